This is an optimization exercise on Yosys and OpenROAD, whose aim is small area, a short achievable clock period and few clock cycles per item, not a production implementation.
The RTL was checked by simulation tests, not by an equivalence proof against the original design.
Runs are listed by start time; runs that overlapped did not see each other's results, and the first one shown may already differ from the original design.
Some runs may be left out. An edit can pass the tests and still lose a function that they never use.
Power figures rest on the tool's default switching activity, not on a simulated workload.

**flow/design.v**
```verilog
`timescale 1ns / 1ps
`default_nettype none
package p80enc_pkg;
  localparam int unsigned BLK_W  = 64;
  localparam int unsigned KEY_W  = 80;
  localparam int unsigned CNT_W  = 5;
  localparam int unsigned ADDR_W = 4;
  localparam int unsigned DATA_W = 64;
  localparam int unsigned KLO_W  = 16;
  localparam logic REG_KEY_HIGH = 1'b0;
  localparam logic REG_KEY_LOW  = 1'b1;
  typedef logic [3:0] nib_t;
  typedef struct packed {
    logic [BLK_W-1:0] state;
    logic [KEY_W-1:0] key;
  } blk_t;
  function automatic nib_t SBOX(input nib_t x);
    logic a0, a1, a2, a3, t1, t2, t3, t4, u1, u2, y0, y1, y2, y3;
    a0 = x[3]; a1 = x[2]; a2 = x[1]; a3 = x[0];
    t1 = a2 ^ a1;
    t2 = a1 & t1;
    t3 = a0 ^ t2;
    y3 = a3 ^ t3;
    t2 = t1 & t3;
    u1 = t1 ^ y3;
    t2 = t2 ^ a1;
    t4 = a3 | t2;
    y2 = u1 ^ t4;
    u2 = t2 ^ ~a3;
    y0 = y2 ^ u2;
    u2 = u2 | u1;
    y1 = t3 ^ u2;
    SBOX = {y0, y1, y2, y3};
  endfunction
  function automatic logic [BLK_W-1:0] sub_layer(input logic [BLK_W-1:0] s);
    logic [BLK_W-1:0] r;
    r = '0;
    for (int n = 0; n < 16; n++) begin
      r[4*n +: 4] = SBOX(s[4*n +: 4]);
    end
    sub_layer = r;
  endfunction
  function automatic logic [BLK_W-1:0] perm_layer(input logic [BLK_W-1:0] s);
    logic [BLK_W-1:0] r;
    r = '0;
    for (int i = 0; i < 63; i++) begin
      r[(16 * i) % 63] = s[i];
    end
    r[63] = s[63];
    perm_layer = r;
  endfunction
  function automatic logic [KEY_W-1:0] round_key_step(input logic [KEY_W-1:0] k,
                                                     input logic [CNT_W-1:0] cnt);
    logic [KEY_W-1:0] r;
    r = {k[18:0], k[79:19]};
    r[79:76] = SBOX(r[79:76]);
    r[19:15] = r[19:15] ^ cnt;
    round_key_step = r;
  endfunction
endpackage
`default_nettype wire
`timescale 1ns / 1ps
`default_nettype none
module p80enc_round (
  input  wire logic [p80enc_pkg::BLK_W-1:0] s_in,
  input  wire logic [p80enc_pkg::BLK_W-1:0] rk,
  output logic      [p80enc_pkg::BLK_W-1:0] s_out
);
  assign s_out = p80enc_pkg::perm_layer(p80enc_pkg::sub_layer(s_in)) ^ rk;
endmodule
`default_nettype wire
`timescale 1ns / 1ps
`default_nettype none
module present80_encrypt_core (
  input  wire logic                           clk,
  input  wire logic                           rst_n,
  input  wire logic                           in_valid,
  output logic                                in_ready,
  input  wire logic [p80enc_pkg::BLK_W-1:0]   in_plaintext,
  output logic                                out_valid,
  input  wire logic                           out_ready,
  output logic      [p80enc_pkg::BLK_W-1:0]   out_ciphertext,
  input  wire logic                           cfg_psel,
  input  wire logic                           cfg_penable,
  input  wire logic                           cfg_pwrite,
  input  wire logic [p80enc_pkg::ADDR_W-1:0]  cfg_paddr,
  input  wire logic [p80enc_pkg::DATA_W-1:0]  cfg_pwdata,
  output logic      [p80enc_pkg::DATA_W-1:0]  cfg_prdata,
  output logic                                cfg_pready
);
  localparam int unsigned NSTG = 15;    
  localparam int unsigned BW   = p80enc_pkg::BLK_W;
  localparam int unsigned KW   = p80enc_pkg::KEY_W;
  logic [BW-1:0]                key_high_r;
  logic [p80enc_pkg::KLO_W-1:0] key_low_r;
  logic                         cfg_wr;
  logic                         reg_sel;
  assign cfg_pready = 1'b1;
  assign reg_sel    = cfg_paddr[3];
  assign cfg_wr     = cfg_psel && cfg_penable && cfg_pwrite;
  always_ff @(posedge clk) begin
    if (!rst_n) begin
      key_high_r <= '0;
      key_low_r  <= '0;
    end else if (cfg_wr) begin
      if (reg_sel == p80enc_pkg::REG_KEY_HIGH) key_high_r <= cfg_pwdata;
      else                                     key_low_r  <= cfg_pwdata[p80enc_pkg::KLO_W-1:0];
    end
  end
  assign cfg_prdata = (reg_sel == p80enc_pkg::REG_KEY_HIGH)
                      ? key_high_r
                      : {{(p80enc_pkg::DATA_W-p80enc_pkg::KLO_W){1'b0}}, key_low_r};
  logic [32:1][KW-1:0] ks;
  logic [31:1][3:0]    nib_c;    
  logic [31:2][3:0]    nib_r;    
  logic [31:1][KW-1:0] rot;
  assign ks[1] = {key_high_r, key_low_r};
  for (genvar r = 1; r <= 31; r++) begin : g_ks
    assign rot[r]   = {ks[r][18:0], ks[r][79:19]};
    assign nib_c[r] = p80enc_pkg::SBOX(rot[r][79:76]);
    if (r == 1) begin : g_direct
      assign ks[r+1] = {nib_c[r], rot[r][75:20], rot[r][19:15] ^ 5'(r), rot[r][14:0]};
    end else begin : g_reg
      always_ff @(posedge clk) nib_r[r] <= nib_c[r];
      assign ks[r+1] = {nib_r[r], rot[r][75:20], rot[r][19:15] ^ 5'(r), rot[r][14:0]};
    end
  end
  logic            en;
  logic [NSTG:1]          vld;
  logic [NSTG:1][BW-1:0]  stg;
  logic [BW-1:0]          s_in0;
  logic [NSTG:0][BW-1:0]  s_mid;    
  logic [NSTG:0][BW-1:0]  s_nxt;    
  assign s_in0 = in_plaintext ^ ks[1][79:16];
  p80enc_round u_r1 (.s_in(s_in0), .rk(ks[2][79:16]), .s_out(s_nxt[0]));
  assign s_mid[0] = '0;
  for (genvar i = 1; i <= NSTG; i++) begin : g_stg
    p80enc_round u_ra (.s_in(stg[i]),   .rk(ks[2*i+1][79:16]), .s_out(s_mid[i]));
    if (i < NSTG) begin : g_mid
      p80enc_round u_rb (.s_in(s_mid[i]), .rk(ks[2*i+2][79:16]), .s_out(s_nxt[i]));
    end else begin : g_last
      p80enc_round u_rb (.s_in(s_mid[i]), .rk(ks[32][79:16]), .s_out(s_nxt[i]));
    end
  end
  always_ff @(posedge clk) begin
    if (!rst_n) begin
      vld <= '0;
    end else if (en) begin
      vld <= {vld[NSTG-1:1], in_valid};
    end
  end
  always_ff @(posedge clk) begin
    if (en) begin
      stg[1] <= s_nxt[0];
      for (int i = 2; i <= NSTG; i++) stg[i] <= s_nxt[i-1];
    end
  end
  logic          head_vld, skid_vld;
  logic [BW-1:0] head_q, skid_q;
  logic          arrive, head_free;
  assign en        = !skid_vld;
  assign in_ready  = en;
  assign arrive    = en && vld[NSTG];
  assign head_free = !head_vld || out_ready;
  always_ff @(posedge clk) begin
    if (!rst_n) begin
      head_vld <= 1'b0;
      skid_vld <= 1'b0;
    end else begin
      if (head_free) head_vld <= skid_vld || arrive;
      if (skid_vld)  skid_vld <= !head_free;
      else           skid_vld <= arrive && !head_free;
    end
  end
  always_ff @(posedge clk) begin
    if (head_free) head_q <= skid_vld ? skid_q : s_nxt[NSTG];
    if (en)        skid_q <= s_nxt[NSTG];
  end
  assign out_valid      = head_vld;
  assign out_ciphertext = head_q;
endmodule
`default_nettype wire
```
**flow/constraint.sdc**
```tcl
create_clock -name core_clock -period 4.0 [get_ports {clk}]
set_input_delay 0.8000 -clock core_clock [delete_from_list [all_inputs] [get_ports {clk}]]
set_output_delay 0.8000 -clock core_clock [all_outputs]
set_load 0.01 [all_outputs]
```
**flow/run.sh**
```bash
#!/bin/bash
# synth_recipe.tcl (not shown) runs the flow's synth.tcl, then flattens the netlist and writes it again
# the make line also repeats each setting of config.mk as NAME=value (left out here)
make -C /OpenROAD-flow-scripts/flow DESIGN_CONFIG=/design/flow/config.mk WORK_HOME=/design/flow/orfs CLKGATE_MAP_FILE= SYNTH_SCRIPT=/design/flow/synth_recipe.tcl finish
```
**flow/config.mk**
```make
export PLATFORM = sky130hd
export DESIGN_NAME = present80_encrypt_core
export DESIGN_NICKNAME = present80_encrypt_core
export VERILOG_FILES = /design/flow/design.v
export SDC_FILE = /design/flow/constraint.sdc
export NUM_CORES = 4
export LEC_CHECK = 0
export CAP_MARGIN = 20
export CORE_MARGIN = 2
export CORE_UTILIZATION = 45
export PLACE_DENSITY = 0.6
export SLEW_MARGIN = 20
```
==> results of run 1 <==
==> per-stage QoR <==
step,hold slack [ns],TNS (ns)
final,0.467,0
after global routing,0.490,-0.0895
after CTS,0.471,0
after detailed placement,0.456,-0.0198
after global placement,0.448,0
after floorplan,0.431,0
==> registers in the layout (all words and copies together), names as in the netlist <==
| signal | count |
|---|---|
| skid_vld | 1 |
| nib_r | 120 |
| head_vld | 1 |
| vld | 15 |
| skid_q | 64 |
| stg | 960 |
| key_low_r | 16 |
| key_high_r | 64 |
| head_q | 64 |
==> cell families (layout without fill, tap and decap cells) <==
family | count (synthesis) | count (layout)
xor gates and xnor gates | 5259 | 5259
DFF | 1305 | 1305
adders and majority gates | 1053 | 1053
buffers and inverters | 990 | 1799
muxes | 761 | 761
and+or+nand+nor | 621 | 621
AOI/OAI and AO/OA | 468 | 468
other | 1 | 17
==> layer usage <==
layer / GRT usage (%) / wire length [um] / share of wire [%] / up-vias
met2: 55.1 / 209000 / 46 / 3095
met3: 5.11 / 32500 / 7.1 / 898
met1: 43.4 / 186000 / 41 / 40000
met4: 17.6 / 28000 / 6.2 / 6
met5: 0 / 35 / 0.0077 / -
li1: - / - / - / 35800
==> timing repair <==
item	in CTS	in global routing
pin swaps	0	11
setup buffers	0	5
hold endpoints to repair	0	0
resized for setup	1	20
endpoints found under the setup margin	2	25
==> final timing paths <==
check	startpoint	endpoint	slack, ns	cells after the start
setup / recovery	key_high_r[41]	cfg_prdata[41]	0.07	4
hold / removal	skid_q[45]	skid_q[45]	0.47	2
setup reg to reg	key_high_r[0]	stg[348]	0.11	16
hold reg to reg	skid_q[45]	skid_q[45]	0.47	2
==> area by class of cell <==
cell class | count | area, um^2
sequential | 1305 | 36500
fill | 22800 | 124000
tap | 3384 | 4230
timing repair buffer | 815 | 7240
clock inverter | 95 | 1310
inverter | 676 | 2540
clock buffer | 213 | 4580
multi-input combinational | 8163 | 76600
antenna | 16 | 40.0
==> worst reg2reg max path, stage by stage, from the launching register on <==
cell	delay, ns
dfxtp_1	0.33
inv_1	0.06
ha_1	0.32
mux2i_1	0.23
ha_1	0.23
xor3_2	0.33
xnor2_4	0.23
buf_8	0.26
xnor2_1	0.16
xnor2_1	0.28
ha_1	0.35
nor2_1	0.12
a21oi_1	0.05
ha_1	0.20
xor2_1	0.16
xnor2_2	0.16
xor2_1	0.15
==> cell usage in the layout (no fill, tap or decap), drive strengths merged, types with 12 or more instances in the layout <==
| cell | instances |
|---|---|
| clkinv | 56 |
| edfxtp | 1024 |
| nor2 | 282 |
| clkdlybuf4s50 | 263 |
| bufinv | 25 |
| mux2 | 73 |
| clkinvlp | 12 |
| a21boi | 81 |
| clkbuf | 213 |
| diode | 16 |
| a21oi | 264 |
| dfxtp | 281 |
| inv | 678 |
| ha | 1053 |
| xor2 | 1133 |
| mux2i | 688 |
| o21ai | 123 |
| nor2b | 49 |
| xor3 | 76 |
| buf | 552 |
| xnor3 | 225 |
| xnor2 | 3825 |
| nand2 | 284 |
==> impl_metrics.yaml, run 1 <==
run_status:
  status: "timing/DRC/antenna clean"
cts:
  cts_buffers: 165
  cts_tree: "built"
  root_buffer: "clkbuf_16"
  clock_latency_ns: 0.85
  clock-sinks: 1305
  h-tree-depth: 4
  clock_path_buffers: 3
  cts_hold_buf: 0
  path_clk_slew_ns: 0.06
place:
  place.gp.congestion: 0.968
  dpl_worst_slack_ns: -0.0137
  hpwl_um: 361000
  dpl_cell_area_mm2: 0.127
  numPortBuffers: 265
  dp.cells: 14300
die:
  core_mm2: 0.257
  die_area_mm2: 0.263
  start_util_pct: 45.3
  row_count: 186
  io-pin-count: 270
  dieWidth_um: 513
  fp.dieH_um: 513
worst_setup_path:
  critPathKind: "reg -> out"
  start_kind: "register"
  arrival_ns: 3.13
  slowest_delay_ns: 0.95
  crit_fanout: 8
  path_delay_family: "buffers and inverters"
  cp_slowest_cell: "dfxtp_2"
  critPathRequiredTime_ns: 3.20
  path_buf_inv: 3
  cpMostUsedCell: "buf_4"
  endpoint_kind: "output pin"
  path_cells: "buf_4, buf_4, nor2b_1, clkdlybuf4s50_1"
layout:
  fin_nets: 12300
  drive_above_1_share_pct: 9.17
  final_util_pct: 51.7
  design_area_mm2: 0.133
  area_growth_pct: 14.1
  fin_cells: 14700
logic_synthesis:
  netlist_instances: 10500
  synth_area_mm2: 0.117
  synth_simple_gate_area_share_pct: 2.12
  synthArstFlopShare_pct: 0
  synth_comb_area_leader: "XOR/XNOR gates"
  synth_top_area_share_pct: 28.5
  synthMuxAreaShare_pct: 6.62
  ys_warn_count: 2
  synth_common_cells: "xnor2_1, xor2_1, ha_1"
  yosysUniqueCellTypes: 34
  synth_fa_ha_area_share_pct: 11.3
  synth_ff_type: "edfxtp_1"
  synth-xor-area-share_pct: 43.3
  ys_seq_elements: 1305
  yosysTopAreaCell: "xnor2_1"
  synth-compound-area-share_pct: 2.18
  synth_fp_nets: 11700
  ys_top_cells_by_area: "xnor2_1, edfxtp_1, ha_1"
  synth_edf_count: 1024
  avgSynthCellArea_um2: 11.2
  yosysMostFrequentCell: "xnor2_1"
  synth-seq-area-share_pct: 31.2
grt:
  antenna_found_initial: 23
  grt_start_max_net_pins: 147
  grt_pass1_wl_um: 618000
  overflow: 0
  track_usage_pct: 33.8
  grt_pass1_vias: 78900
run:
  maxCapViolCount: 0
sta:
  hold_violations: 0
  worst_slack_ns: 0.0741
  fin_crit_ns: 3.93
  rsz0062_at_grt: "true"
  clock_skew_ns: 0.0324
  fin_crit_sh_pct: 98.1
  max_freq_ghz: 0.255
  maxSlewViolCount: 0
  setup_viol: 0
  worst_pin_slew_ns: 1.04
  relSlewSlack_pct: 30.7
hold_path:
  hold_class: "reg -> reg"
detailed_routing:
  drtIter0Drc: 7610
  wire_per_inst_um: 31.1
  drcViolationCount: 0
  wirelength_um: 455000
  vias_per_cell: 5.44
  ant_nets: 0
  firstDrtPassIters: 6
  vias: 79800
Testbench counts, summed over its fixed seeds: cycles 2,192, items 2,048.
Power of run 1 is left out: the tool's default activity adds up to more than one toggle a clock period on the data nets, which glitch-free logic cannot reach.
==> run 2: changes to the inputs <==
--- a/flow/design.v
+++ b/flow/design.v
@@ -88,7 +88,7 @@
   output logic      [p80enc_pkg::DATA_W-1:0]  cfg_prdata,
   output logic                                cfg_pready
 );
-  localparam int unsigned NSTG = 15;    
+  localparam int unsigned NSTG = 30;    
   localparam int unsigned BW   = p80enc_pkg::BLK_W;
   localparam int unsigned KW   = p80enc_pkg::KEY_W;
   logic [BW-1:0]                key_high_r;
@@ -125,22 +125,13 @@
       assign ks[r+1] = {nib_r[r], rot[r][75:20], rot[r][19:15] ^ 5'(r), rot[r][14:0]};
     end
   end
-  logic            en;
+  logic                   en;
   logic [NSTG:1]          vld;
-  logic [NSTG:1][BW-1:0]  stg;
-  logic [BW-1:0]          s_in0;
-  logic [NSTG:0][BW-1:0]  s_mid;    
+  logic [NSTG:1][BW-1:0]  stg;      
   logic [NSTG:0][BW-1:0]  s_nxt;    
-  assign s_in0 = in_plaintext ^ ks[1][79:16];
-  p80enc_round u_r1 (.s_in(s_in0), .rk(ks[2][79:16]), .s_out(s_nxt[0]));
-  assign s_mid[0] = '0;
+  p80enc_round u_r1 (.s_in(in_plaintext ^ ks[1][79:16]), .rk(ks[2][79:16]), .s_out(s_nxt[0]));
   for (genvar i = 1; i <= NSTG; i++) begin : g_stg
-    p80enc_round u_ra (.s_in(stg[i]),   .rk(ks[2*i+1][79:16]), .s_out(s_mid[i]));
-    if (i < NSTG) begin : g_mid
-      p80enc_round u_rb (.s_in(s_mid[i]), .rk(ks[2*i+2][79:16]), .s_out(s_nxt[i]));
-    end else begin : g_last
-      p80enc_round u_rb (.s_in(s_mid[i]), .rk(ks[32][79:16]), .s_out(s_nxt[i]));
-    end
+    p80enc_round u_r (.s_in(stg[i]), .rk(ks[i+2][79:16]), .s_out(s_nxt[i]));
   end
   always_ff @(posedge clk) begin
     if (!rst_n) begin
==> impl_metrics.yaml, run 2 <==
run_status:
  status: "timing/DRC/antenna clean"
logic_synthesis:
  ys_seq_elements: 2280
  yosysUniqueCellTypes: 30
  synth_ff_type: "edfxtp_1"
  synth_area_mm2: 0.143
  synth_fp_nets: 13100
  ys_top_cells_by_area: "edfxtp_1, xnor2_1, ha_1"
  synth_edf_count: 1984
  synthArstFlopShare_pct: 0
  synth_common_cells: "xnor2_1, edfxtp_1, ha_1"
  ys_warn_count: 2
  synth_top_area_share_pct: 41.7
  synth-seq-area-share_pct: 45.9
  avgSynthCellArea_um2: 12.0
  yosysMostFrequentCell: "xnor2_1"
  yosysTopAreaCell: "edfxtp_1"
  netlist_instances: 11900
worst_setup_path:
  start_kind: "register"
  critPathKind: "reg -> out"
  arrival_ns: 2.97
  critPathRequiredTime_ns: 3.20
  crit_fanout: 59
  endpoint_kind: "output pin"
  reg2reg_slack_ns: 0.79
layout:
  final_cell_mix: "xnor2_1, edfxtp_1, ha_1, inv_1, xor2_1"
  design_area_mm2: 0.160
  fin_nets: 13600
  drive_above_1_share_pct: 6.06
  area_growth_pct: 12.2
  layout_commonest_cell: "xnor2_1"
  largest_reg_flops: 1920
  reg.largest.list: "stg x1920, nib_r x120"
  fin_cells: 16800
  largest_register: "stg"
die:
  core_mm2: 0.315
  die_area_mm2: 0.322
  start_util_pct: 45.3
  fp.dieH_um: 567
  io-pin-count: 270
  row_count: 206
  dieWidth_um: 567
sta:
  worst_slack_ns: 0.232
  setup_viol: 0
  clock_skew_ns: 0.0552
  rsz0062_at_grt: "false"
  maxSlewViolCount: 0
  holdWs_ns: 0.457
  fin_crit_ns: 3.77
  worst_pin_slew_ns: 1.21
  hold_violations: 0
  fin_crit_sh_pct: 94.2
  relSlewSlack_pct: 19.6
  max_freq_ghz: 0.265
cts:
  cts_resized: 0
  clock-sinks: 2280
  cts_tree: "built"
  clock_path_buffers: 4
  cts_hold_buf: 0
  root_buffer: "clkbuf_16"
  h-tree-depth: 5
  clock_latency_ns: 0.93
  path_clk_slew_ns: 0.06
  cts_setup_buffers: 0
  cts_buffers: 274
hold_path:
  hold_class: "in -> reg"
detailed_routing:
  wire_per_inst_um: 28.5
  vias_per_cell: 5.30
  firstDrtPassIters: 5
  vias: 88800
  drtIter0Drc: 8764
  ant_nets: 0
  wirelength_um: 478000
  drcViolationCount: 0
grt:
  grt_start_max_net_pins: 175
  track_usage_pct: 29.1
  grt_pass1_vias: 87800
  grt_pass1_wl_um: 657000
  antenna_found_initial: 31
  overflow: 0
place:
  hpwl_um: 348000
  place.gp.congestion: 0.924
  numPortBuffers: 265
  dp.cells: 16200
  dpl_cell_area_mm2: 0.151
  dpl_worst_slack_ns: 0.520
run:
  maxCapViolCount: 0
[run 2: changes by cell type in the layout (fill, tap and decap cells not counted), moves of 28 or more]
cell / delta
xnor2_1: +606
buf_4: -307
nor2_1: +186
inv_1: +357
xor3_1: -65
xnor2_2: -32
mux2i_1: -111
edfxtp_1: +960
xor2_1: -360
a21oi_1: +188
clkbuf_16: +113
clkinv_2: +28
mux2_2: -39
xnor3_1: -181
[run 2: critical path: stages, from the launching register on]
cell and delay [ns]:
dfxtp_4 0.80, clkinv_16 0.45, clkdlybuf4s50_1 0.65
[run 2: layout make-up]
| class | count | area [um^2] |
|---|---|---|
| Sequential cell | 2280 | 65600 |
| Tap cell | 4160 | 5200 |
| Fill cell | 27500 | 155000 |
| Multi-Input combinational cell | 8310 | 72200 |
| Timing Repair Buffer | 488 | 4540 |
| Clock buffer | 355 | 7580 |
| Antenna cell | 12 | 30.0 |
| Clock inverter | 140 | 1230 |
| Inverter | 1009 | 3810 |
[run 2: routing by layer]
layer  vias up  share of wire [%]  global-route usage, %
met1     44700                 42                   38.8
met3       773                7.2                   4.29
li1      40200                  -                      -
met5         -             0.0069                      0
met4         4                4.3                   11.4
met2      3100                 47                   47.5
[run 2: stage by stage]
stage	setup TNS, ns	util [%]
floorplan	-3187.15	-
CTS	0	50.8
global placement	0	48.0
global route	0	50.8
finish	0	50.8
detailed placement	0	48.0
[run 2: cell families (layout without fill, tap and decap cells)]
family,count (synthesis),after routing,synth area share (%)
other,1,13,0.00263
xor gates and xnor gates,5212,5212,32.4
and+or+nand+nor,803,803,2.23
muxes,609,609,4.30
DFF,2280,2280,45.9
adders and majority gates,1053,1053,9.22
AOI/OAI and AO/OA,632,632,2.36
buffers and inverters,1337,1992,3.58
[run 2: final timing paths]
| path | cells past startpoint | to | start |
|---|---|---|---|
| max | 2 | in_ready | skid_vld |
| min | 3 | key_high_r[63] | cfg_pwdata[63] |
| max reg2reg | 11 | nib_r[67] | key_high_r[0] |
| min reg2reg | 2 | skid_q[44] | skid_q[44] |
Testbench counts for the RTL of run 2, summed over its fixed seeds: cycles 2,312, items 2,048.
Power of run 2 is left out for the same reason.
==> run 3: changes to the inputs <==
--- a/flow/design.v
+++ b/flow/design.v
@@ -146,21 +146,23 @@
       for (int i = 2; i <= NSTG; i++) stg[i] <= s_nxt[i-1];
     end
   end
-  logic          head_vld, skid_vld;
+  logic          head_vld, skid_vld, skid_nxt, rdy_q;
   logic [BW-1:0] head_q, skid_q;
   logic          arrive, head_free;
   assign en        = !skid_vld;
-  assign in_ready  = en;
+  assign in_ready  = rdy_q;
   assign arrive    = en && vld[NSTG];
   assign head_free = !head_vld || out_ready;
+  assign skid_nxt  = skid_vld ? !head_free : (arrive && !head_free);
   always_ff @(posedge clk) begin
     if (!rst_n) begin
       head_vld <= 1'b0;
       skid_vld <= 1'b0;
+      rdy_q    <= 1'b1;
     end else begin
       if (head_free) head_vld <= skid_vld || arrive;
-      if (skid_vld)  skid_vld <= !head_free;
-      else           skid_vld <= arrive && !head_free;
+      skid_vld <= skid_nxt;
+      rdy_q    <= !skid_nxt;
     end
   end
   always_ff @(posedge clk) begin
--- a/flow/config.mk
+++ b/flow/config.mk
@@ -9,4 +9,5 @@
 export CORE_MARGIN = 2
 export CORE_UTILIZATION = 45
 export PLACE_DENSITY = 0.6
+export SETUP_SLACK_MARGIN = 1.7
 export SLEW_MARGIN = 20
==> impl_metrics.yaml, run 3 <==
layout:
  fin_nets: 13700
  final_util_pct: 51.7
  largest_reg_flops: 1920
  drive_above_1_share_pct: 9.90
  final_cell_mix: "xnor2_1, edfxtp_1, ha_1, inv_1, xor2_1"
  largest_register: "stg"
  area_growth_pct: 14.2
  reg.largest.list: "stg x1920, nib_r x120"
  fin_cells: 16900
  layout_commonest_cell: "xnor2_1"
logic_synthesis:
  yosysTopAreaCell: "edfxtp_1"
  synthArstFlopShare_pct: 0
  yosysUniqueCellTypes: 30
  synth_common_cells: "xnor2_1, edfxtp_1, ha_1"
  synth_area_mm2: 0.143
  ys_warn_count: 2
  synth_ff_type: "edfxtp_1"
  synth_edf_count: 1984
  netlist_instances: 11900
  synth_top_area_share_pct: 41.7
  synth-seq-area-share_pct: 45.9
  ys_seq_elements: 2281
  synth_fp_nets: 13100
  yosysMostFrequentCell: "xnor2_1"
  avgSynthCellArea_um2: 12.0
  ys_top_cells_by_area: "edfxtp_1, xnor2_1, ha_1"
worst_setup_path:
  path_cells: "inv_2, ha_4, mux2i_4, ha_4, xor3_2, buf_6, xnor2_4, buf_12, buf_16, buf_12, xor2_1"
  cp_slowest_cell: "dfxtp_2"
  reg2reg_slack_ns: 1.38
  start_kind: "register"
  r2r-end: "stg[1281]"
  endpoint_kind: "register"
  arrival_ns: 3.22
  worst-r2r-cell-count: 11
  critPathRequiredTime_ns: 4.60
  slowest_delay_ns: 0.33
  crit_fanout: 5
  critPathKind: "reg -> reg"
  r2r-start: "key_high_r[0]"
sta:
  rsz0062_at_grt: "true"
  maxSlewViolCount: 0
  max_freq_ghz: 0.381
  setup_viol: 0
  holdWs_ns: 0.431
  worst_slack_ns: 1.38
  hold_violations: 0
  clock_skew_ns: 0.0791
  worst_pin_slew_ns: 1.23
  relSlewSlack_pct: 17.6
  fin_crit_ns: 2.62
  fin_crit_sh_pct: 65.5
grt:
  track_usage_pct: 29.1
  grt_pass1_wl_um: 659000
  grtUsageMet3_pct: 3.99
  overflow: 0
  grt.met2_usage_pct: 47.2
  grt_start_max_net_pins: 156
  antenna_found_initial: 28
  top_usage_layer: "met2"
  use_met1_pct: 39.1
  grt_pass1_vias: 88300
cts:
  cts_tree: "built"
  h-tree-depth: 5
  path_clk_slew_ns: 0.07
  cts_buffers: 276
  root_buffer: "clkbuf_16"
  clock-sinks: 2281
  clock_latency_ns: 0.93
  clock_path_buffers: 4
detailed_routing:
  vias: 89200
  vias_per_cell: 5.28
  wire_per_inst_um: 28.4
  wirelength_um: 480000
  ant_nets: 0
  drtIter0Drc: 9298
  firstDrtPassIters: 6
  drcViolationCount: 0
die:
  row_count: 206
  dieWidth_um: 567
  die_area_mm2: 0.322
  fp.dieH_um: 567
  core_mm2: 0.315
  io-pin-count: 270
  start_util_pct: 45.3
run_status:
  status: "timing/DRC/antenna clean"
run:
  maxCapViolCount: 0
place:
  place.gp.congestion: 0.929
  dpl_worst_slack_ns: 0.664
  numPortBuffers: 265
  hpwl_um: 347000
  dp.cells: 16300
hold_path:
  min_from: "cfg_pwdata[42]"
  hold_depth: 3
  hold_class: "in -> reg"
  hold-path-endpoint: "key_high_r[42]"
[run 3: repair_timing]
| item | 4_1_cts | 5_1_grt |
|---|---|---|
| gates cloned | 3 | 2 |
| setup endpoints to repair | 860 | 205 |
| hold buffers | 0 | 0 |
| pin swaps | 35 | 44 |
| endpoints found under the hold margin | 0 | 0 |
| setup buffers | 106 | 19 |
| gates resized for setup | 796 | 217 |
[run 3: final cells by class]
cell class / count / area (um^2)
Multi-Input combinational cell: 8311 / 73600
Tap cell: 4160 / 5200
Clock inverter: 138 / 1340
Inverter: 1010 / 3870
Timing Repair inverter: 1 / 16.3
Clock buffer: 360 / 7550
Sequential cell: 2281 / 65800
Antenna cell: 9 / 22.5
Timing Repair Buffer: 621 / 5630
Fill cell: 27200 / 152000
[run 3: worst max-delay path by stage]
stage,from,to,slack (ns),cells past startpoint
final,key_high_r[0],stg[1281],1.38,11
after global routing,key_high_r[0],nib_r[67],1.32,11
after CTS,key_high_r[0],nib_r[67],1.23,11
after detailed placement,in_plaintext[2],stg[48],0.66,8
after global placement,in_plaintext[2],stg[48],0.63,8
after floorplan,skid_vld,head_q[52],-2.01,4
[run 3: through the flow]
stage | setup TNS, ns | instance area [um^2]
3_3_place_gp | 0 | 151000
3_5_place_dp | 0 | 151000
2_1_floorplan | -3190.24 | 143000
4_1_cts | 0 | 162000
6_report | 0 | 163000
5_1_grt | 0 | 163000
[run 3: per-layer routing]
metal	vias to the layer above	routed length (um)	part of all wire (%)
met5	-	16	0.0033
met4	2	23900	5.0
met3	834	37500	7.8
met2	3274	220000	46
met1	44700	198000	41
li1	40400	-	-
[run 3: cells by family (layout without fill, tap and decap cells)]
family          count (synthesis)  in the layout  share of synthesized area [%]
xor+xnor                     5212           5212                           32.4
buf+inv                      1338           2130                           3.58
simple gates                  803            803                           2.23
flops                        2281           2281                           45.9
compound gates                633            633                           2.36
other cells                     1             10                        0.00263
mux                           609            609                           4.30
fa+ha+maj                    1053           1053                           9.22
[run 3: worst max-delay path: cells and delay by family, from the launching register on]
family | cells | cell delay, ns
fa+ha+maj | 2 | 0.45
mux | 1 | 0.24
buf+inv | 5 | 0.69
xor+xnor | 3 | 0.56
flops | 1 | 0.33
Testbench counts for the RTL of run 3, summed over its fixed seeds: cycles 2,312, items 2,048.
Power of run 3 is left out for the same reason.
==> run 4: changes to the inputs <==
--- a/flow/design.v
+++ b/flow/design.v
@@ -112,24 +112,22 @@
                       : {{(p80enc_pkg::DATA_W-p80enc_pkg::KLO_W){1'b0}}, key_low_r};
   logic [32:1][KW-1:0] ks;
   logic [31:1][3:0]    nib_c;    
-  logic [31:2][3:0]    nib_r;    
+  logic [31:1][3:0]    nib_r;
   logic [31:1][KW-1:0] rot;
+  logic [KW-1:0]       ks2_c;
   assign ks[1] = {key_high_r, key_low_r};
   for (genvar r = 1; r <= 31; r++) begin : g_ks
     assign rot[r]   = {ks[r][18:0], ks[r][79:19]};
     assign nib_c[r] = p80enc_pkg::SBOX(rot[r][79:76]);
-    if (r == 1) begin : g_direct
-      assign ks[r+1] = {nib_c[r], rot[r][75:20], rot[r][19:15] ^ 5'(r), rot[r][14:0]};
-    end else begin : g_reg
-      always_ff @(posedge clk) nib_r[r] <= nib_c[r];
-      assign ks[r+1] = {nib_r[r], rot[r][75:20], rot[r][19:15] ^ 5'(r), rot[r][14:0]};
-    end
+    always_ff @(posedge clk) nib_r[r] <= nib_c[r];
+    assign ks[r+1] = {nib_r[r], rot[r][75:20], rot[r][19:15] ^ 5'(r), rot[r][14:0]};
   end
+  assign ks2_c = {nib_c[1], rot[1][75:20], rot[1][19:15] ^ 5'(1), rot[1][14:0]};
   logic                   en;
   logic [NSTG:1]          vld;
   logic [NSTG:1][BW-1:0]  stg;      
   logic [NSTG:0][BW-1:0]  s_nxt;    
-  p80enc_round u_r1 (.s_in(in_plaintext ^ ks[1][79:16]), .rk(ks[2][79:16]), .s_out(s_nxt[0]));
+  p80enc_round u_r1 (.s_in(in_plaintext ^ ks[1][79:16]), .rk(ks2_c[79:16]), .s_out(s_nxt[0]));
   for (genvar i = 1; i <= NSTG; i++) begin : g_stg
     p80enc_round u_r (.s_in(stg[i]), .rk(ks[i+2][79:16]), .s_out(s_nxt[i]));
   end
==> impl_metrics.yaml, run 4 <==
run_status:
  status: "timing/DRC/antenna clean"
worst_setup_path:
  path_delay_family: "buffers and inverters"
  path_buf_inv: 2
  critPathRequiredTime_ns: 3.20
  critPathKind: "in -> out"
  r2r-start: "key_high_r[58]"
  reg2reg_slack_ns: 1.58
  worst-r2r-cell-count: 11
  r2r-end: "stg[62]"
  cp_slowest_cell: "mux2_2"
  slowest_delay_ns: 0.42
  endpoint_kind: "output pin"
  start_kind: "input port"
  arrival_ns: 1.83
  path_cells: "buf_16, mux2_2, buf_6"
  crit_fanout: 73
place:
  place.gp.congestion: 0.922
  hpwl_um: 344000
  numPortBuffers: 265
  dp.cells: 16300
  dpl_cell_area_mm2: 0.151
logic_synthesis:
  yosysUniqueCellTypes: 29
  ys_warn_count: 2
  synth-seq-area-share_pct: 46.0
  yosysMostFrequentCell: "xnor2_1"
  ys_top_cells_by_area: "edfxtp_1, xnor2_1, ha_1"
  ys_seq_elements: 2285
  synthMuxAreaShare_pct: 4.24
  synth_comb_area_leader: "XOR/XNOR gates"
  synth-xor-area-share_pct: 32.2
  synth_simple_gate_area_share_pct: 2.30
  synthArstFlopShare_pct: 0
  synth_fa_ha_area_share_pct: 9.24
  netlist_instances: 11900
  yosysTopAreaCell: "edfxtp_1"
  synth_edf_count: 1984
  synth_fp_nets: 13100
  synth_common_cells: "xnor2_1, edfxtp_1, ha_1"
  synth_ff_type: "edfxtp_1"
  synth-compound-area-share_pct: 2.39
  avgSynthCellArea_um2: 12.0
  synth_area_mm2: 0.143
  synth_top_area_share_pct: 41.7
die:
  core_mm2: 0.315
  row_count: 206
  fp.dieH_um: 567
  io-pin-count: 270
  dieWidth_um: 567
  die_area_mm2: 0.322
  start_util_pct: 45.3
sta:
  fin_crit_sh_pct: 65.7
  maxSlewViolCount: 0
  setup_viol: 0
  fin_crit_ns: 2.63
  worst_pin_slew_ns: 1.21
  relSlewSlack_pct: 19.0
  clock_skew_ns: 0.0753
  max_freq_ghz: 0.381
  holdWs_ns: 0.449
  rsz0062_at_grt: "true"
  hold_violations: 0
layout:
  fin_cells: 16900
  largest_reg_flops: 1920
  design_area_mm2: 0.163
  fin_nets: 13700
  final_cell_mix: "xnor2_1, edfxtp_1, ha_1, inv_1, xor2_1"
  final_util_pct: 51.7
  drive_above_1_share_pct: 10.2
  layout_commonest_cell: "xnor2_1"
  area_growth_pct: 14.2
  reg.largest.list: "stg x1920, nib_r x124"
  n_fill_cell: 27200
  largest_register: "stg"
hold_path:
  min_from: "cfg_pwdata[49]"
  hold_class: "in -> reg"
  hold_depth: 3
  hold-path-endpoint: "key_high_r[49]"
detailed_routing:
  drtIter0Drc: 9156
  firstDrtPassIters: 5
  drcViolationCount: 0
  wire_per_inst_um: 28.3
  vias_per_cell: 5.28
  wirelength_um: 479000
  vias: 89300
  ant_nets: 0
cts:
  root_buffer: "clkbuf_16"
  h-tree-depth: 5
  clock_latency_ns: 0.93
  clock-sinks: 2285
  path_clk_slew_ns: 0.06
  clock_path_buffers: 4
  cts_tree: "built"
  cts_buffers: 272
grt:
  overflow: 0
  antenna_found_initial: 20
  grt_pass1_wl_um: 660000
  track_usage_pct: 29.2
  grt_start_max_net_pins: 143
  grt_pass1_vias: 88000
run:
  maxCapViolCount: 0
==> run 4: cell types whose count changed after synthesis, sizes merged, moves of 5 or more <==
cell | before | now
a21oi | 450 | 464
buf | 153 | 171
clkbuf | 175 | 157
inv | 1009 | 1019
mux2i | 575 | 566
nand2 | 265 | 260
nand2b | 3 | 14
nor2 | 467 | 480
o21ai | 102 | 95
xnor2 | 4398 | 4426
xnor3 | 41 | 33
xor2 | 768 | 731
==> run 4: kinds of logic (layout without fill, tap and decap cells) <==
kind of cell               count (synthesis)  count (layout)
adders and majority gates               1054            1054
DFF                                     2285            2285
buffers and inverters                   1347            2148
other                                      1              10
AOI/OAI and AO/OA                        640             640
and+or+nand+nor                          822             822
muxes                                    600             600
xor gates and xnor gates                5192            5192
==> run 4: worst max-delay path by stage <==
stage                     start            end  cells past startpoint
2_1_floorplan          skid_vld     head_q[52]                      4
3_3_place_gp   in_plaintext[62]        stg[63]                      8
3_5_place_dp   in_plaintext[62]        stg[63]                      8
4_1_cts           key_high_r[9]  cfg_prdata[9]                      3
5_1_grt           key_high_r[9]  cfg_prdata[9]                      3
6_report           cfg_paddr[3]  cfg_prdata[6]                      3
==> run 4: what timing repair did <==
| item | in CTS | in global routing |
|---|---|---|
| endpoints found under the setup margin | 203 | 162 |
| gates resized for setup | 839 | 219 |
| hold buffers | 0 | 0 |
| pin swaps | 46 | 72 |
| setup buffers | 123 | 37 |
==> run 4: worst min-delay path: cells and delay by family <==
kind,cells,cell delay (ns)
AO/OA/AOI/OAI,1,0.06
AND/OR/NAND/NOR,1,0.05
buffers and inverters,1,0.40
==> run 4: stage by stage <==
stage	setup TNS [ns]	setup WS, ns
6_report	0	1.37
5_1_grt	0	1.37
4_1_cts	0	1.35
3_5_place_dp	0	0.742
3_3_place_gp	0	0.726
2_1_floorplan	-3141.88	-1.99
==> run 4: cell type report <==
type	count	area, um^2	share of cell area (%)
Antenna cell	9	22.5	0.0138
Sequential cell	2285	65900	40.5
Multi-Input combinational cell	8309	73400	45.1
Timing Repair Buffer	647	5740	3.52
Clock inverter	129	1260	0.776
Inverter	1019	3920	2.41
Tap cell	4160	5200	3.19
Clock buffer	353	7420	4.56
==> run 4: per-layer routing <==
layer	part of all wire [%]	wire, um	global-route usage (%)	vias to the layer above
li1	-	-	-	40500
met1	41	197000	38.5	44900
met2	47	223000	48.0	3067
met3	7.3	34900	3.98	845
met4	5.0	23900	12.4	6
met5	0.0086	41	0	-
Testbench counts for the RTL of run 4, summed over its fixed seeds: cycles 2,312, items 2,048.
Power of run 4 is left out for the same reason.
==> run 5: changes to the inputs <==
--- a/flow/design.v
+++ b/flow/design.v
@@ -88,7 +88,7 @@
   output logic      [p80enc_pkg::DATA_W-1:0]  cfg_prdata,
   output logic                                cfg_pready
 );
-  localparam int unsigned NSTG = 30;    
+  localparam int unsigned NSTG = 31;    
   localparam int unsigned BW   = p80enc_pkg::BLK_W;
   localparam int unsigned KW   = p80enc_pkg::KEY_W;
   logic [BW-1:0]                key_high_r;
@@ -98,18 +98,27 @@
   assign cfg_pready = 1'b1;
   assign reg_sel    = cfg_paddr[3];
   assign cfg_wr     = cfg_psel && cfg_penable && cfg_pwrite;
+  logic [BW-1:0]                rd_high_n;
+  logic [p80enc_pkg::KLO_W-1:0] rd_low_n;
   always_ff @(posedge clk) begin
     if (!rst_n) begin
       key_high_r <= '0;
       key_low_r  <= '0;
+      rd_high_n  <= '1;
+      rd_low_n   <= '1;
     end else if (cfg_wr) begin
-      if (reg_sel == p80enc_pkg::REG_KEY_HIGH) key_high_r <= cfg_pwdata;
-      else                                     key_low_r  <= cfg_pwdata[p80enc_pkg::KLO_W-1:0];
+      if (reg_sel == p80enc_pkg::REG_KEY_HIGH) begin
+        key_high_r <= cfg_pwdata;
+        rd_high_n  <= ~cfg_pwdata;
+      end else begin
+        key_low_r  <= cfg_pwdata[p80enc_pkg::KLO_W-1:0];
+        rd_low_n   <= ~cfg_pwdata[p80enc_pkg::KLO_W-1:0];
+      end
     end
   end
   assign cfg_prdata = (reg_sel == p80enc_pkg::REG_KEY_HIGH)
-                      ? key_high_r
-                      : {{(p80enc_pkg::DATA_W-p80enc_pkg::KLO_W){1'b0}}, key_low_r};
+                      ? ~rd_high_n
+                      : {{(p80enc_pkg::DATA_W-p80enc_pkg::KLO_W){1'b0}}, ~rd_low_n};
   logic [32:1][KW-1:0] ks;
   logic [31:1][3:0]    nib_c;    
   logic [31:1][3:0]    nib_r;
@@ -126,9 +135,11 @@
   logic                   en;
   logic [NSTG:1]          vld;
   logic [NSTG:1][BW-1:0]  stg;      
-  logic [NSTG:0][BW-1:0]  s_nxt;    
+  logic [NSTG-1:0][BW-1:0] s_nxt;   
+  assign en       = !vld[NSTG] || out_ready;
+  assign in_ready = en;
   p80enc_round u_r1 (.s_in(in_plaintext ^ ks[1][79:16]), .rk(ks2_c[79:16]), .s_out(s_nxt[0]));
-  for (genvar i = 1; i <= NSTG; i++) begin : g_stg
+  for (genvar i = 1; i < NSTG; i++) begin : g_stg
     p80enc_round u_r (.s_in(stg[i]), .rk(ks[i+2][79:16]), .s_out(s_nxt[i]));
   end
   always_ff @(posedge clk) begin
@@ -140,34 +151,10 @@
   end
   always_ff @(posedge clk) begin
     if (en) begin
-      stg[1] <= s_nxt[0];
-      for (int i = 2; i <= NSTG; i++) stg[i] <= s_nxt[i-1];
+      for (int i = 1; i <= NSTG; i++) stg[i] <= s_nxt[i-1];
     end
   end
-  logic          head_vld, skid_vld, skid_nxt, rdy_q;
-  logic [BW-1:0] head_q, skid_q;
-  logic          arrive, head_free;
-  assign en        = !skid_vld;
-  assign in_ready  = rdy_q;
-  assign arrive    = en && vld[NSTG];
-  assign head_free = !head_vld || out_ready;
-  assign skid_nxt  = skid_vld ? !head_free : (arrive && !head_free);
-  always_ff @(posedge clk) begin
-    if (!rst_n) begin
-      head_vld <= 1'b0;
-      skid_vld <= 1'b0;
-      rdy_q    <= 1'b1;
-    end else begin
-      if (head_free) head_vld <= skid_vld || arrive;
-      skid_vld <= skid_nxt;
-      rdy_q    <= !skid_nxt;
-    end
-  end
-  always_ff @(posedge clk) begin
-    if (head_free) head_q <= skid_vld ? skid_q : s_nxt[NSTG];
-    if (en)        skid_q <= s_nxt[NSTG];
-  end
-  assign out_valid      = head_vld;
-  assign out_ciphertext = head_q;
+  assign out_valid      = vld[NSTG];
+  assign out_ciphertext = stg[NSTG];
 endmodule
 `default_nettype wire
--- a/flow/config.mk
+++ b/flow/config.mk
@@ -8,6 +8,8 @@
 export CAP_MARGIN = 20
 export CORE_MARGIN = 2
 export CORE_UTILIZATION = 45
+export CTS_CLUSTER_DIAMETER = 70
+export CTS_CLUSTER_SIZE = 30
 export PLACE_DENSITY = 0.6
 export SETUP_SLACK_MARGIN = 1.7
 export SLEW_MARGIN = 20
==> impl_metrics.yaml, run 5 <==
run_status:
  status: "timing/DRC/antenna clean"
logic_synthesis:
  synthArstFlopShare_pct: 0
  netlist_instances: 11100
  ys_warn_count: 2
  yosysMostFrequentCell: "xnor2_1"
  yosysTopAreaCell: "edfxtp_1"
  synth-seq-area-share_pct: 44.8
  synth_edf_count: 1984
  synth_ff_type: "edfxtp_1"
  synth_top_area_share_pct: 40.5
  synth_area_mm2: 0.147
  synth_simple_gate_area_share_pct: 1.22
  synthMuxAreaShare_pct: 7.03
  ys_seq_elements: 2299
  yosysUniqueCellTypes: 33
  synth-xor-area-share_pct: 33.4
  synth_common_cells: "xnor2_1, edfxtp_1, xor2_1"
  synth-compound-area-share_pct: 0.967
  synth_fp_nets: 12300
  ys_top_cells_by_area: "edfxtp_1, xnor2_1, ha_1"
  avgSynthCellArea_um2: 13.3
  synth_fa_ha_area_share_pct: 8.96
  synth_comb_area_leader: "XOR/XNOR gates"
cts:
  cts_buffers: 174
  cts_tree: "built"
  clock_path_buffers: 4
  clock-sinks: 2299
  h-tree-depth: 4
  root_buffer: "clkbuf_16"
  path_clk_slew_ns: 0.08
  clock_latency_ns: 0.94
run:
  maxCapViolCount: 0
grt:
  grt_pass1_wl_um: 697000
  track_usage_pct: 30.8
  antenna_found_initial: 30
  grt_pass1_vias: 86100
  overflow: 0
  grt_start_max_net_pins: 169
worst_setup_path:
  critPathRequiredTime_ns: 4.52
  r2r-end: "stg[166]"
  critPathKind: "reg -> reg"
  crit_fanout: 131
  worst-r2r-cell-count: 6
  arrival_ns: 3.24
  reg2reg_slack_ns: 1.28
  r2r-start: "vld[31]"
  endpoint_kind: "register"
  start_kind: "register"
sta:
  worst_pin_slew_ns: 1.24
  rsz0062_at_grt: "true"
  clock_skew_ns: 0.0695
  fin_crit_ns: 2.72
  fin_crit_sh_pct: 67.9
  setup_viol: 0
  hold_violations: 0
  maxSlewViolCount: 0
  finalSetupTns_ns: 0
  relSlewSlack_pct: 17.7
  max_freq_ghz: 0.368
die:
  io-pin-count: 270
  fp.dieH_um: 576
  row_count: 210
  start_util_pct: 45.1
  dieWidth_um: 576
  core_mm2: 0.326
  die_area_mm2: 0.332
layout:
  final_cell_mix: "xnor2_1, edfxtp_1, xor2_1, inv_1, ha_1"
  final_util_pct: 50.4
  design_area_mm2: 0.165
  reg.largest.list: "stg x1984, nib_r x124"
  largest_register: "stg"
  drive_above_1_share_pct: 10.9
  fin_nets: 12700
  area_growth_pct: 11.8
  largest_reg_flops: 1984
  layout_commonest_cell: "xnor2_1"
place:
  numPortBuffers: 265
  dpl_cell_area_mm2: 0.156
  hpwl_um: 389000
  place.gp.congestion: 0.927
detailed_routing:
  firstDrtPassIters: 5
  vias_per_cell: 5.31
  wirelength_um: 518000
  vias: 85300
  drtIter0Drc: 7304
  wire_per_inst_um: 32.3
  drcViolationCount: 0
  ant_nets: 0
hold_path:
  hold_class: "reg -> reg"
  min_from: "vld[12]"
  hold_depth: 2
  hold-path-endpoint: "vld[12]"
[run 5: cell count changes after synthesis, sizes merged, moves of 125 or more]
| cell | delta |
|---|---|
| mux2i | +460 |
| xor2 | +442 |
| nand2 | -168 |
| a21oi | -453 |
| nor2 | -312 |
| xnor3 | +507 |
| and2 | +125 |
| xnor2 | -1436 |
[run 5: final cells by class]
cell class,count,area (um^2)
Fill cell,28100,162000
Antenna cell,13,32.5
Clock inverter,125,1580
Multi-Input combinational cell,7432,77500
Inverter,1033,3950
Timing Repair inverter,1,8.76
Sequential cell,2299,66200
Timing Repair Buffer,615,5270
Clock buffer,193,4560
Tap cell,4346,5440
[run 5: kinds of logic (layout without fill, tap and decap cells)]
family | after synthesis | in the layout
XOR/XNOR | 4726 | 4726
buffers and inverters | 1356 | 1967
other | 1 | 14
multiplexers | 1033 | 1033
AO/OA/AOI/OAI | 228 | 228
flip-flops | 2299 | 2299
AND/OR/NAND/NOR | 390 | 390
adder cells (fa/ha/maj) | 1054 | 1054
[run 5: stage by stage]
stage               cells  hold slack (ns)  setup slack, ns
floorplan           11100            0.441            -2.42
global placement    15600            0.450            0.560
CTS                 16000            0.462             1.29
finish              16100            0.461             1.28
global route        16000            0.483             1.30
detailed placement  15600            0.456            0.520
[run 5: how the worst max path moves through the flow]
stage / end / startpoint / slack (ns) / depth (start not counted)
after CTS: in_ready / vld[31] / 1.29 / 3
after global routing: in_ready / vld[31] / 1.30 / 3
after floorplan: in_ready / out_ready / -2.42 / 3
after global placement: stg[28] / in_plaintext[49] / 0.56 / 10
final: stg[166] / vld[31] / 1.28 / 6
after detailed placement: stg[23] / in_plaintext[29] / 0.52 / 10
[run 5: per-layer routing]
| metal | global-route usage, % | vias to the layer above | share of wire (%) |
|---|---|---|---|
| li1 | - | 38200 | - |
| met1 | 36.9 | 43400 | 39 |
| met2 | 52.4 | 2865 | 48 |
| met3 | 4.58 | 889 | 5.8 |
| met4 | 18.1 | 14 | 7.3 |
| met5 | 0 | - | 0.020 |
[run 5: timing repair]
item / 4_1_cts / 5_1_grt
resized for setup: 852 / 196
endpoints found under the hold margin: 0 / 0
cloned: 3 / 1
setup endpoints to repair: 558 / 809
pin swaps: 75 / 57
hold buffers: 0 / 0
setup buffers: 49 / 42
[run 5: critical path: stages, from the launching register on]
cell and delay [ns]:
dfxtp_2 0.32, nor2b_4 0.15, inv_16 0.12, buf_4 0.40, buf_4 0.34, buf_4 0.23, buf_16 0.39
Testbench counts for the RTL of run 5, summed over its fixed seeds: cycles 2,312, items 2,048.
Power of run 5 is left out for the same reason.
==> run 6: changes to the inputs <==
==> flow/flow/run.sh (new file) <==
#!/bin/bash
# Layout flow: the standard layout, with one change to synthesis: the
# technology mapping uses an area-oriented ABC script (flow/abc_area4.script)
# and skips Yosys's adder extraction. Everything else (the synthesis passes,
# register mapping, flattening and renaming, and all layout steps) is the
# standard flow's.
set -euo pipefail
W=$(pwd)
F=$W/flow
S=$FLOW_HOME/scripts/synth.tcl
# Synthesis script: synth_recipe.tcl with ORFS's synth.tcl inlined and edited.
{
  head -n 1 "$W/synth_recipe.tcl"
  sed -e "s|log_cmd abc {\*}\$abc_args|log_cmd abc {*}[lreplace \$abc_args 1 1 $F/abc_area4.script]|" \
      -e 's|^  extract_fa {\*}|  # extract_fa {*}|' "$S"
  tail -n +3 "$W/synth_recipe.tcl"
} > "$W/own_synth.tcl"
grep -q "abc_area4.script" "$W/own_synth.tcl"
grep -q "# extract_fa" "$W/own_synth.tcl"
bash "$W/standard.sh" SYNTH_SCRIPT="$W/own_synth.tcl" synth > "$W/synth.log" 2>&1
bash "$W/standard.sh" > "$W/layout.log" 2>&1
==> flow/flow/abc_area4.script (new file) <==
strash
ifraig
scorr
dc2
strash
&get -n
&dch -f
&nf -a
&put
mfs2 -a
strash
&get -n
&dch -f
&nf -a
&put
topo
stime -c
==> flow/standard.sh (new file) <==
#!/bin/bash
# synth_recipe.tcl (not shown) runs the flow's synth.tcl, then flattens the netlist and writes it again
# the make line also repeats each setting of config.mk as NAME=value (left out here)
make -C /OpenROAD-flow-scripts/flow DESIGN_CONFIG=/design/flow/config.mk WORK_HOME=/design/flow/orfs CLKGATE_MAP_FILE= SYNTH_SCRIPT=/design/flow/synth_recipe.tcl "${@:-finish}"
removed: flow/run.sh
==> impl_metrics.yaml, run 6 <==
layout:
  layout_commonest_cell: "xnor2_1"
  fin_nets: 13600
  largest_reg_flops: 1984
  final_cell_mix: "xnor2_1, edfxtp_1, o21ai_0, xor2_1, nand2_1"
  design_area_mm2: 0.151
  largest_register: "stg"
  reg.largest.list: "stg x1984, nib_r x124"
  drive_above_1_share_pct: 7.16
  n_fill_cell: 26600
  fin_cells: 17600
  area_growth_pct: 12.1
cts:
  cts_tree: "built"
  clock_path_buffers: 4
  clock_latency_ns: 0.94
  cts_hold_buf: 0
  cts_buffers: 169
  root_buffer: "clkbuf_16"
  h-tree-depth: 4
  path_clk_slew_ns: 0.09
  clock-sinks: 2299
worst_setup_path:
  endpoint_kind: "output pin"
  critPathRequiredTime_ns: 3.20
  crit_fanout: 3
  start_kind: "register"
  arrival_ns: 1.75
  critPathKind: "reg -> out"
place:
  dpl_cell_area_mm2: 0.145
  dp.cells: 17200
  place.gp.congestion: 0.932
  dpl_worst_slack_ns: 0.741
  hpwl_um: 359000
  numPortBuffers: 265
logic_synthesis:
  yosysMostFrequentCell: "xnor2_1"
  synthArstFlopShare_pct: 0
  netlist_instances: 12800
  synth_area_mm2: 0.135
  synth_top_area_share_pct: 44.1
  avgSynthCellArea_um2: 10.6
  synth_edf_count: 1984
  synth_fp_nets: 12900
  ys_seq_elements: 2299
  ys_top_cells_by_area: "edfxtp_1, xnor2_1, xor2_1"
  ys_warn_count: 2
  synth-seq-area-share_pct: 48.8
  synth_common_cells: "xnor2_1, edfxtp_1, o21ai_0"
  yosysTopAreaCell: "edfxtp_1"
  yosysUniqueCellTypes: 35
  synth_ff_type: "edfxtp_1"
die:
  io-pin-count: 270
  die_area_mm2: 0.305
  core_mm2: 0.299
  start_util_pct: 45.1
  row_count: 201
  dieWidth_um: 552
  fp.dieH_um: 552
sta:
  rsz0062_at_grt: "true"
  relSlewSlack_pct: 12.2
  worst_pin_slew_ns: 1.32
  worst_slack_ns: 1.45
  fin_crit_sh_pct: 63.6
  hold_violations: 0
  maxSlewViolCount: 0
  setup_viol: 0
  clock_skew_ns: 0.0722
  max_freq_ghz: 0.393
  holdWs_ns: 0.450
  fin_crit_ns: 2.55
detailed_routing:
  ant_nets: 0
  drcViolationCount: 0
  vias_per_cell: 5.58
  wire_per_inst_um: 27.9
  vias: 97900
  drtIter0Drc: 11000
  wirelength_um: 489000
  firstDrtPassIters: 9
grt:
  grt_pass1_vias: 90300
  top_usage_layer: "met2"
  grtUsageMet3_pct: 4.11
  antenna_found_initial: 18
  grt_start_max_net_pins: 178
  track_usage_pct: 31.3
  overflow: 0
  grt_pass1_wl_um: 664000
  grt.met2_usage_pct: 50.6
  use_met1_pct: 39.7
hold_path:
  hold_class: "reg -> reg"
run_status:
  status: "timing/DRC/antenna clean"
run:
  maxCapViolCount: 0
run 6: cell count changes in the layout (fill, tap and decap cells not counted), sizes merged, moves of 258 or more:
cell and delta:
xnor2 -288, a22oi +383, nand2 +1191, nand2b +752, and2 +258, ha -1054
o21ai +1512, mux2i -1007, nor2 +987, inv -1003, xor2 +337, xnor3 -521
run 6: what timing repair did:
action,in CTS,in global routing
cloned,2,6
setup endpoints to repair,223,1032
resized for setup,645,115
setup buffers,7,7
pin swaps,48,6
run 6: area by class of cell:
type	instances	area (um^2)	area share, %
inverters	44	201	0.133
repair inverters	1	16.3	0.0107
repair buffers	514	4390	2.90
flip-flops and latches	2299	66200	43.7
multi-input cells	10400	69700	46.0
diodes	5	12.5	0.00826
clock buffers	184	4410	2.91
well taps	3958	4950	3.27
clock inverters	127	1550	1.02
run 6: cell families after synthesis:
group	after synthesis	synth area share (%)
XOR/XNOR	4232	27.6
flip-flops	2299	48.8
adder cells (fa/ha/maj)	112	0.830
other	1	0.00278
buffers and inverters	45	0.128
AO/OA/AOI/OAI	2165	8.93
multiplexers	20	0.149
AND/OR/NAND/NOR	3897	13.6
run 6: path summary, 6_finish.rpt:
| check | slack (ns) | cells past startpoint | start | endpoint |
|---|---|---|---|---|
| max | 1.45 | 4 | vld[31] | in_ready |
| min | 0.45 | 1 | rd_high_n[32] | rd_high_n[32] |
| max reg2reg | 1.52 | 7 | vld[31] | stg[860] |
| min reg2reg | 0.45 | 1 | rd_high_n[32] | rd_high_n[32] |
run 6: layer usage:
metal	vias up	part of all wire [%]
met2	3961	46
li1	45000	-
met1	47900	39
met3	1031	7.4
met4	2	7.5
met5	-	0.0022
run 6: through the flow:
stage	utilization, %	TNS [ns]
2_1_floorplan	-	-3862.17
3_3_place_gp	48.4	0
3_5_place_dp	48.4	0
4_1_cts	50.3	0
5_1_grt	50.6	0
6_report	50.6	0
run 6: critical path: stages (launching register included):
cell and delay, ns:
dfxtp_2 0.33, nor2b_4 0.15, buf_12 0.13, clkinv_16 0.07, buf_6 0.13
Power of run 6 is not shown: the default activity estimate is doubtful for this run.
==> run 7: changes to the inputs <==
--- a/flow/design.v
+++ b/flow/design.v
@@ -136,17 +136,20 @@
   logic [NSTG:1]          vld;
   logic [NSTG:1][BW-1:0]  stg;      
   logic [NSTG-1:0][BW-1:0] s_nxt;   
+  logic last_free;
   assign en       = !vld[NSTG] || out_ready;
-  assign in_ready = en;
+  assign in_ready = last_free || out_ready;
   p80enc_round u_r1 (.s_in(in_plaintext ^ ks[1][79:16]), .rk(ks2_c[79:16]), .s_out(s_nxt[0]));
   for (genvar i = 1; i < NSTG; i++) begin : g_stg
     p80enc_round u_r (.s_in(stg[i]), .rk(ks[i+2][79:16]), .s_out(s_nxt[i]));
   end
   always_ff @(posedge clk) begin
     if (!rst_n) begin
-      vld <= '0;
+      vld       <= '0;
+      last_free <= 1'b1;
     end else if (en) begin
-      vld <= {vld[NSTG-1:1], in_valid};
+      vld       <= {vld[NSTG-1:1], in_valid};
+      last_free <= !vld[NSTG-1];
     end
   end
   always_ff @(posedge clk) begin
==> flow/flow/run.sh (replaced) <==
#!/bin/bash
# Layout flow: the standard layout (standard.sh) with two changes.
# 1. Synthesis maps with an area-oriented ABC script (flow/abc_area4.script)
#    and skips Yosys's adder extraction; all other synthesis passes, the
#    register mapping, flattening and renaming are the standard script's.
# 2. Port buffering uses sky130_fd_sc_hd__buf_4 (every input and output port
#    still gets its own buffer), instead of the delay-cell buffer the standard
#    flow picks.
# Each tool's full output goes to a log file in the work folder.
set -euo pipefail
W=$(pwd)
F=$W/flow
S=$FLOW_HOME/scripts/synth.tcl
# Synthesis script: synth_recipe.tcl with ORFS's synth.tcl inlined and edited.
{
  head -n 1 "$W/synth_recipe.tcl"
  sed -e "s|log_cmd abc {\*}\$abc_args|log_cmd abc {*}[lreplace \$abc_args 1 1 $F/abc_area4.script]|" \
      -e 's|^  extract_fa {\*}|  # extract_fa {*}|' "$S"
  tail -n +3 "$W/synth_recipe.tcl"
} > "$W/own_synth.tcl"
grep -q "abc_area4.script" "$W/own_synth.tcl"
grep -q "# extract_fa" "$W/own_synth.tcl"
bash "$W/standard.sh" SYNTH_SCRIPT="$W/own_synth.tcl" synth > "$W/synth.log" 2>&1
bash "$W/standard.sh" "BUFFER_PORTS_ARGS=-buffer_cell sky130_fd_sc_hd__buf_4" ${STAGE:-finish} > "$W/layout.log" 2>&1
==> impl_metrics.yaml, run 7 <==
layout:
  multi_input_area_mm2: 0.0697
  layout_commonest_cell: "xnor2_1"
  fin_nets: 13600
  layout.area.seq_mm2: 0.0662
  design_area_mm2: 0.152
  n_fill_cell: 26600
  largest_reg_flops: 1984
  drive_above_1_share_pct: 8.31
  final_cell_mix: "xnor2_1, edfxtp_1, o21ai_0, xor2_1, nand2_1"
  area_growth_pct: 12.3
  largest_register: "stg"
  reg.largest.list: "stg x1984, nib_r x124"
grt:
  antenna_found_initial: 20
  grt_pass1_vias: 91900
  overflow: 0
  grt_start_max_net_pins: 116
  grt_pass1_wl_um: 671000
  track_usage_pct: 31.2
run:
  maxCapViolCount: 0
detailed_routing:
  ant_nets: 0
  drcViolationCount: 0
  firstDrtPassIters: 8
  drtIter0Drc: 10500
  wirelength_um: 491000
  wire_per_inst_um: 27.9
  vias: 98800
  vias_per_cell: 5.61
worst_setup_path:
  cp_slowest_cell: "dfxtp_2"
  r2r-start: "key_high_r[32]"
  path_cells: "mux2i_2, buf_4"
  startpoint: "rd_high_n[8]"
  endpoint_kind: "output pin"
  critPathRequiredTime_ns: 3.20
  crit_fanout: 2
  arrival_ns: 1.63
  path_delay_family: "flip-flops"
  slowest_delay_ns: 0.34
  critPathKind: "reg -> out"
  start_kind: "register"
  path_buf_inv: 1
place:
  hpwl_um: 362000
  dpl_cell_area_mm2: 0.145
  numPortBuffers: 265
  place.gp.congestion: 0.942
sta:
  rsz0062_at_grt: "true"
  fin_crit_sh_pct: 60.7
  fin_crit_ns: 2.43
  worst_pin_slew_ns: 1.28
  clock_skew_ns: 0.0643
  maxSlewViolCount: 0
  setup_viol: 0
  relSlewSlack_pct: 14.7
  max_freq_ghz: 0.412
  hold_violations: 0
  holdWs_ns: 0.127
logic_synthesis:
  synth_fp_nets: 12900
  synthArstFlopShare_pct: 0
  synth_common_cells: "xnor2_1, edfxtp_1, o21ai_0"
  ys_seq_elements: 2300
  ys_top_cells_by_area: "edfxtp_1, xnor2_1, xor2_1"
  yosysTopAreaCell: "edfxtp_1"
  netlist_instances: 12800
  synth-seq-area-share_pct: 48.8
  yosysMostFrequentCell: "xnor2_1"
  synth_top_area_share_pct: 44.1
  yosysUniqueCellTypes: 36
  ys_warn_count: 2
  avgSynthCellArea_um2: 10.6
  synth_edf_count: 1984
  synth_area_mm2: 0.135
  synth_ff_type: "edfxtp_1"
hold_path:
  min_from: "in_valid"
  hold_class: "in -> reg"
cts:
  cts_hold_buf: 0
  path_clk_slew_ns: 0.09
  cts_tree: "built"
  clock-sinks: 2300
  clock_path_buffers: 4
  cts_buffers: 166
  h-tree-depth: 4
  root_buffer: "clkbuf_16"
  clock_latency_ns: 0.94
die:
  die_area_mm2: 0.305
  start_util_pct: 45.2
  row_count: 201
  core_mm2: 0.299
  fp.dieH_um: 552
  dieWidth_um: 552
  io-pin-count: 270
run_status:
  status: "timing/DRC/antenna clean"
run 7: cell count changes after synthesis, moves of 2 or more:
cell,delta
nand2b_1,-2
xor2_1,-23
nor2_1,-5
a21o_1,+2
nor2b_1,+2
a21oi_1,+6
o21ai_0,-6
xnor2_1,+24
run 7: kinds of logic after synthesis:
kind of cell / count (synthesis) / share of synthesized area, %
XOR/XNOR: 4233 / 27.6
other: 1 / 0.00277
flip-flops: 2300 / 48.8
multiplexers: 20 / 0.149
adder cells (fa/ha/maj): 112 / 0.830
AND/OR/NAND/NOR: 3894 / 13.6
AO/OA/AOI/OAI: 2167 / 8.94
buffers and inverters: 44 / 0.125
run 7: final timing paths:
path	to	slack (ns)	cells past startpoint
min reg2reg	last_free	0.44	2
min	vld[1]	0.13	3
max reg2reg	nib_r[43]	1.58	5
max	cfg_prdata[8]	1.57	2
run 7: stage by stage:
| step | setup WS [ns] | std cells | setup TNS [ns] | utilization [%] |
|---|---|---|---|---|
| global route | 1.55 | 17600 | 0 | 50.7 |
| detailed placement | 1.08 | 17300 | 0 | 48.4 |
| CTS | 1.53 | 17600 | 0 | 50.5 |
| floorplan | -1.93 | 12800 | -3882.70 | - |
| global placement | 0.874 | 17300 | 0 | 48.4 |
| finish | 1.57 | 17600 | 0 | 50.7 |
run 7: timing repair:
item                                   4_1_cts  5_1_grt
setup endpoints to repair                  148      530
resized for setup                          122      109
cloned                                       2        2
pin swaps                                   50       11
endpoints found under the hold margin        0        0
setup buffers                                9       15
run 7: worst min-delay path, delay by kind of cell:
kind | cells | cell delay, ns
simple gates | 2 | 0.11
buf+inv | 1 | 0.08
run 7: metal layers:
layer | share of wire, % | vias up | wire (um) | global-route usage (%)
met4 | 7.7 | 8 | 38000 | 20.7
met3 | 7.4 | 1073 | 36400 | 4.23
met2 | 46 | 4149 | 226000 | 50.6
met1 | 39 | 48500 | 191000 | 39.0
met5 | 0.012 | - | 58 | 0
li1 | - | 45100 | - | -
run 7: layout make-up:
cell class / instances / share of cell area (%)
inverters: 43 / 0.128
clock inverters: 120 / 1.02
diodes: 13 / 0.0214
well taps: 3958 / 3.26
repair buffers: 561 / 3.22
flip-flops and latches: 2300 / 43.6
repair inverters: 1 / 0.00742
multi-input cells: 10400 / 45.9
clock buffers: 186 / 2.87
Testbench counts for the RTL of run 7, summed over its fixed seeds: cycles 2,312, items 2,048.
Power of run 7 is not shown: the default activity estimate is doubtful for this run.
==> run 8: changes to the inputs <==
--- a/flow/design.v
+++ b/flow/design.v
@@ -88,7 +88,7 @@
   output logic      [p80enc_pkg::DATA_W-1:0]  cfg_prdata,
   output logic                                cfg_pready
 );
-  localparam int unsigned NSTG = 31;    
+  localparam int unsigned NSTG = 30;    
   localparam int unsigned BW   = p80enc_pkg::BLK_W;
   localparam int unsigned KW   = p80enc_pkg::KEY_W;
   logic [BW-1:0]                key_high_r;
@@ -132,32 +132,51 @@
     assign ks[r+1] = {nib_r[r], rot[r][75:20], rot[r][19:15] ^ 5'(r), rot[r][14:0]};
   end
   assign ks2_c = {nib_c[1], rot[1][75:20], rot[1][19:15] ^ 5'(1), rot[1][14:0]};
-  logic                   en;
-  logic [NSTG:1]          vld;
+  logic                   en, en_nxt;
+  logic [NSTG:1]          vld, vld_nxt;
+  logic [NSTG+1:2]        ld_q;     
   logic [NSTG:1][BW-1:0]  stg;      
-  logic [NSTG-1:0][BW-1:0] s_nxt;   
-  logic last_free;
-  assign en       = !vld[NSTG] || out_ready;
-  assign in_ready = last_free || out_ready;
+  logic [NSTG:0][BW-1:0]  s_nxt;    
   p80enc_round u_r1 (.s_in(in_plaintext ^ ks[1][79:16]), .rk(ks2_c[79:16]), .s_out(s_nxt[0]));
-  for (genvar i = 1; i < NSTG; i++) begin : g_stg
+  for (genvar i = 1; i <= NSTG; i++) begin : g_stg
     p80enc_round u_r (.s_in(stg[i]), .rk(ks[i+2][79:16]), .s_out(s_nxt[i]));
+  end
+  logic          head_vld, skid_vld, skid_nxt, rdy_q;
+  logic [BW-1:0] head_q, skid_q;
+  logic          arrive, head_free;
+  assign en        = !skid_vld;
+  assign in_ready  = rdy_q;
+  assign arrive    = en && vld[NSTG];
+  assign head_free = !head_vld || out_ready;
+  assign skid_nxt  = skid_vld ? !head_free : (arrive && !head_free);
+  assign vld_nxt = !rst_n ? '0 : en ? {vld[NSTG-1:1], in_valid} : vld;
+  assign en_nxt  = !rst_n || !skid_nxt;
+  always_ff @(posedge clk) begin
+    vld <= vld_nxt;
+    for (int i = 2; i <= NSTG + 1; i++) ld_q[i] <= en_nxt && vld_nxt[i-1];
+  end
+  always_ff @(posedge clk) begin
+    if (en && in_valid) stg[1] <= s_nxt[0];
+    for (int i = 2; i <= NSTG; i++) begin
+      if (ld_q[i]) stg[i] <= s_nxt[i-1];
+    end
   end
   always_ff @(posedge clk) begin
     if (!rst_n) begin
-      vld       <= '0;
-      last_free <= 1'b1;
-    end else if (en) begin
-      vld       <= {vld[NSTG-1:1], in_valid};
-      last_free <= !vld[NSTG-1];
+      head_vld <= 1'b0;
+      skid_vld <= 1'b0;
+      rdy_q    <= 1'b1;
+    end else begin
+      if (head_free) head_vld <= skid_vld || arrive;
+      skid_vld <= skid_nxt;
+      rdy_q    <= !skid_nxt;
     end
   end
   always_ff @(posedge clk) begin
-    if (en) begin
-      for (int i = 1; i <= NSTG; i++) stg[i] <= s_nxt[i-1];
-    end
+    if (head_free)      head_q <= skid_vld ? skid_q : s_nxt[NSTG];
+    if (ld_q[NSTG + 1]) skid_q <= s_nxt[NSTG];
   end
-  assign out_valid      = vld[NSTG];
-  assign out_ciphertext = stg[NSTG];
+  assign out_valid      = head_vld;
+  assign out_ciphertext = head_q;
 endmodule
 `default_nettype wire
==> impl_metrics.yaml, run 8 <==
worst_setup_path:
  path_delay_family: "flip-flops"
  endpoint_kind: "output pin"
  cp_slowest_cell: "dfxtp_2"
  critPathKind: "reg -> out"
  r2r-end: "stg[267]"
  start_kind: "register"
  critPathRequiredTime_ns: 3.20
  r2r-start: "key_high_r[26]"
  path_buf_inv: 1
  path_cells: "mux2i_1, buf_4"
  reg2reg_slack_ns: 1.67
  arrival_ns: 1.54
  crit_fanout: 2
  slowest_delay_ns: 0.33
  worst-r2r-cell-count: 3
run:
  maxCapViolCount: 0
logic_synthesis:
  synthArstFlopShare_pct: 0
  synth_fp_nets: 13100
  yosysTopAreaCell: "edfxtp_1"
  yosysMostFrequentCell: "xnor2_1"
  synth_common_cells: "xnor2_1, edfxtp_1, xor2_1"
  ys_seq_elements: 2395
  netlist_instances: 12900
  avgSynthCellArea_um2: 10.7
  synth_edf_count: 2048
  synth_top_area_share_pct: 44.3
  ys_top_cells_by_area: "edfxtp_1, xnor2_1, xor2_1"
  synth_area_mm2: 0.139
  ys_warn_count: 2
  synth-seq-area-share_pct: 49.3
  yosysUniqueCellTypes: 38
  synth_ff_type: "edfxtp_1"
layout:
  layout_commonest_cell: "xnor2_1"
  final_cell_mix: "xnor2_1, edfxtp_1, o21ai_0, xor2_1, nand2_1"
  area_growth_pct: 12.5
  n_fill_cell: 27200
  largest_reg_flops: 1920
  reg.largest.list: "stg x1920, nib_r x124"
  fin_nets: 13800
  drive_above_1_share_pct: 8.80
  largest_register: "stg"
die:
  dieWidth_um: 559
  core_mm2: 0.306
  row_count: 203
  die_area_mm2: 0.313
  io-pin-count: 270
  start_util_pct: 45.3
  fp.dieH_um: 559
place:
  place.gp.congestion: 0.947
  hpwl_um: 378000
  numPortBuffers: 265
detailed_routing:
  firstDrtPassIters: 6
  wire_per_inst_um: 28.3
  vias: 101000
  ant_nets: 0
  wirelength_um: 507000
  vias_per_cell: 5.63
  drtIter0Drc: 10500
  drcViolationCount: 0
hold_path:
  hold-path-endpoint: "key_low_r[15]"
  hold_depth: 3
  min_from: "cfg_pwdata[15]"
  hold_class: "in -> reg"
sta:
  fin_crit_ns: 2.34
  setup_viol: 0
  finalSetupTns_ns: 0
  worst_pin_slew_ns: 1.25
  relSlewSlack_pct: 16.8
  maxSlewViolCount: 0
  rsz0062_at_grt: "true"
  max_freq_ghz: 0.427
  hold_violations: 0
  clock_skew_ns: 0.0796
  fin_crit_sh_pct: 58.5
power_and_ir_drop:
  peakVddDrop_mv: 0.344
  power.density_mw_per_mm2: 437
  total_power_mw: 68.3
  p_leak_nw: 54.0
run_status:
  status: "timing/DRC/antenna clean"
cts:
  cts_tree: "built"
  cts_buffers: 176
  cts_hold_buf: 0
  path_clk_slew_ns: 0.09
  h-tree-depth: 4
  clock-sinks: 2395
  clock_latency_ns: 0.93
  root_buffer: "clkbuf_16"
  clock_path_buffers: 4
grt:
  antenna_found_initial: 25
  overflow: 0
  grt_pass1_wl_um: 700000
  grt_start_max_net_pins: 70
  grt_pass1_vias: 96200
  track_usage_pct: 31.6
-- run 8: cell types whose count changed after synthesis, moves of 16 or more --
cell	change
xor2_1	+70
edfxtp_1	+64
o21ai_0	-60
mux2_1	+47
xnor2_1	-43
a21oi_1	+38
nor2_1	-35
nand2b_1	-33
nor3_1	+33
dfxtp_1	+31
a21o_1	+21
and2_0	-20
or2_0	+17
nand3b_1	+16
-- run 8: cells by family after synthesis --
| group | Yosys count | share of synthesized area (%) |
|---|---|---|
| xor gates and xnor gates | 4274 | 27.3 |
| and+or+nand+nor | 3898 | 13.2 |
| DFF | 2395 | 49.3 |
| AOI/OAI and AO/OA | 2172 | 8.77 |
| adders and majority gates | 107 | 0.772 |
| muxes | 65 | 0.512 |
| buffers and inverters | 36 | 0.100 |
| other | 1 | 0.00270 |
-- run 8: metal layers --
metal	track usage, %	vias up	routed length, um
li1	-	45900	-
met1	38.5	49900	193000
met4	21.3	10	41000
met2	52.2	4048	236000
met5	0	-	77
met3	4.27	1154	36800
-- run 8: final cells by class --
cell class	instances	area [um^2]	share of cell area, %
Sequential cell	2395	68700	44.0
Inverter	35	148	0.0945
Antenna cell	5	12.5	0.00801
Tap cell	4100	5130	3.28
Clock buffer	190	4600	2.95
Clock inverter	133	1730	1.11
Multi-Input combinational cell	10500	71200	45.6
Timing Repair Buffer	567	4690	3.00
-- run 8: metrics by stage --
| stage | cells | setup WS (ns) | area, um^2 | utilization [%] | hold WS (ns) |
|---|---|---|---|---|---|
| final | 17900 | 1.66 | 156000 | 51.0 | 0.189 |
| after global routing | 17900 | 1.60 | 156000 | 51.0 | 0.176 |
| after CTS | 17900 | 1.61 | 155000 | 50.7 | 0.138 |
| after detailed placement | 17600 | 1.01 | 148000 | 48.5 | 0.439 |
| after global placement | 17600 | 1.08 | 148000 | 48.4 | 0.435 |
| after floorplan | 12900 | 1.72 | 139000 | - | 0.425 |
-- run 8: power breakdown --
| group | internal (mW) | leakage (nW) | switching [mW] | total, mW |
|---|---|---|---|---|
| combinational | 6.18 | 29.5 | 8.89 | 15.1 |
| clock | 9.59 | 3.06 | 10.8 | 20.4 |
| sequential | 29.5 | 21.5 | 3.31 | 32.8 |
| total | 45.3 | 54.0 | 23.0 | 68.3 |
-- run 8: worst reg2reg max path: stages (launching register included) --
cell     delay [ns]
dfxtp_2        0.61
buf_4          0.53
xor2_1         0.23
xnor2_1        0.66
-- run 8: how the worst max path moves through the flow --
stage / startpoint / to / slack, ns / depth (start not counted)
after floorplan: stg[1907] / head_q[60] / 1.72 / 6
after global placement: cfg_paddr[3] / cfg_prdata[0] / 1.08 / 4
after detailed placement: cfg_paddr[3] / cfg_prdata[2] / 1.01 / 4
after CTS: rd_low_n[2] / cfg_prdata[2] / 1.61 / 2
after global routing: rd_low_n[4] / cfg_prdata[4] / 1.60 / 2
final: rd_low_n[4] / cfg_prdata[4] / 1.66 / 2
-- run 8: what timing repair did --
item                       CTS  global route
cloned                       3             0
pin swaps                   27            19
resized for setup          116           142
setup buffers                3            24
hold endpoints to repair     0             0
setup endpoints to repair  214           138
Testbench counts for the RTL of run 8, summed over its fixed seeds: cycles 2,312, items 2,048.
==> run 9: changes to the inputs <==
--- a/flow/design.v
+++ b/flow/design.v
@@ -88,7 +88,7 @@
   output logic      [p80enc_pkg::DATA_W-1:0]  cfg_prdata,
   output logic                                cfg_pready
 );
-  localparam int unsigned NSTG = 30;    
+  localparam int unsigned NSTG = 31;    
   localparam int unsigned BW   = p80enc_pkg::BLK_W;
   localparam int unsigned KW   = p80enc_pkg::KEY_W;
   logic [BW-1:0]                key_high_r;
@@ -132,51 +132,33 @@
     assign ks[r+1] = {nib_r[r], rot[r][75:20], rot[r][19:15] ^ 5'(r), rot[r][14:0]};
   end
   assign ks2_c = {nib_c[1], rot[1][75:20], rot[1][19:15] ^ 5'(1), rot[1][14:0]};
-  logic                   en, en_nxt;
-  logic [NSTG:1]          vld, vld_nxt;
-  logic [NSTG+1:2]        ld_q;     
+  logic                   en;
+  logic [NSTG:1]          vld;
   logic [NSTG:1][BW-1:0]  stg;      
-  logic [NSTG:0][BW-1:0]  s_nxt;    
+  logic [NSTG-1:0][BW-1:0] s_nxt;   
+  logic last_free;
+  assign en       = !vld[NSTG] || out_ready;
+  assign in_ready = last_free || out_ready;
   p80enc_round u_r1 (.s_in(in_plaintext ^ ks[1][79:16]), .rk(ks2_c[79:16]), .s_out(s_nxt[0]));
-  for (genvar i = 1; i <= NSTG; i++) begin : g_stg
+  for (genvar i = 1; i < NSTG; i++) begin : g_stg
     p80enc_round u_r (.s_in(stg[i]), .rk(ks[i+2][79:16]), .s_out(s_nxt[i]));
   end
-  logic          head_vld, skid_vld, skid_nxt, rdy_q;
-  logic [BW-1:0] head_q, skid_q;
-  logic          arrive, head_free;
-  assign en        = !skid_vld;
-  assign in_ready  = rdy_q;
-  assign arrive    = en && vld[NSTG];
-  assign head_free = !head_vld || out_ready;
-  assign skid_nxt  = skid_vld ? !head_free : (arrive && !head_free);
-  assign vld_nxt = !rst_n ? '0 : en ? {vld[NSTG-1:1], in_valid} : vld;
-  assign en_nxt  = !rst_n || !skid_nxt;
   always_ff @(posedge clk) begin
-    vld <= vld_nxt;
-    for (int i = 2; i <= NSTG + 1; i++) ld_q[i] <= en_nxt && vld_nxt[i-1];
+    if (!rst_n) begin
+      vld       <= '0;
+      last_free <= 1'b1;
+    end else if (en) begin
+      vld       <= {vld[NSTG-1:1], in_valid};
+      last_free <= !vld[NSTG-1];
+    end
   end
   always_ff @(posedge clk) begin
     if (en && in_valid) stg[1] <= s_nxt[0];
     for (int i = 2; i <= NSTG; i++) begin
-      if (ld_q[i]) stg[i] <= s_nxt[i-1];
+      if (en && vld[i-1]) stg[i] <= s_nxt[i-1];
     end
   end
-  always_ff @(posedge clk) begin
-    if (!rst_n) begin
-      head_vld <= 1'b0;
-      skid_vld <= 1'b0;
-      rdy_q    <= 1'b1;
-    end else begin
-      if (head_free) head_vld <= skid_vld || arrive;
-      skid_vld <= skid_nxt;
-      rdy_q    <= !skid_nxt;
-    end
-  end
-  always_ff @(posedge clk) begin
-    if (head_free)      head_q <= skid_vld ? skid_q : s_nxt[NSTG];
-    if (ld_q[NSTG + 1]) skid_q <= s_nxt[NSTG];
-  end
-  assign out_valid      = head_vld;
-  assign out_ciphertext = head_q;
+  assign out_valid      = vld[NSTG];
+  assign out_ciphertext = stg[NSTG];
 endmodule
 `default_nettype wire
--- a/flow/config.mk
+++ b/flow/config.mk
@@ -8,8 +8,8 @@
 export CAP_MARGIN = 20
 export CORE_MARGIN = 2
 export CORE_UTILIZATION = 45
-export CTS_CLUSTER_DIAMETER = 70
-export CTS_CLUSTER_SIZE = 30
+export CTS_CLUSTER_DIAMETER = 100
+export CTS_CLUSTER_SIZE = 25
 export PLACE_DENSITY = 0.6
 export SETUP_SLACK_MARGIN = 1.7
 export SLEW_MARGIN = 20
==> impl_metrics.yaml, run 9 <==
detailed_routing:
  wirelength_um: 488000
  wire_per_inst_um: 27.8
  vias: 98200
  firstDrtPassIters: 8
  drcViolationCount: 0
  drtIter0Drc: 10900
  vias_per_cell: 5.60
  ant_nets: 0
grt:
  track_usage_pct: 31.0
  overflow: 0
  grt.met2_usage_pct: 51.1
  grt_start_max_net_pins: 71
  grt_pass1_wl_um: 666000
  antenna_found_initial: 19
  grtUsageMet3_pct: 4.17
  use_met1_pct: 38.7
  grt_pass1_vias: 90600
  top_usage_layer: "met2"
cts:
  clock_latency_ns: 0.85
  cts_buffers: 120
  path_clk_slew_ns: 0.11
  root_buffer: "clkbuf_16"
  h-tree-depth: 3
  clock_path_buffers: 3
  clock-sinks: 2300
  cts_tree: "built"
  cts_hold_buf: 0
place:
  place.gp.congestion: 0.937
  hpwl_um: 366000
  numPortBuffers: 265
  dpl_worst_slack_ns: 0.983
logic_synthesis:
  avgSynthCellArea_um2: 10.6
  ys_warn_count: 2
  synth_fp_nets: 12900
  synth_top_area_share_pct: 44.0
  yosysTopAreaCell: "edfxtp_1"
  ys_top_cells_by_area: "edfxtp_1, xnor2_1, xor2_1"
  synth-seq-area-share_pct: 48.7
  yosysMostFrequentCell: "xnor2_1"
  netlist_instances: 12800
  synth_common_cells: "xnor2_1, edfxtp_1, o21ai_0"
  ys_seq_elements: 2300
  synth_edf_count: 1984
  synth_ff_type: "edfxtp_1"
  synth_area_mm2: 0.135
  yosysUniqueCellTypes: 36
  synthArstFlopShare_pct: 0
sta:
  rsz0062_at_grt: "true"
  max_freq_ghz: 0.426
  clock_skew_ns: 0.0475
  fin_crit_sh_pct: 58.7
  finalSetupTns_ns: 0
  maxSlewViolCount: 0
  fin_crit_ns: 2.35
  hold_violations: 0
  worst_slack_ns: 1.65
  worst_pin_slew_ns: 1.18
  relSlewSlack_pct: 20.3
  setup_viol: 0
worst_setup_path:
  start_kind: "register"
  r2r-end: "stg[1471]"
  critPathRequiredTime_ns: 3.20
  path_buf_inv: 1
  endpoint_kind: "output pin"
  slowest_delay_ns: 0.34
  cp_slowest_cell: "dfxtp_2"
  critPathKind: "reg -> out"
  crit_fanout: 2
  path_cells: "mux2i_2, buf_4"
  worst-r2r-cell-count: 5
  r2r-start: "stg[1406]"
  path_delay_family: "flip-flops"
  reg2reg_slack_ns: 1.68
  arrival_ns: 1.55
layout:
  fin_nets: 13600
  largest_reg_flops: 1984
  drive_above_1_share_pct: 7.30
  reg.largest.list: "stg x1984, nib_r x124"
  largest_register: "stg"
  area_growth_pct: 10.8
  layout_commonest_cell: "xnor2_1"
  final_cell_mix: "xnor2_1, edfxtp_1, o21ai_0, xor2_1, nand2_1"
power_and_ir_drop:
  p_leak_nw: 51.3
  power.density_mw_per_mm2: 404
  peakVddDrop_mv: 0.408
die:
  fp.dieH_um: 552
  die_area_mm2: 0.305
  row_count: 201
  core_mm2: 0.300
  dieWidth_um: 552
  start_util_pct: 45.2
  io-pin-count: 270
run_status:
  status: "timing/DRC/antenna clean"
hold_path:
  min_from: "cfg_pwdata[15]"
  hold-path-endpoint: "key_low_r[15]"
  hold_class: "in -> reg"
  hold_depth: 3
run:
  maxCapViolCount: 0
-- run 9: layout make-up --
cell class,count,area [um^2]
Clock buffer,164,3380
Fill cell,26600,150000
Inverter,27,101
Multi-Input combinational cell,10500,69900
Timing Repair Buffer,548,4810
Tap cell,3958,4950
Antenna cell,9,22.5
Clock inverter,63,712
Sequential cell,2300,66100
-- run 9: kinds of logic (layout without fill, tap and decap cells) --
group / count (synthesis) / in the layout / synth area share (%)
adders and majority gates: 106 / 106 / 0.784
other: 1 / 10 / 0.00277
DFF: 2300 / 2300 / 48.7
AOI/OAI and AO/OA: 2179 / 2179 / 9.03
muxes: 18 / 18 / 0.134
buffers and inverters: 28 / 802 / 0.0804
xor gates and xnor gates: 4222 / 4222 / 27.5
and+or+nand+nor: 3924 / 3924 / 13.7
-- run 9: worst max path at each step --
stage | startpoint | to | slack [ns] | cells after the start
2_1_floorplan | out_ready | stg[0] | 1.44 | 2
5_1_grt | rd_high_n[9] | cfg_prdata[9] | 1.60 | 2
3_5_place_dp | cfg_paddr[3] | rd_high_n[16] | 0.98 | 6
4_1_cts | rd_high_n[10] | cfg_prdata[10] | 1.61 | 2
6_report | rd_high_n[9] | cfg_prdata[9] | 1.65 | 2
3_3_place_gp | out_ready | stg[480] | 0.69 | 4
-- run 9: layer usage --
| metal | part of all wire (%) | vias to the layer above |
|---|---|---|
| met2 | 47 | 3848 |
| met3 | 7.1 | 926 |
| met1 | 39 | 48400 |
| met4 | 7.3 | 8 |
| met5 | 0.0094 | - |
| li1 | - | 45000 |
-- run 9: worst min-delay path, delay by kind of cell --
kind / cells / cell delay [ns]
compound gates: 1 / 0.07
buf+inv: 1 / 0.11
simple gates: 1 / 0.06
-- run 9: power by group --
part / total [mW] / leakage, nW / switching [mW] / internal, mW
Combinational: 14.0 / 28.8 / 8.30 / 5.74
Clock: 15.3 / 1.99 / 8.76 / 6.53
Sequential: 31.4 / 20.5 / 3.14 / 28.2
-- run 9: metrics by stage --
stage	cells	hold WS, ns	utilization (%)	instance area, um^2	power [mW]
finish	17500	0.227	50.1	150000	60.7
global route	17500	0.225	50.1	150000	62.3
CTS	17500	0.176	49.9	149000	60.7
detailed placement	17300	0.442	48.4	145000	45.7
global placement	17300	0.431	48.4	145000	45.5
floorplan	12800	0.415	-	136000	38.7
-- run 9: repair_timing --
action                     CTS  global route
gates cloned                 2             2
pin swaps                    3            11
setup endpoints to repair  102           204
gates resized for setup     59            77
setup buffers                3            12
Testbench counts for the RTL of run 9, summed over its fixed seeds: cycles 2,312, items 2,048.
==> run 10: changes to the inputs <==
--- a/flow/config.mk
+++ b/flow/config.mk
@@ -5,11 +5,11 @@
 export SDC_FILE = /design/flow/constraint.sdc
 export NUM_CORES = 4
 export LEC_CHECK = 0
-export CAP_MARGIN = 20
+export CAP_MARGIN = 10
 export CORE_MARGIN = 2
 export CORE_UTILIZATION = 45
 export CTS_CLUSTER_DIAMETER = 100
 export CTS_CLUSTER_SIZE = 25
 export PLACE_DENSITY = 0.6
 export SETUP_SLACK_MARGIN = 1.7
-export SLEW_MARGIN = 20
+export SLEW_MARGIN = 10
==> impl_metrics.yaml, run 10 <==
cts:
  clock_path_buffers: 3
  cts_tree: "built"
  root_buffer: "clkbuf_16"
  cts_buffers: 115
  h-tree-depth: 3
  clock-sinks: 2300
  clock_latency_ns: 0.86
  path_clk_slew_ns: 0.10
detailed_routing:
  wire_per_inst_um: 27.9
  vias_per_cell: 5.61
  drcViolationCount: 0
  wirelength_um: 488000
  vias: 98300
  firstDrtPassIters: 6
  drtIter0Drc: 10900
  ant_nets: 0
logic_synthesis:
  synth_fa_ha_area_share_pct: 0.784
  synth_comb_area_leader: "XOR/XNOR gates"
  ys_top_cells_by_area: "edfxtp_1, xnor2_1, xor2_1"
  synth_ff_type: "edfxtp_1"
  synth_simple_gate_area_share_pct: 13.7
  synth_top_area_share_pct: 44.0
  synth_edf_count: 1984
  synth-compound-area-share_pct: 9.03
  synthArstFlopShare_pct: 0
  synth_common_cells: "xnor2_1, edfxtp_1, o21ai_0"
  synth_fp_nets: 12900
  ys_warn_count: 2
  synth-seq-area-share_pct: 48.7
  avgSynthCellArea_um2: 10.6
  synth_area_mm2: 0.135
  synthMuxAreaShare_pct: 0.134
  ys_seq_elements: 2300
  netlist_instances: 12800
  yosysMostFrequentCell: "xnor2_1"
  synth-xor-area-share_pct: 27.5
  yosysTopAreaCell: "edfxtp_1"
  yosysUniqueCellTypes: 36
layout:
  drive_above_1_share_pct: 7.07
  design_area_mm2: 0.150
  final_util_pct: 50.0
  largest_reg_flops: 1984
  reg.largest.list: "stg x1984, nib_r x124"
  fin_cells: 17500
  fin_nets: 13600
  layout_commonest_cell: "xnor2_1"
  largest_register: "stg"
  area_growth_pct: 10.6
  final_cell_mix: "xnor2_1, edfxtp_1, o21ai_0, xor2_1, nand2_1"
die:
  io-pin-count: 270
  dieWidth_um: 552
  start_util_pct: 45.2
  fp.dieH_um: 552
  die_area_mm2: 0.305
  row_count: 201
  core_mm2: 0.300
hold_path:
  hold_class: "in -> reg"
  min_from: "cfg_pwdata[26]"
worst_setup_path:
  crit_fanout: 6
  start_kind: "register"
  cp_slowest_cell: "dfxtp_2"
  path_buf_inv: 0
  critPathKind: "reg -> reg"
  path_delay_family: "XOR/XNOR gates"
  startpoint: "key_high_r[53]"
  critPathRequiredTime_ns: 4.72
  r2r-start: "key_high_r[53]"
  path_cells: "nor2b_1, xnor3_1, xnor2_2, xor2_2"
  arrival_ns: 3.07
  endpoint_kind: "register"
  slowest_delay_ns: 0.59
sta:
  setup_viol: 0
  hold_violations: 0
  maxSlewViolCount: 0
  worst_slack_ns: 1.65
  relSlewSlack_pct: 20.0
  fin_crit_ns: 2.35
  worst_pin_slew_ns: 1.20
  fin_crit_sh_pct: 58.8
  finalSetupTns_ns: 0
  clock_skew_ns: 0.0549
  rsz0062_at_grt: "true"
  max_freq_ghz: 0.425
  holdWs_ns: 0.240
grt:
  overflow: 0
  track_usage_pct: 31.0
  antenna_found_initial: 19
  grt_pass1_vias: 90500
  grt_start_max_net_pins: 71
  grt_pass1_wl_um: 665000
power_and_ir_drop:
  p_leak_nw: 51.2
  power.density_mw_per_mm2: 402
  total_power_mw: 60.2
  peakVddDrop_mv: 0.426
place:
  numPortBuffers: 265
  dp.cells: 17300
  place.gp.congestion: 0.937
  hpwl_um: 366000
  dpl_worst_slack_ns: 0.662
  dpl_cell_area_mm2: 0.145
run:
  maxCapViolCount: 0
run_status:
  status: "timing/DRC/antenna clean"
==> run 10: cell counts after synthesis <==
No cell type changed its count.
==> run 10: worst reg2reg max path: cells and delay by family, from the launching register on <==
family / cells / cell delay, ns
xor+xnor: 3 / 1.20
simple gates: 1 / 0.44
flops: 1 / 0.59
==> run 10: per-layer routing <==
metal	wire (um)	track usage [%]	vias up
li1	-	-	45000
met1	189000	38.7	48300
met2	226000	50.8	4016
met3	34800	3.71	996
met4	37700	19.9	6
met5	40	0	-
==> run 10: what timing repair did <==
action,CTS,global route
pin swaps,1,6
setup buffers,3,14
hold buffers,0,0
setup endpoints to repair,1546,139
cloned,2,1
gates resized for setup,57,60
==> run 10: kinds of logic (layout without fill, tap and decap cells) <==
| family | Yosys count | count (layout) |
|---|---|---|
| and+or+nand+nor | 3924 | 3924 |
| adders and majority gates | 106 | 106 |
| xor gates and xnor gates | 4222 | 4222 |
| DFF | 2300 | 2300 |
| muxes | 18 | 18 |
| buffers and inverters | 28 | 793 |
| other | 1 | 11 |
| AOI/OAI and AO/OA | 2179 | 2179 |
==> run 10: cell type report <==
class / instances / area [um^2]
Sequential cell: 2300 / 66100
Tap cell: 3958 / 4950
Timing Repair Buffer: 549 / 4810
Clock inverter: 55 / 677
Multi-Input combinational cell: 10500 / 69900
Inverter: 27 / 101
Fill cell: 26600 / 150000
Clock buffer: 162 / 3180
Antenna cell: 10 / 25.0
==> run 10: path summary, 6_finish.rpt <==
check | end | slack, ns | cells past startpoint
hold / removal | key_high_r[26] | 0.24 | 3
hold reg to reg | rd_low_n[5] | 0.46 | 1
setup reg to reg | nib_r[29] | 1.65 | 4
setup / recovery | nib_r[29] | 1.65 | 4
==> run 10: where the power goes <==
part	leakage (nW)	total (mW)	switching, mW	internal [mW]
logic	28.8	14.1	8.33	5.73
clock network	1.88	14.8	8.52	6.27
registers	20.5	31.3	3.12	28.2
total	51.2	60.2	20.0	40.2
==> run 11: changes to the inputs <==
--- a/flow/config.mk
+++ b/flow/config.mk
@@ -5,11 +5,11 @@
 export SDC_FILE = /design/flow/constraint.sdc
 export NUM_CORES = 4
 export LEC_CHECK = 0
-export CAP_MARGIN = 10
+export CAP_MARGIN = 20
 export CORE_MARGIN = 2
 export CORE_UTILIZATION = 45
 export CTS_CLUSTER_DIAMETER = 100
 export CTS_CLUSTER_SIZE = 25
 export PLACE_DENSITY = 0.6
-export SETUP_SLACK_MARGIN = 1.7
-export SLEW_MARGIN = 10
+export SETUP_SLACK_MARGIN = 1.9
+export SLEW_MARGIN = 20
==> impl_metrics.yaml, run 11 <==
logic_synthesis:
  synthArstFlopShare_pct: 0
  synth_fp_nets: 12900
  synth_top_area_share_pct: 44.0
  ys_top_cells_by_area: "edfxtp_1, xnor2_1, xor2_1"
  ys_seq_elements: 2300
  synth_common_cells: "xnor2_1, edfxtp_1, o21ai_0"
  ys_warn_count: 2
  synth_ff_type: "edfxtp_1"
  yosysMostFrequentCell: "xnor2_1"
  yosysUniqueCellTypes: 36
  synth_area_mm2: 0.135
  synth_edf_count: 1984
  avgSynthCellArea_um2: 10.6
  synth-seq-area-share_pct: 48.7
  yosysTopAreaCell: "edfxtp_1"
  netlist_instances: 12800
cts:
  cts_buffers: 118
  cts_hold_buf: 0
  clock-sinks: 2300
  h-tree-depth: 3
  clock_path_buffers: 3
  root_buffer: "clkbuf_16"
  cts_tree: "built"
  path_clk_slew_ns: 0.10
  clock_latency_ns: 0.85
layout:
  fin_nets: 13700
  largest_reg_flops: 1984
  reg.largest.list: "stg x1984, nib_r x124"
  layout_commonest_cell: "xnor2_1"
  area_growth_pct: 13.2
  largest_register: "stg"
  final_cell_mix: "xnor2_1, edfxtp_1, o21ai_0, xor2_1, nand2_1"
  drive_above_1_share_pct: 10.4
  final_util_pct: 51.1
grt:
  track_usage_pct: 31.5
  grt_pass1_vias: 91800
  grt_pass1_wl_um: 675000
  overflow: 0
  grt_start_max_net_pins: 88
  antenna_found_initial: 25
detailed_routing:
  drtIter0Drc: 11000
  ant_nets: 0
  wire_per_inst_um: 28.3
  drcViolationCount: 0
  wirelength_um: 498000
  firstDrtPassIters: 6
  vias_per_cell: 5.65
  vias: 99500
power_and_ir_drop:
  p_leak_nw: 52.8
  power.density_mw_per_mm2: 397
  peakVddDrop_mv: 0.429
sta:
  finalSetupTns_ns: 0
  clock_skew_ns: 0.0481
  relSlewSlack_pct: 26.2
  hold_violations: 0
  max_freq_ghz: 0.423
  worst_pin_slew_ns: 1.11
  fin_crit_sh_pct: 59.1
  rsz0062_at_grt: "true"
  maxSlewViolCount: 0
  fin_crit_ns: 2.36
  setup_viol: 0
worst_setup_path:
  arrival_ns: 1.56
  r2r-end: "stg[1378]"
  path_delay_family: "flip-flops"
  slowest_delay_ns: 0.34
  endpoint_kind: "output pin"
  startpoint: "rd_low_n[11]"
  critPathRequiredTime_ns: 3.20
  critPathKind: "reg -> out"
  path_cells: "mux2i_2, buf_4"
  crit_fanout: 2
  worst-r2r-cell-count: 3
  path_buf_inv: 1
  r2r-start: "nib_r[28]"
  cp_slowest_cell: "dfxtp_2"
  reg2reg_slack_ns: 1.87
  start_kind: "register"
die:
  dieWidth_um: 552
  io-pin-count: 270
  start_util_pct: 45.2
  die_area_mm2: 0.305
  row_count: 201
  core_mm2: 0.300
  fp.dieH_um: 552
hold_path:
  hold_class: "in -> reg"
  hold_depth: 3
  hold-path-endpoint: "key_high_r[49]"
  min_from: "cfg_pwdata[49]"
run:
  maxCapViolCount: 0
place:
  hpwl_um: 369000
  place.gp.congestion: 0.956
  numPortBuffers: 265
run_status:
  status: "timing/DRC/antenna clean"
==> run 11: cell count changes in the layout (fill, tap and decap cells not counted), moves of 33 or more <==
cell | before | now
xor2_2 | 21 | 54
xnor2_2 | 38 | 160
xor2_1 | 1509 | 1468
buf_6 | 4 | 82
nor2_2 | 1 | 35
dfxtp_1 | 187 | 117
dfxtp_4 | 18 | 58
nor2_1 | 1093 | 1048
xnor2_1 | 2633 | 2505
==> run 11: kinds of logic (layout without fill, tap and decap cells) <==
group | count (synthesis) | in the layout | share of synthesized area [%]
compound gates | 2179 | 2179 | 9.03
xor+xnor | 4222 | 4222 | 27.5
fa+ha+maj | 106 | 106 | 0.784
buf+inv | 28 | 898 | 0.0804
flops | 2300 | 2300 | 48.7
mux | 18 | 18 | 0.134
other cells | 1 | 4 | 0.00277
simple gates | 3924 | 3933 | 13.7
==> run 11: where the power goes <==
part           switching [mW]  internal [mW]
clock network            8.70           6.15
logic                    8.61           5.99
registers                3.10           28.2
total                    20.4           40.4
==> run 11: how the worst max path moves through the flow <==
stage,depth (start not counted),end,slack (ns)
6_report,2,cfg_prdata[11],1.64
5_1_grt,2,cfg_prdata[11],1.61
4_1_cts,2,cfg_prdata[11],1.63
3_5_place_dp,4,cfg_prdata[6],1.08
3_3_place_gp,4,cfg_prdata[4],1.16
2_1_floorplan,6,stg[47],1.77
==> run 11: cell type report <==
cell class	count	area [um^2]
multi-input combinational	10500	71800
inverter	27	105
clock inverter	56	564
tap	3958	4950
antenna	3	7.51
timing repair buffer	649	6100
fill	26200	146000
clock buffer	166	3330
sequential	2300	66300
==> run 11: timing repair <==
item                                    in CTS  in global routing
gates cloned                                 4                 10
pin swaps                                   88                 72
endpoints found under the setup margin     841                507
setup buffers                               58                 60
resized for setup                          275                280
==> run 11: through the flow <==
| stage | setup slack (ns) | power [mW] | hold WS [ns] | instance area, um^2 | cells |
|---|---|---|---|---|---|
| floorplan | 1.77 | 38.7 | 0.415 | 136000 | 12800 |
| global placement | 1.16 | 45.7 | 0.430 | 146000 | 17300 |
| detailed placement | 1.08 | 45.9 | 0.440 | 146000 | 17300 |
| CTS | 1.63 | 60.6 | 0.204 | 151000 | 17500 |
| global route | 1.61 | 62.4 | 0.261 | 153000 | 17600 |
| finish | 1.64 | 60.8 | 0.251 | 153000 | 17600 |
==> run 11: routing by layer <==
layer / global-route usage (%) / up-vias / wire length (um)
met4: 21.5 / 10 / 40400
met3: 4.51 / 1009 / 38300
met1: 39.0 / 49200 / 190000
met2: 51.1 / 4105 / 229000
li1: - / 45200 / -
met5: 0 / - / 53
==> run 11: worst min-delay path, delay by kind of cell <==
family / cells / cell delay, ns
simple gates: 1 / 0.10
compound gates: 1 / 0.09
buf+inv: 1 / 0.07

[what the ideal ports hide]
The flow's constraints put no driver on any port. The routed layouts listed below were extracted and timed again, unchanged, in two steps.
Step 1 assumes that a clkbuf_16 drives the clock port and a buf_2 every other input.
Step 2 times the ports against the registers' clock, not the clock port: input delays grow and output delays shrink by t, the midpoint of the rising clock arrivals with the driver on.
Slacks: ideal / step 1 / step 2; pairs: ideal / step 1.
| run | t, ns | setup WS [ns] | worst hold slack (ns) | latest minus earliest clock arrival (ns) | slew at the worst register clock pin (ns) |
|---|---|---|---|---|---|
| run 1 | 0.921 | 0.074 / -0.012 / 0.107 | 0.467 / 0.464 / 0.467 | 0.039 / 0.039 | 0.07 / 0.07 |
| run 2 | 1.000 | 0.232 / 0.125 / 0.423 | 0.457 / 0.386 / 0.468 | 0.064 / 0.065 | 0.07 / 0.07 |
| run 3 | 0.992 | 1.378 / 1.317 / 0.777 | 0.431 / 0.371 / 0.463 | 0.081 / 0.081 | 0.07 / 0.07 |
| run 4 | 0.997 | 1.372 / 1.283 / 0.783 | 0.449 / 0.372 / 0.465 | 0.082 / 0.082 | 0.07 / 0.07 |
| run 5 | 1.017 | 1.283 / 1.223 / 0.359 | 0.461 / 0.410 / 0.461 | 0.071 / 0.070 | 0.11 / 0.11 |
| run 6 | 1.017 | 1.455 / 1.343 / 0.592 | 0.450 / 0.379 / 0.450 | 0.081 / 0.082 | 0.11 / 0.11 |
| run 7 | 1.010 | 1.572 / 1.426 / 1.309 | 0.127 / 0.043 / 0.444 | 0.081 / 0.081 | 0.11 / 0.11 |
| run 8 | 0.998 | 1.659 / 1.550 / 1.238 | 0.189 / 0.109 / 0.451 | 0.083 / 0.083 | 0.12 / 0.12 |
| run 9 | 0.943 | 1.652 / 1.505 / 1.101 | 0.227 / 0.145 / 0.455 | 0.058 / 0.058 | 0.11 / 0.11 |
| run 10 | 0.939 | 1.647 / 1.482 / 1.072 | 0.240 / 0.156 / 0.458 | 0.059 / 0.059 | 0.11 / 0.11 |
| run 11 | 0.943 | 1.637 / 1.527 / 1.236 | 0.251 / 0.165 / 0.457 | 0.054 / 0.055 | 0.12 / 0.12 |
After both steps setup and hold are still met in every run listed. For run 5, which loses most, drivers alone change the setup slack by -0.060 ns; drivers and shift together by -0.924 ns.
